Background: an optimization exercise with open tools, aiming at small area, a short achievable clock period and few clock cycles. Do not read the settings as production practice.
Where RTL was checked, it was by simulation tests only, not by an equivalence proof against the original.
The runs stand in the order in which they began. Some may have run side by side, so a run need not build on the results above it, and the first need not be the original design.
Some runs may be left out. An edit can pass the tests and still lose a function that they never use.
Only the layout flow was run in run 2; the RTL was not checked for function there.
Power is estimated from default activity; no workload was simulated.

$ cat flow/design.v
`timescale 1ns/1ps
package cmd_pkg;
    localparam int byte_w    = 8;
    localparam int word_w    = 16;
    localparam int ram_depth = 256;
    localparam int ram_aw    = 8;
    localparam logic [byte_w-1:0] op_disable   = 8'd0;
    localparam logic [byte_w-1:0] op_enable    = 8'd1;
    localparam logic [byte_w-1:0] op_write_reg = 8'd2;
    localparam logic [byte_w-1:0] op_read_reg  = 8'd3;
    localparam logic [byte_w-1:0] op_write_ram = 8'd6;
    localparam logic [byte_w-1:0] op_read_ram  = 8'd7;
    localparam logic [byte_w-1:0] reg_sum  = 8'd0;
    localparam logic [byte_w-1:0] reg_num1 = 8'd1;
    localparam logic [byte_w-1:0] reg_num2 = 8'd2;
    localparam logic [byte_w-1:0] reg_num3 = 8'd3;
    localparam logic [byte_w-1:0] reg_en   = 8'd4;
endpackage
`timescale 1ns/1ps
module word_ram (
    input  logic                        clk,
    input  logic                        we,
    input  logic [cmd_pkg::ram_aw-1:0]  waddr,
    input  logic [cmd_pkg::word_w-1:0]  wdata,
    input  logic [cmd_pkg::ram_aw-1:0]  raddr,
    output logic [cmd_pkg::word_w-1:0]  rdata
);
    logic [cmd_pkg::word_w-1:0] mem [cmd_pkg::ram_depth];
    always_ff @(posedge clk) begin
        if (we)
            mem[waddr] <= wdata;
    end
    always_ff @(posedge clk) begin
        rdata <= mem[raddr];
    end
endmodule
`timescale 1ns/1ps
module frame_parser (
    input  logic                        clk,
    input  logic                        rst_n,
    input  logic                        rx_valid,
    input  logic [cmd_pkg::byte_w-1:0]  rx_data,
    output logic                        rx_ready,
    output logic                        cmd_valid,
    input  logic                        cmd_ready,
    output logic [cmd_pkg::byte_w-1:0]  cmd_op,
    output logic [cmd_pkg::word_w-1:0]  cmd_addr,
    output logic [cmd_pkg::word_w-1:0]  cmd_data
);
    localparam logic [2:0] ph_idle    = 3'd0;
    localparam logic [2:0] ph_addr    = 3'd1;
    localparam logic [2:0] ph_count   = 3'd2;
    localparam logic [2:0] ph_data_lo = 3'd3;
    localparam logic [2:0] ph_data_hi = 3'd4;
    localparam logic [2:0] ph_emit    = 3'd5;
    localparam int bw = cmd_pkg::byte_w;
    localparam int ww = cmd_pkg::word_w;
    logic [2:0]         phase;
    logic [2:0]         phase_d;
    logic [bw-1:0]      op_q;
    logic [ww-1:0]      addr_q;
    logic [ww-1:0]      data_q;
    logic [ww-1:0]      count_q;
    logic               hi_byte;
    logic               rx_fire;
    logic               item_fire;
    logic               is_ram;
    assign rx_fire   = rx_valid && rx_ready;
    assign item_fire = cmd_valid && cmd_ready;
    assign is_ram    = (op_q == cmd_pkg::op_write_ram) || (op_q == cmd_pkg::op_read_ram);
    assign cmd_valid = (phase == ph_emit);
    assign cmd_op    = op_q;
    assign cmd_addr  = addr_q;
    assign cmd_data  = data_q;
    always_comb begin
        phase_d = phase;
        case (phase)
            ph_idle: begin
                if (rx_fire) begin
                    case (rx_data)
                        cmd_pkg::op_disable,
                        cmd_pkg::op_enable:    phase_d = ph_emit;
                        cmd_pkg::op_write_reg,
                        cmd_pkg::op_read_reg,
                        cmd_pkg::op_write_ram,
                        cmd_pkg::op_read_ram:  phase_d = ph_addr;
                        default:               phase_d = ph_idle;
                    endcase
                end
            end
            ph_addr: begin
                if (rx_fire) begin
                    if (!is_ram)
                        phase_d = (op_q == cmd_pkg::op_read_reg) ? ph_emit : ph_data_lo;
                    else if (hi_byte)
                        phase_d = ph_count;
                end
            end
            ph_count: begin
                if (rx_fire && hi_byte) begin
                    if ({rx_data, count_q[bw-1:0]} == '0)
                        phase_d = ph_idle;
                    else if (op_q == cmd_pkg::op_write_ram)
                        phase_d = ph_data_lo;
                    else
                        phase_d = ph_emit;
                end
            end
            ph_data_lo: begin
                if (rx_fire)
                    phase_d = ph_data_hi;
            end
            ph_data_hi: begin
                if (rx_fire)
                    phase_d = ph_emit;
            end
            ph_emit: begin
                if (item_fire) begin
                    if (!is_ram || count_q == ww'(1))
                        phase_d = ph_idle;
                    else if (op_q == cmd_pkg::op_write_ram)
                        phase_d = ph_data_lo;
                end
            end
            default: phase_d = ph_idle;
        endcase
    end
    always_ff @(posedge clk or negedge rst_n) begin
        if (!rst_n) begin
            phase    <= ph_idle;
            rx_ready <= 1'b0;
            op_q     <= cmd_pkg::op_disable;
            hi_byte  <= 1'b0;
            count_q  <= '0;
        end else begin
            phase    <= phase_d;
            rx_ready <= (phase_d != ph_emit);
            if (phase == ph_idle && rx_fire)
                op_q <= rx_data;
            if (rx_fire && (phase == ph_addr || phase == ph_count))
                hi_byte <= is_ram && !hi_byte;
            if (rx_fire && phase == ph_count) begin
                if (hi_byte)
                    count_q[ww-1:bw] <= rx_data;
                else
                    count_q[bw-1:0] <= rx_data;
            end else if (item_fire && is_ram) begin
                count_q <= count_q - ww'(1);
            end
        end
    end
    always_ff @(posedge clk) begin
        if (rx_fire) begin
            case (phase)
                ph_addr: begin
                    if (!is_ram)
                        addr_q <= {{(ww-bw){1'b0}}, rx_data};
                    else if (hi_byte)
                        addr_q[ww-1:bw] <= rx_data;
                    else
                        addr_q[bw-1:0] <= rx_data;
                end
                ph_data_lo: data_q[bw-1:0] <= rx_data;
                ph_data_hi: data_q[ww-1:bw] <= rx_data;
                default: ;
            endcase
        end else if (item_fire && is_ram) begin
            addr_q <= addr_q + ww'(1);
        end
    end
endmodule
`timescale 1ns/1ps
module cmd_executor (
    input  logic                        clk,
    input  logic                        rst_n,
    input  logic                        cmd_valid,
    output logic                        cmd_ready,
    input  logic [cmd_pkg::byte_w-1:0]  cmd_op,
    input  logic [cmd_pkg::word_w-1:0]  cmd_addr,
    input  logic [cmd_pkg::word_w-1:0]  cmd_data,
    output logic                        resp_valid,
    output logic [cmd_pkg::word_w-1:0]  resp_data,
    input  logic                        resp_ready,
    input  logic [cmd_pkg::word_w-1:0]  sum,
    output logic [cmd_pkg::word_w-1:0]  num1,
    output logic [cmd_pkg::word_w-1:0]  num2,
    output logic [cmd_pkg::word_w-1:0]  num3,
    output logic                        en
);
    localparam int ww = cmd_pkg::word_w;
    localparam int aw = cmd_pkg::ram_aw;
    logic [cmd_pkg::byte_w-1:0] reg_sel;
    logic               item_fire;
    logic               in_range;
    logic [ww-1:0]      reg_rd;
    logic [ww-1:0]      reg_rd_q;
    logic               from_ram_q;
    logic               ram_ok_q;
    logic               ram_we;
    logic [aw-1:0]      ram_raddr;
    logic [aw-1:0]      raddr_q;
    logic [ww-1:0]      ram_rdata;
    assign cmd_ready = !resp_valid;
    assign item_fire = cmd_valid && cmd_ready;
    assign reg_sel   = cmd_addr[cmd_pkg::byte_w-1:0];
    assign in_range  = cmd_addr < ww'(cmd_pkg::ram_depth);
    always_comb begin
        case (reg_sel)
            cmd_pkg::reg_sum:  reg_rd = sum;
            cmd_pkg::reg_num1: reg_rd = num1;
            cmd_pkg::reg_num2: reg_rd = num2;
            cmd_pkg::reg_num3: reg_rd = num3;
            cmd_pkg::reg_en:   reg_rd = {{(ww-1){1'b0}}, en};
            default:           reg_rd = '0;
        endcase
    end
    always_ff @(posedge clk or negedge rst_n) begin
        if (!rst_n) begin
            num1 <= '0;
            num2 <= '0;
            num3 <= '0;
            en   <= 1'b0;
        end else if (item_fire) begin
            case (cmd_op)
                cmd_pkg::op_disable: en <= 1'b0;
                cmd_pkg::op_enable:  en <= 1'b1;
                cmd_pkg::op_write_reg: begin
                    case (reg_sel)
                        cmd_pkg::reg_num1: num1 <= cmd_data;
                        cmd_pkg::reg_num2: num2 <= cmd_data;
                        cmd_pkg::reg_num3: num3 <= cmd_data;
                        default: ;
                    endcase
                end
                default: ;
            endcase
        end
    end
    always_ff @(posedge clk or negedge rst_n) begin
        if (!rst_n) begin
            resp_valid <= 1'b0;
            from_ram_q <= 1'b0;
            ram_ok_q   <= 1'b0;
        end else if (item_fire && (cmd_op == cmd_pkg::op_read_reg
                                   || cmd_op == cmd_pkg::op_read_ram)) begin
            resp_valid <= 1'b1;
            from_ram_q <= (cmd_op == cmd_pkg::op_read_ram);
            ram_ok_q   <= in_range;
        end else if (resp_ready) begin
            resp_valid <= 1'b0;
        end
    end
    assign ram_raddr = (item_fire && cmd_op == cmd_pkg::op_read_ram)
                     ? cmd_addr[aw-1:0] : raddr_q;
    assign ram_we    = item_fire && (cmd_op == cmd_pkg::op_write_ram) && in_range;
    always_ff @(posedge clk) begin
        raddr_q <= ram_raddr;
        if (item_fire && cmd_op == cmd_pkg::op_read_reg)
            reg_rd_q <= reg_rd;
    end
    assign resp_data = from_ram_q ? (ram_ok_q ? ram_rdata : '0) : reg_rd_q;
    word_ram u_ram (
        .clk   (clk),
        .we    (ram_we),
        .waddr (cmd_addr[aw-1:0]),
        .wdata (cmd_data),
        .raddr (ram_raddr),
        .rdata (ram_rdata)
    );
endmodule
`timescale 1ns/1ps
module word_serializer (
    input  logic                        clk,
    input  logic                        rst_n,
    input  logic                        resp_valid,
    input  logic [cmd_pkg::word_w-1:0]  resp_data,
    output logic                        resp_ready,
    output logic                        tx_valid,
    output logic [cmd_pkg::byte_w-1:0]  tx_data,
    input  logic                        tx_ready
);
    localparam int bw = cmd_pkg::byte_w;
    localparam int ww = cmd_pkg::word_w;
    logic [ww-1:0]  word_q;
    logic           full;
    logic           hi_sel;
    assign resp_ready = !full;
    assign tx_valid   = full;
    assign tx_data    = hi_sel ? word_q[ww-1:bw] : word_q[bw-1:0];
    always_ff @(posedge clk or negedge rst_n) begin
        if (!rst_n) begin
            full   <= 1'b0;
            hi_sel <= 1'b0;
        end else if (resp_valid && resp_ready) begin
            full   <= 1'b1;
            hi_sel <= 1'b0;
        end else if (tx_valid && tx_ready) begin
            if (hi_sel)
                full <= 1'b0;
            else
                hi_sel <= 1'b1;
        end
    end
    always_ff @(posedge clk) begin
        if (resp_valid && resp_ready)
            word_q <= resp_data;
    end
endmodule
`timescale 1ns/1ps
module instr_parser_top (
    input  logic                        clk,
    input  logic                        rst_n,
    input  logic                        rx_valid,
    input  logic [cmd_pkg::byte_w-1:0]  rx_data,
    output logic                        rx_ready,
    output logic                        tx_valid,
    output logic [cmd_pkg::byte_w-1:0]  tx_data,
    input  logic                        tx_ready,
    input  logic [cmd_pkg::word_w-1:0]  sum,
    output logic [cmd_pkg::word_w-1:0]  num1,
    output logic [cmd_pkg::word_w-1:0]  num2,
    output logic [cmd_pkg::word_w-1:0]  num3,
    output logic                        en
);
    logic                       resp_valid;
    logic [cmd_pkg::word_w-1:0] resp_data;
    logic                       resp_ready;
    logic                       cmd_valid;
    logic                       cmd_ready;
    logic [cmd_pkg::byte_w-1:0] cmd_op;
    logic [cmd_pkg::word_w-1:0] cmd_addr;
    logic [cmd_pkg::word_w-1:0] cmd_data;
    frame_parser u_parser (
        .clk      (clk),
        .rst_n    (rst_n),
        .rx_valid (rx_valid),
        .rx_data  (rx_data),
        .rx_ready (rx_ready),
        .cmd_valid(cmd_valid),
        .cmd_ready(cmd_ready),
        .cmd_op   (cmd_op),
        .cmd_addr (cmd_addr),
        .cmd_data (cmd_data)
    );
    cmd_executor u_exec (
        .clk        (clk),
        .rst_n      (rst_n),
        .cmd_valid  (cmd_valid),
        .cmd_ready  (cmd_ready),
        .cmd_op     (cmd_op),
        .cmd_addr   (cmd_addr),
        .cmd_data   (cmd_data),
        .resp_valid (resp_valid),
        .resp_data  (resp_data),
        .resp_ready (resp_ready),
        .sum        (sum),
        .num1       (num1),
        .num2       (num2),
        .num3       (num3),
        .en         (en)
    );
    word_serializer u_ser (
        .clk        (clk),
        .rst_n      (rst_n),
        .resp_valid (resp_valid),
        .resp_data  (resp_data),
        .resp_ready (resp_ready),
        .tx_valid   (tx_valid),
        .tx_data    (tx_data),
        .tx_ready   (tx_ready)
    );
endmodule
$ cat flow/run.sh
#!/bin/bash
# synth_recipe.tcl (not shown) runs the flow's synth.tcl, then flattens the netlist and writes it again
# the make line also repeats each setting of config.mk as NAME=value (left out here)
make -C /OpenROAD-flow-scripts/flow DESIGN_CONFIG=/design/flow/config.mk WORK_HOME=/design/flow/orfs CLKGATE_MAP_FILE= SYNTH_SCRIPT=/design/flow/synth_recipe.tcl finish
$ cat flow/constraint.sdc
create_clock -name core_clock -period 5.5 [get_ports {clk}]
set_input_delay 1.1000 -clock core_clock [delete_from_list [all_inputs] [get_ports {clk}]]
set_output_delay 1.1000 -clock core_clock [all_outputs]
set_load 0.01 [all_outputs]
$ cat flow/config.mk
export PLATFORM = sky130hd
export DESIGN_NAME = instr_parser_top
export DESIGN_NICKNAME = instr_parser_top
export VERILOG_FILES = /design/flow/design.v
export SDC_FILE = /design/flow/constraint.sdc
export NUM_CORES = 4
export LEC_CHECK = 0
export CAP_MARGIN = 20
export CORE_MARGIN = 2
export CORE_UTILIZATION = 40
export PLACE_DENSITY = 0.6
export SLEW_MARGIN = 20
==> results of run 1 <==
==> routing by layer <==
layer / share of wire [%] / vias up / track usage [%]
met3: 9.3 / 706 / 3.69
met2: 46 / 5012 / 35.2
li1: - / 41700 / -
met4: 3.6 / 2 / 7.81
met1: 41 / 50300 / 31.4
met5: 0.0029 / - / 0
==> through the flow <==
stage	cells	setup slack [ns]	utilization, %
2_1_floorplan	10600	1.41	-
5_1_grt	16800	0.284	45.9
3_3_place_gp	16100	0.387	42.6
4_1_cts	16800	0.351	45.9
6_report	16900	0.351	46.0
3_5_place_dp	16100	0.347	42.6
==> layout make-up <==
| cell class | instances | area, um^2 |
|---|---|---|
| clock inverter | 268 | 2680 |
| inverter | 32 | 135 |
| sequential | 4267 | 127000 |
| timing repair buffer | 641 | 5930 |
| fill | 34800 | 221000 |
| multi-input combinational | 5670 | 34100 |
| antenna | 11 | 27.5 |
| clock buffer | 512 | 11100 |
| tap | 5451 | 6820 |
==> worst max-delay path, stage by stage, from the launching register on <==
cell and delay [ns]:
dfrtp_1 0.55, and4bb_4 0.37, nand4_4 0.58, nand3b_1 0.41, nand2_4 0.43, buf_12 0.39
a31oi_1 0.18, nand4_1 0.34, a32oi_1 0.78, a31oi_1 0.56, nor4_1 0.37
==> cells by family (layout without fill, tap and decap cells) <==
family	count (synthesis)	count (layout)	share of synthesized area (%)
mux	541	541	5.30
fa+ha+maj	7	7	0.0533
simple gates	3942	3942	10.2
flops	4267	4267	77.5
compound gates	1166	1166	4.87
buf+inv	704	1453	2.01
other cells	0	11	0
xor+xnor	14	14	0.0746
==> placed cells by master (no fill, tap or decap), types with 30 or more instances in the layout <==
cell type        netlist  final
mux4_2               256    256
inv_1                 30     30
mux2i_1              213    208
a31oi_1              318    312
clkdlybuf4s50_1        0     85
nor2_1               315    278
dfrtp_1               83     83
buf_4                 66    483
o21ai_0              146    146
clkbuf_1             366     77
a22oi_1               84     84
nand2_1             2472   2459
a2111oi_0             32     32
a21oi_1              199    197
buf_12                 0     70
nand3_1              803    802
nand4_1              262    262
clkinv_1               0    100
o2111ai_1            110    110
clkinv_2               0     84
a221oi_1             206    206
mux2_2                68     67
nor2_2                 0     32
edfxtp_1            4160   4160
clkbuf_16              0    426
bufinv_16              0     43
==> cell usage after synthesis (all sizes together) (8+ instances only) <==
cell type	number
a2111oi	32
a21oi	200
a221o	18
a221oi	206
a22oi	84
a31oi	319
a32oi	19
buf	305
clkbuf	367
dfrtp	83
dfxtp	24
edfxtp	4160
inv	32
mux2	69
mux2i	216
mux4	256
nand2	2472
nand3	803
nand4	263
nor2	315
nor2b	10
nor3	13
nor4	23
o2111ai	110
o21ai	147
o22ai	10
xnor2	8
==> flip-flops by register name, indices dropped and copies added, names as in the netlist, 3 cells and up <==
register            cells
u_exec.num1            16
u_exec.num2            16
u_exec.num3            16
u_exec.raddr_q          8
u_exec.reg_rd_q        16
u_exec.u_ram.mem     4096
u_exec.u_ram.rdata     16
u_parser.addr_q        16
u_parser.count_q       16
u_parser.data_q        16
u_parser.op_q           8
u_parser.phase          3
u_ser.word_q           16
==> worst max-delay path by stage <==
stage,end,slack [ns],cells past startpoint
final,u_exec.u_ram.rdata[1]$_DFF_P_,0.35,10
after global placement,u_exec.u_ram.rdata[1]$_DFF_P_,0.39,10
after global routing,u_exec.u_ram.rdata[10]$_DFF_P_,0.28,11
after CTS,u_exec.u_ram.rdata[1]$_DFF_P_,0.35,10
after detailed placement,u_exec.u_ram.rdata[1]$_DFF_P_,0.35,10
after floorplan,u_exec.u_ram.mem[0][0]$_DFFE_PP_,1.41,0
==> run summary, run 1 <==
cell row count=235; CTS tree=done; CTS max path bufs=4; Tightest Pin Transition=~1.2 ns; Mapped Area=0.164 mm^2; DRC Markers=0; final setup skew=about 0.053 ns; Resize count post-CTS=0; Via density=between 5 and 6; Worst Hold Class=input port to asynchronous set/reset pin; #FFs+latches synth=roughly 4,300; hold buffers post-CTS=0; Die W=around 650 um; antenna violations before repair=22; area of the core=between 0.4 and 0.5 mm^2; minimum hold slack=between 0.15 and 0.2 ns; Setup TNS Final=0 ns; maximum net fanout on the critical path=27; DPL Wire Length=approximately 280 mm; drt pass-1 iters=6; Synth Flop Type=edfxtp_1; Register-to-Register Path Depth=10; fin nets=~11,000; I/O pin cnt=87; Layout Area Growth over Synthesis=14.4%; crit path kind=register to register; RR Endpoint=u_exec.u_ram.rdata[1]$_DFF_P_; Port Buffer Count=between 80 and 90; global-route congestion overflow total=0; Initial DRC Count=~14,000; Max Cap Violations=0; GRT Util Overall=~22%; largest net degree at the start of global routing=between 150 and 200; CTS sink count=between 4,000 and 5,000; clock slew at reported path FFs=0.06 ns; crit path capture type=register; Slew Limit Fails=0; die area=between 0.4 and 0.5 mm^2; clock root buffer=clkbuf_16; final hold violation count=0; Initial Util=40.2%; Max Clock Freq=between 150 and 200 MHz; Critical R2R Launch=u_parser.phase[0]$_DFF_PN0_; Avg WL per Cell=28.3 um; H-tree lvl count=5; WL final=about 480 mm; routed via count=approximately 100,000; unrepaired setup endpoints after global routing=false; syn_area_per_cell=15.5 um^2; # Post-CTS Setup Buffers=0; fraction of layout instances using a drive strength above 1=between 10% and 20%; element type at the critical path start=register; Cells after Synth=about 11,000; Area after DPL=around 0.17 mm^2; flop2flop setup slack=roughly 0.35 ns; beginning of the critical path=u_parser.phase[0]$_DFF_PN0_; post-synth top area cell=edfxtp_1; design area=~0.19 mm^2; # setup viols final=0; vias in the first global route=~93,000; yosys warns=4; Rel. slew slack=16.6%; top-area cell type share of the netlist area=approximately 76%; number of synthesized flops with an enable pin=roughly 4,200; Net Count, Synth=10,700; first-pass GRT wire length=roughly 680 mm; status=no timing/DRC/antenna violations; WP data arrival=between 6 and 7 ns; Routability Congestion=around 0.87; Routed Antenna Nets=0; Num CTS Buffers=420; asr flop ratio synth=1.95%; fin crit period=slightly above 5 ns; DIE HEIGHT=approximately 650 um; Worst-Skew Late Latency=about 1.0 ns; largest cells by area after synthesis=edfxtp_1 76%, nand2_1 5.6%, mux4_2 3.5%; Final period util=between 90% and 100%; Yosys cell types=~70; CP required=between 6 and 7 ns; post-synthesis sequential area ratio=between 70% and 80%
Testbench counts, summed over its fixed seeds: cycles 67,275.
Power of run 1 is not shown: the default activity estimate is doubtful for this run.
==> run 2, diff against run 1 <==
==> flow/design.v (replaced) <==
`timescale 1ns/1ps
package cmd_pkg;
    localparam int byte_w    = 8;
    localparam int word_w    = 16;
    localparam int ram_depth = 256;
    localparam int ram_aw    = 8;
    localparam logic [byte_w-1:0] op_disable   = 8'd0;
    localparam logic [byte_w-1:0] op_enable    = 8'd1;
    localparam logic [byte_w-1:0] op_write_reg = 8'd2;
    localparam logic [byte_w-1:0] op_read_reg  = 8'd3;
    localparam logic [byte_w-1:0] op_write_ram = 8'd6;
    localparam logic [byte_w-1:0] op_read_ram  = 8'd7;
    localparam logic [byte_w-1:0] reg_sum  = 8'd0;
    localparam logic [byte_w-1:0] reg_num1 = 8'd1;
    localparam logic [byte_w-1:0] reg_num2 = 8'd2;
    localparam logic [byte_w-1:0] reg_num3 = 8'd3;
    localparam logic [byte_w-1:0] reg_en   = 8'd4;
endpackage
`timescale 1ns/1ps
module word_ram (
    input  logic                        clk,
    input  logic                        we,
    input  logic [cmd_pkg::ram_aw-1:0]  waddr,
    input  logic [cmd_pkg::word_w-1:0]  wdata,
    input  logic [cmd_pkg::ram_aw-1:0]  raddr,
    output logic [cmd_pkg::word_w-1:0]  rdata
);
    logic [cmd_pkg::word_w-1:0] mem [cmd_pkg::ram_depth];
    always_ff @(posedge clk) begin
        if (we)
            mem[waddr] <= wdata;
    end
    assign rdata = mem[raddr];
endmodule
`timescale 1ns/1ps
module instr_parser_top (
    input  logic                        clk,
    input  logic                        rst_n,
    input  logic                        rx_valid,
    input  logic [cmd_pkg::byte_w-1:0]  rx_data,
    output logic                        rx_ready,
    output logic                        tx_valid,
    output logic [cmd_pkg::byte_w-1:0]  tx_data,
    input  logic                        tx_ready,
    input  logic [cmd_pkg::word_w-1:0]  sum,
    output logic [cmd_pkg::word_w-1:0]  num1,
    output logic [cmd_pkg::word_w-1:0]  num2,
    output logic [cmd_pkg::word_w-1:0]  num3,
    output logic                        en
);
    localparam logic [3:0] S_OP  = 4'd0;
    localparam logic [3:0] S_RA  = 4'd1;
    localparam logic [3:0] S_RDL = 4'd2;
    localparam logic [3:0] S_RDH = 4'd3;
    localparam logic [3:0] S_AL  = 4'd4;
    localparam logic [3:0] S_AH  = 4'd5;
    localparam logic [3:0] S_CL  = 4'd6;
    localparam logic [3:0] S_CH  = 4'd7;
    localparam logic [3:0] S_WDL = 4'd8;
    localparam logic [3:0] S_WDH = 4'd9;
    logic [3:0]  st, st_d;
    logic        wr_q;           
    logic [15:0] addr_q;         
    logic [15:0] cnt_q;          
    logic [7:0]  dl_q;           
    logic        rx_fire;
    logic        wb_v;
    logic [7:0]  wb_addr;
    logic [15:0] wb_data;
    logic        wb_conf;
    logic        wb_go;
    localparam int QD = 4;
    localparam int QW = $clog2(QD);
    logic [QD-1:0] q_v, q_ram;
    logic [15:0]   q_a [QD];
    logic [15:0]   q_c [QD];
    logic [QW-1:0] q_wp, q_rp;
    logic        s_v, s_ram;
    logic [15:0] s_a, s_c;
    logic        q_full_d;
    logic [QD-1:0] q_conf;
    logic        s_take_reg, s_take_ram;
    logic        push_reg, push_ram;
    logic [15:0] reg_rd;
    logic [15:0] ra, rc;
    logic        rc_nz;
    logic        hi_v;
    logic [7:0]  hi_d;
    logic        tx_free;
    logic [15:0] rword;
    logic [15:0] ram_rdata;
    assign rx_fire = rx_valid && rx_ready;
    always_comb begin
        st_d = st;
        if (rx_fire) begin
            case (st)
                S_OP: begin
                    case (rx_data)
                        cmd_pkg::op_write_reg, cmd_pkg::op_read_reg:  st_d = S_RA;
                        cmd_pkg::op_write_ram, cmd_pkg::op_read_ram:  st_d = S_AL;
                        default:                                      st_d = S_OP;
                    endcase
                end
                S_RA:  st_d = wr_q ? S_RDL : S_OP;
                S_RDL: st_d = S_RDH;
                S_RDH: st_d = S_OP;
                S_AL:  st_d = S_AH;
                S_AH:  st_d = S_CL;
                S_CL:  st_d = S_CH;
                S_CH:  st_d = (wr_q && {rx_data, cnt_q[7:0]} != 16'd0) ? S_WDL : S_OP;
                S_WDL: st_d = S_WDH;
                S_WDH: st_d = (cnt_q == 16'd1) ? S_OP : S_WDL;
                default: st_d = S_OP;
            endcase
        end
    end
    always_comb begin
        case (rx_data)
            cmd_pkg::reg_sum:  reg_rd = sum;
            cmd_pkg::reg_num1: reg_rd = num1;
            cmd_pkg::reg_num2: reg_rd = num2;
            cmd_pkg::reg_num3: reg_rd = num3;
            cmd_pkg::reg_en:   reg_rd = {15'b0, en};
            default:           reg_rd = '0;
        endcase
    end
    assign push_reg = rx_fire && st == S_RA && !wr_q;
    assign push_ram = rx_fire && st == S_CH && !wr_q && {rx_data, cnt_q[7:0]} != 16'd0;
    always_ff @(posedge clk or negedge rst_n) begin
        if (!rst_n) begin
            st   <= S_OP;
            num1 <= '0;
            num2 <= '0;
            num3 <= '0;
            en   <= 1'b0;
        end else begin
            st <= st_d;
            if (rx_fire && st == S_OP) begin
                if (rx_data == cmd_pkg::op_disable) en <= 1'b0;
                if (rx_data == cmd_pkg::op_enable)  en <= 1'b1;
            end
            if (rx_fire && st == S_RDH) begin
                if (addr_q[7:0] == cmd_pkg::reg_num1) num1 <= {rx_data, dl_q};
                if (addr_q[7:0] == cmd_pkg::reg_num2) num2 <= {rx_data, dl_q};
                if (addr_q[7:0] == cmd_pkg::reg_num3) num3 <= {rx_data, dl_q};
            end
        end
    end
    always_ff @(posedge clk) begin
        if (rx_fire) begin
            case (st)
                S_OP:  wr_q <= (rx_data == cmd_pkg::op_write_reg) || (rx_data == cmd_pkg::op_write_ram);
                S_RA:  addr_q[7:0] <= rx_data;
                S_AL:  addr_q[7:0] <= rx_data;
                S_AH:  addr_q[15:8] <= rx_data;
                S_CL:  cnt_q[7:0] <= rx_data;
                S_CH:  cnt_q[15:8] <= rx_data;
                S_RDL, S_WDL: dl_q <= rx_data;
                S_WDH: begin
                    addr_q <= addr_q + 16'd1;
                    cnt_q  <= cnt_q - 16'd1;
                end
                default: ;
            endcase
        end
    end
    logic [7:0]  wb_addr_d;
    logic        conf_q;
    assign wb_addr_d = (rx_fire && st == S_WDH) ? addr_q[7:0] : wb_addr;
    always_comb begin
        for (int i = 0; i < QD; i++)
            q_conf[i] = q_v[i] && q_ram[i] && (({8'b0, wb_addr_d} - q_a[i]) < q_c[i]);
    end
    assign wb_conf = (rc_nz && (({8'b0, wb_addr_d} - ra) < rc)) || (|q_conf);
    assign wb_go   = wb_v && !conf_q;
    always_ff @(posedge clk or negedge rst_n) begin
        if (!rst_n) begin
            wb_v   <= 1'b0;
            conf_q <= 1'b0;
        end else begin
            conf_q <= wb_conf;
            if (rx_fire && st == S_WDH)
                wb_v <= addr_q[15:8] == 8'd0;
            else if (wb_go)
                wb_v <= 1'b0;
        end
    end
    always_ff @(posedge clk) begin
        if (rx_fire && st == S_WDH) begin
            wb_addr <= addr_q[7:0];
            wb_data <= {rx_data, dl_q};
        end
    end
    word_ram u_ram (
        .clk   (clk),
        .we    (wb_go),
        .waddr (wb_addr),
        .wdata (wb_data),
        .raddr (ra[7:0]),
        .rdata (ram_rdata)
    );
    logic s_v_d, wb_v_d, rx_ready_d;
    always_comb begin
        logic [QD-1:0] v;
        v = q_v;
        if (s_take_reg || s_take_ram) v[q_rp] = 1'b0;
        if (push_reg || push_ram) v[q_wp] = 1'b1;
        q_full_d = &v;
    end
    assign s_v_d = q_full_d;
    assign wb_v_d = wb_v && conf_q;
    always_comb begin
        rx_ready_d = 1'b1;
        if (st_d == S_WDH && wb_v_d)
            rx_ready_d = 1'b0;
        if ((st_d == S_CH || st_d == S_RA) && s_v_d)
            rx_ready_d = 1'b0;
        if (st_d == S_CH && wb_v_d)
            rx_ready_d = 1'b0;
    end
    always_ff @(posedge clk or negedge rst_n) begin
        if (!rst_n)
            rx_ready <= 1'b0;
        else
            rx_ready <= rx_ready_d;
    end
    assign s_v        = q_v[q_rp];
    assign s_ram      = q_ram[q_rp];
    assign s_a        = q_a[q_rp];
    assign s_c        = q_c[q_rp];
    assign rc_nz      = rc != 16'd0;
    assign tx_free    = !tx_valid || tx_ready;
    assign s_take_reg = tx_free && !hi_v && !rc_nz && s_v && !s_ram;
    assign s_take_ram = !rc_nz && s_v && s_ram;
    assign rword      = (ra[15:8] == 8'd0) ? ram_rdata : 16'd0;
    always_ff @(posedge clk or negedge rst_n) begin
        if (!rst_n) begin
            q_v      <= '0;
            q_wp     <= '0;
            q_rp     <= '0;
            rc       <= '0;
            hi_v     <= 1'b0;
            tx_valid <= 1'b0;
        end else begin
            if (s_take_reg || s_take_ram) begin
                q_v[q_rp] <= 1'b0;
                q_rp <= q_rp + 1'b1;
            end
            if (push_reg || push_ram) begin
                q_v[q_wp] <= 1'b1;
                q_wp <= q_wp + 1'b1;
            end
            if (s_take_ram)
                rc <= s_c;
            else if (tx_free && !hi_v && rc_nz)
                rc <= rc - 16'd1;
            if (tx_free) begin
                if (hi_v) begin
                    hi_v     <= 1'b0;
                    tx_valid <= 1'b1;
                end else if (rc_nz || s_take_reg) begin
                    hi_v     <= 1'b1;
                    tx_valid <= 1'b1;
                end else begin
                    tx_valid <= 1'b0;
                end
            end
        end
    end
    always_ff @(posedge clk) begin
        if (push_reg) begin
            q_ram[q_wp] <= 1'b0;
            q_a[q_wp]   <= reg_rd;
        end else if (push_ram) begin
            q_ram[q_wp] <= 1'b1;
            q_a[q_wp]   <= addr_q;
            q_c[q_wp]   <= {rx_data, cnt_q[7:0]};
        end
        if (s_take_ram)
            ra <= s_a;
        else if (tx_free && !hi_v && rc_nz)
            ra <= ra + 16'd1;
        if (tx_free) begin
            if (hi_v) begin
                tx_data <= hi_d;
            end else if (rc_nz) begin
                tx_data <= rword[7:0];
                hi_d    <= rword[15:8];
            end else if (s_take_reg) begin
                tx_data <= s_a[7:0];
                hi_d    <= s_a[15:8];
            end
        end
    end
endmodule
==> run summary, run 2 <==
status=no timing/DRC/antenna violations; minimum hold slack=approximately 0.24 ns; clock network fraction of total power=a little under 40%; first-pass GRT wire length=just over 700 mm; largest net degree at the start of global routing=~230; final core utilization=46.4%; Resize count post-CTS=0; clock root buffer=clkbuf_16; CTS sink count=4,415; drt pass-1 iters=6; number of fill cells in the layout=between 30,000 and 40,000; Tightest Pin Transition=about 1.3 ns; element type at the critical path start=input port; CTS max path bufs=4; top-area cell type share of the netlist area=74.0%; biggest regs=u_ram.mem (4096), q_a (64), q_c (64); Num CTS Buffers=approximately 440; leak pwr=64.5 nW; Max Cap Violations=0; DRC Markers=0; routed via count=about 91,000; Initial Util=40.2%; clock slew at reported path FFs=around 0.060 ns; most frequent cells in the layout=4,317 x edfxtp_1, 1,161 x mux4_2, 578 x buf_4; number of synthesized flops with an enable pin=~4,300; Max Clock Freq=192 MHz; pre-CTS setup slack=-0.971 ns; Routability Congestion=approximately 0.95; Net Count, Synth=8,525; Sw Ratio=between 20 and 25%; largest cells by area after synthesis=edfxtp_1 74%, mux4_2 15%, dfrtp_1 1.2%; Final period util=between 90% and 100%; final setup skew=between 0.09 and 0.1 ns; area occupied by multi-input gates=0.0412 mm^2; Total Power=0.0765 W; Avg WL per Cell=between 30 and 40 um; Mapped Area=roughly 0.18 mm^2; hold buffers post-CTS=0; WL final=between 500 and 600 mm; design area=0.202 mm^2; Slew Limit Fails=0; asr flop ratio synth=roughly 1.9%; CP required=about 6.4 ns; H-tree lvl count=5; CP top delay family=compound AO/OA/AOI/OAI gates; area of the core=between 0.4 and 0.5 mm^2; Crit path largest cell delay=between 0.4 and 0.5 ns; Die W=666 um; WP data arrival=between 6 and 7 ns; I/O pin cnt=87; syn_area_per_cell=20.9 um^2; crit path buf inv count=6; DIE HEIGHT=around 670 um; Worst-Skew Late Latency=1.04 ns; most common cell in the netlist=edfxtp_1; DPL Wire Length=about 320 mm; Gate power share=between 10% and 20%; crit path kind=input port to register; # Post-CTS Setup Buffers=0; # setup viols final=0; max FFs per register=4,096; Synth Flop Type=edfxtp_1; Routed Antenna Nets=0; Cells after Synth=roughly 8,400; post-synth top area cell=edfxtp_1; CTS tree=done; #FFs+latches synth=roughly 4,400; commonest non-fill, non-tap cell in the layout=edfxtp_1; register area=0.132 mm^2; cell row count=approximately 240; most frequent cells after synthesis=4,317 x edfxtp_1, 1,161 x mux4_2, 398 x nor2_1, 277 x nand2_1, 190 x a21oi_1; most used cell, CP=buf_4; maximum net fanout on the critical path=3; crit path capture type=register; yosys warns=2; Via density=between 5 and 6; global-route congestion overflow total=0; final hold violation count=0; GRT Util Overall=22.4%; Top reg by flops=u_ram.mem; Port Buffer Count=86; vias in the first global route=between 90,000 and 100k; Yosys cell types=71; antenna violations before repair=25; fraction of layout instances using a drive strength above 1=around 30%; unrepaired setup endpoints after global routing=false; fin nets=approximately 9,300; Final WS setup=about 0.28 ns; Rel. slew slack=13.3%; P per Cell Area=379 mW/mm^2; Area after DPL=between 0.15 and 0.2 mm^2; peak supply drop=between 0.3 and 0.4 mV; fin crit period=roughly 5.2 ns; Internal=around 0.057 W; Worst Hold Class=input port to asynchronous set/reset pin; switching power=0.0191 W; post-synthesis sequential area ratio=around 75%; Layout Area Growth over Synthesis=15.3%; sequential fraction of design power=between 40% and 50%; die area=0.443 mm^2; Critical Path Slowest Stage Cell=a2111oi_0; Initial DRC Count=~12,000
==> run 2: cell count changes after synthesis, moves of 83 or more <==
cell       previous run  this run
nor2_1              315       398
mux4_2              256      1161
nand3_1             803        73
a31oi_1             318        16
ha_1                  7       130
nand4_1             262        33
inv_1                30       156
a221oi_1            206         6
clkbuf_1            366       189
o2111ai_1           110         1
nand2_1            2472       277
edfxtp_1           4160      4317
==> run 2: through the flow <==
stage | TNS [ns] | cells
after global routing | 0 | 15200
after detailed placement | -0.971 | 14400
after global placement | -0.945 | 14400
final | 0 | 15200
after floorplan | 0 | 8362
after CTS | 0 | 15200
==> run 2: layout make-up <==
| type | count | share of cell area (%) |
|---|---|---|
| flip-flops and latches | 4415 | 65.4 |
| well taps | 5734 | 3.55 |
| multi-input cells | 3357 | 20.4 |
| repair buffers | 730 | 3.23 |
| clock buffers | 532 | 5.72 |
| clock inverters | 291 | 1.39 |
| diodes | 14 | 0.0174 |
| inverters | 159 | 0.299 |
==> run 2: layer usage <==
metal  track usage, %  up-vias  share of wire, %
li1                 -    36300                 -
met1             31.2    49000                40
met2             35.2     4623                47
met3             4.16      856               9.0
met4             8.72        0               4.4
met5                0        -                 0
==> run 2: path summary, 6_finish.rpt <==
| kind | end | start | cells after the start | slack, ns |
|---|---|---|---|---|
| max | conf_q$_DFF_PN0_ | rx_valid | 25 | 0.28 |
| min | num3[10]$_DFFE_PN0P_ | rst_n | 1 | 0.24 |
| max reg2reg | conf_q$_DFF_PN0_ | st[1]$_DFF_PN0_ | 25 | 0.30 |
| min reg2reg | rc[2]$_DFFE_PN0N_ | rc[2]$_DFFE_PN0N_ | 2 | 0.49 |
| max in group asynchronous | q_rp[0]$_DFFE_PN0N_ | rst_n | 2 | 4.30 |
| min in group core_clock | rc[2]$_DFFE_PN0N_ | rc[2]$_DFFE_PN0N_ | 2 | 0.49 |
==> run 2: logic make-up after synthesis <==
group                      synth area share, %
buffers and inverters                     1.53
and+or+nand+nor                           2.70
DFF                                       75.4
AOI/OAI and AO/OA                         2.49
adders and majority gates                0.986
muxes                                     16.4
xor gates and xnor gates                 0.555
==> run 2: power by group through the flow <==
stage	clock network, W	logic (W)	registers, W
detailed placement	0	0.00945	0.0377
floorplan	0	0.00564	0.0375
global placement	0	0.00936	0.0377
finish	0.0299	0.00952	0.0370
global route	0.0316	0.00992	0.0370
CTS	0.0304	0.00949	0.0370
==> run 3, diff against run 2 <==
--- a/flow/design.v
+++ b/flow/design.v
@@ -23,13 +23,23 @@
     input  logic [cmd_pkg::ram_aw-1:0]  waddr,
     input  logic [cmd_pkg::word_w-1:0]  wdata,
-    input  logic [cmd_pkg::ram_aw-1:0]  raddr,
+    input  logic [15:0]                 rlo,
+    input  logic [15:0]                 rhi,
+    input  logic                        rok,
     output logic [cmd_pkg::word_w-1:0]  rdata
 );
-    logic [cmd_pkg::word_w-1:0] mem [cmd_pkg::ram_depth];
+    localparam int depth = cmd_pkg::ram_depth;
+    localparam int ww    = cmd_pkg::word_w;
+    logic [ww-1:0] mem [depth];
+    logic [15:0]   hsel;
     always_ff @(posedge clk) begin
         if (we)
             mem[waddr] <= wdata;
     end
-    assign rdata = mem[raddr];
+    assign hsel = rhi & {16{rok}};
+    always_comb begin
+        rdata = '0;
+        for (int j = 0; j < depth; j++)
+            rdata = rdata | (mem[j] & {ww{rlo[j % 16] && hsel[j / 16]}});
+    end
 endmodule
 `timescale 1ns/1ps
@@ -59,36 +69,44 @@
     localparam logic [3:0] S_WDL = 4'd8;
     localparam logic [3:0] S_WDH = 4'd9;
+    localparam int QD = 4;
+    localparam int QW = 2;
     logic [3:0]  st, st_d;
     logic        wr_q;           
+    logic [7:0]  ra_q;           
     logic [15:0] addr_q;         
     logic [15:0] cnt_q;          
     logic [7:0]  dl_q;           
     logic        rx_fire;
-    logic        wb_v;
-    logic [7:0]  wb_addr;
+    logic [15:0] blk_cnt;        
+    logic [15:0] blk_end;        
+    logic        wb_v;           
+    logic        wb_we;          
     logic [15:0] wb_data;
     logic        wb_conf;
+    logic        conf_q;
     logic        wb_go;
-    localparam int QD = 4;
-    localparam int QW = $clog2(QD);
-    logic [QD-1:0] q_v, q_ram;
+    logic [QD-1:0] q_v, q_ram, q_smp;
     logic [15:0]   q_a [QD];
-    logic [15:0]   q_c [QD];
+    logic [15:0]   q_e [QD];
     logic [QW-1:0] q_wp, q_rp;
-    logic        s_v, s_ram;
-    logic [15:0] s_a, s_c;
-    logic        q_full_d;
     logic [QD-1:0] q_conf;
-    logic        s_take_reg, s_take_ram;
-    logic        push_reg, push_ram;
-    logic [15:0] reg_rd;
-    logic [15:0] ra, rc;
+    logic          q_full_d;
+    logic          s_v, s_ram, s_smp;
+    logic [15:0]   s_a, s_e;
+    logic          s_take_reg, s_take_ram;
+    logic          push_reg, push_ram;
+    logic [15:0]   reg_rd;
+    logic [15:0] ra, re, ra_inc, ra_d;
+    logic        r_smp;
     logic        rc_nz;
-    logic        hi_v;
-    logic [7:0]  hi_d;
-    logic        tx_free;
-    logic [15:0] rword;
+    logic [15:0] ra_lo1h, ra_hi1h;
+    logic        ra_ok;
+    logic        pv, hi_v;
+    logic [15:0] pw;
+    logic        tx_free, emit_lo, emit_hi, pw_free, rd_word;
     logic [15:0] ram_rdata;
     assign rx_fire = rx_valid && rx_ready;
+    assign blk_cnt = {rx_data, cnt_q[7:0]};
+    assign blk_end = addr_q + blk_cnt;
     always_comb begin
         st_d = st;
@@ -108,5 +126,5 @@
                 S_AH:  st_d = S_CL;
                 S_CL:  st_d = S_CH;
-                S_CH:  st_d = (wr_q && {rx_data, cnt_q[7:0]} != 16'd0) ? S_WDL : S_OP;
+                S_CH:  st_d = (wr_q && blk_cnt != 16'd0) ? S_WDL : S_OP;
                 S_WDL: st_d = S_WDH;
                 S_WDH: st_d = (cnt_q == 16'd1) ? S_OP : S_WDL;
@@ -126,5 +144,5 @@
     end
     assign push_reg = rx_fire && st == S_RA && !wr_q;
-    assign push_ram = rx_fire && st == S_CH && !wr_q && {rx_data, cnt_q[7:0]} != 16'd0;
+    assign push_ram = rx_fire && st == S_CH && !wr_q && blk_cnt != 16'd0;
     always_ff @(posedge clk or negedge rst_n) begin
         if (!rst_n) begin
@@ -141,7 +159,7 @@
             end
             if (rx_fire && st == S_RDH) begin
-                if (addr_q[7:0] == cmd_pkg::reg_num1) num1 <= {rx_data, dl_q};
-                if (addr_q[7:0] == cmd_pkg::reg_num2) num2 <= {rx_data, dl_q};
-                if (addr_q[7:0] == cmd_pkg::reg_num3) num3 <= {rx_data, dl_q};
+                if (ra_q == cmd_pkg::reg_num1) num1 <= {rx_data, dl_q};
+                if (ra_q == cmd_pkg::reg_num2) num2 <= {rx_data, dl_q};
+                if (ra_q == cmd_pkg::reg_num3) num3 <= {rx_data, dl_q};
             end
         end
@@ -151,54 +169,61 @@
             case (st)
                 S_OP:  wr_q <= (rx_data == cmd_pkg::op_write_reg) || (rx_data == cmd_pkg::op_write_ram);
-                S_RA:  addr_q[7:0] <= rx_data;
-                S_AL:  addr_q[7:0] <= rx_data;
-                S_AH:  addr_q[15:8] <= rx_data;
+                S_RA:  ra_q <= rx_data;
                 S_CL:  cnt_q[7:0] <= rx_data;
                 S_CH:  cnt_q[15:8] <= rx_data;
                 S_RDL, S_WDL: dl_q <= rx_data;
-                S_WDH: begin
-                    addr_q <= addr_q + 16'd1;
-                    cnt_q  <= cnt_q - 16'd1;
-                end
+                S_WDH: cnt_q <= cnt_q - 16'd1;
                 default: ;
             endcase
         end
-    end
-    logic [7:0]  wb_addr_d;
-    logic        conf_q;
-    assign wb_addr_d = (rx_fire && st == S_WDH) ? addr_q[7:0] : wb_addr;
+        if (rx_fire && st == S_AL)
+            addr_q[7:0] <= rx_data;
+        else if (rx_fire && st == S_AH)
+            addr_q[15:8] <= rx_data;
+        else if (wb_go)
+            addr_q <= addr_q + 16'd1;
+    end
+    function automatic logic blk_conf(input logic [7:0] w, input logic smp,
+                                      input logic [8:0] a, input logic [8:0] e);
+        blk_conf = !smp || (({1'b0, w} >= a) && ({1'b0, w} < e));
+    endfunction
     always_comb begin
         for (int i = 0; i < QD; i++)
-            q_conf[i] = q_v[i] && q_ram[i] && (({8'b0, wb_addr_d} - q_a[i]) < q_c[i]);
+            q_conf[i] = q_v[i] && q_ram[i] && blk_conf(addr_q[7:0], q_smp[i], q_a[i][8:0], q_e[i][8:0]);
     end
-    assign wb_conf = (rc_nz && (({8'b0, wb_addr_d} - ra) < rc)) || (|q_conf);
+    assign wb_conf = (addr_q[15:8] == 8'd0)
+                  && ((rc_nz && blk_conf(addr_q[7:0], r_smp, ra[8:0], re[8:0])) || (|q_conf));
     assign wb_go   = wb_v && !conf_q;
     always_ff @(posedge clk or negedge rst_n) begin
         if (!rst_n) begin
             wb_v   <= 1'b0;
+            wb_we  <= 1'b0;
             conf_q <= 1'b0;
         end else begin
             conf_q <= wb_conf;
-            if (rx_fire && st == S_WDH)
-                wb_v <= addr_q[15:8] == 8'd0;
-            else if (wb_go)
-                wb_v <= 1'b0;
+            if (rx_fire && st == S_WDH) begin
+                wb_v  <= 1'b1;
+                wb_we <= addr_q[15:8] == 8'd0;
+            end else if (wb_go) begin
+                wb_v  <= 1'b0;
+                wb_we <= 1'b0;
+            end
         end
     end
     always_ff @(posedge clk) begin
-        if (rx_fire && st == S_WDH) begin
-            wb_addr <= addr_q[7:0];
+        if (rx_fire && st == S_WDH)
             wb_data <= {rx_data, dl_q};
-        end
     end
     word_ram u_ram (
         .clk   (clk),
-        .we    (wb_go),
-        .waddr (wb_addr),
+        .we    (wb_we && !conf_q),
+        .waddr (addr_q[7:0]),
         .wdata (wb_data),
-        .raddr (ra[7:0]),
+        .rlo   (ra_lo1h),
+        .rhi   (ra_hi1h),
+        .rok   (ra_ok),
         .rdata (ram_rdata)
     );
-    logic s_v_d, wb_v_d, rx_ready_d;
+    logic wb_v_d, rx_ready_d;
     always_comb begin
         logic [QD-1:0] v;
@@ -208,5 +233,4 @@
         q_full_d = &v;
     end
-    assign s_v_d = q_full_d;
     assign wb_v_d = wb_v && conf_q;
     always_comb begin
@@ -214,7 +238,7 @@
         if (st_d == S_WDH && wb_v_d)
             rx_ready_d = 1'b0;
-        if ((st_d == S_CH || st_d == S_RA) && s_v_d)
+        if ((st_d == S_CH || st_d == S_RA) && q_full_d)
             rx_ready_d = 1'b0;
-        if (st_d == S_CH && wb_v_d)
+        if ((st_d == S_CH || st_d == S_AL) && wb_v_d)
             rx_ready_d = 1'b0;
     end
@@ -227,11 +251,16 @@
     assign s_v        = q_v[q_rp];
     assign s_ram      = q_ram[q_rp];
+    assign s_smp      = q_smp[q_rp];
     assign s_a        = q_a[q_rp];
-    assign s_c        = q_c[q_rp];
-    assign rc_nz      = rc != 16'd0;
+    assign s_e        = q_e[q_rp];
     assign tx_free    = !tx_valid || tx_ready;
-    assign s_take_reg = tx_free && !hi_v && !rc_nz && s_v && !s_ram;
+    assign emit_lo    = tx_free && pv && !hi_v;
+    assign emit_hi    = tx_free && pv && hi_v;
+    assign pw_free    = !pv || emit_hi;
+    assign rd_word    = pw_free && rc_nz;
+    assign s_take_reg = pw_free && !rc_nz && s_v && !s_ram;
     assign s_take_ram = !rc_nz && s_v && s_ram;
-    assign rword      = (ra[15:8] == 8'd0) ? ram_rdata : 16'd0;
+    assign ra_inc     = ra + 16'd1;
+    assign ra_d       = s_take_ram ? s_a : rd_word ? ra_inc : ra;
     always_ff @(posedge clk or negedge rst_n) begin
         if (!rst_n) begin
@@ -239,5 +268,6 @@
             q_wp     <= '0;
             q_rp     <= '0;
-            rc       <= '0;
+            rc_nz    <= 1'b0;
+            pv       <= 1'b0;
             hi_v     <= 1'b0;
             tx_valid <= 1'b0;
@@ -252,18 +282,18 @@
             end
             if (s_take_ram)
-                rc <= s_c;
-            else if (tx_free && !hi_v && rc_nz)
-                rc <= rc - 16'd1;
-            if (tx_free) begin
-                if (hi_v) begin
-                    hi_v     <= 1'b0;
-                    tx_valid <= 1'b1;
-                end else if (rc_nz || s_take_reg) begin
-                    hi_v     <= 1'b1;
-                    tx_valid <= 1'b1;
-                end else begin
-                    tx_valid <= 1'b0;
-                end
+                rc_nz <= 1'b1;
+            else if (rd_word)
+                rc_nz <= ra_inc != re;
+            if (rd_word || s_take_reg) begin
+                pv   <= 1'b1;
+                hi_v <= 1'b0;
+            end else if (emit_hi) begin
+                pv   <= 1'b0;
+                hi_v <= 1'b0;
+            end else if (emit_lo) begin
+                hi_v <= 1'b1;
             end
+            if (tx_free)
+                tx_valid <= pv;
         end
     end
@@ -274,22 +304,22 @@
         end else if (push_ram) begin
             q_ram[q_wp] <= 1'b1;
+            q_smp[q_wp] <= addr_q[15:8] == 8'd0 && rx_data == 8'd0;
             q_a[q_wp]   <= addr_q;
-            q_c[q_wp]   <= {rx_data, cnt_q[7:0]};
+            q_e[q_wp]   <= blk_end;
         end
-        if (s_take_ram)
-            ra <= s_a;
-        else if (tx_free && !hi_v && rc_nz)
-            ra <= ra + 16'd1;
-        if (tx_free) begin
-            if (hi_v) begin
-                tx_data <= hi_d;
-            end else if (rc_nz) begin
-                tx_data <= rword[7:0];
-                hi_d    <= rword[15:8];
-            end else if (s_take_reg) begin
-                tx_data <= s_a[7:0];
-                hi_d    <= s_a[15:8];
-            end
+        if (s_take_ram) begin
+            re    <= s_e;
+            r_smp <= s_smp;
         end
+        ra      <= ra_d;
+        ra_lo1h <= 16'd1 << ra_d[3:0];
+        ra_hi1h <= 16'd1 << ra_d[7:4];
+        ra_ok   <= ra_d[15:8] == 8'd0;
+        if (rd_word)
+            pw <= ram_rdata;
+        else if (s_take_reg)
+            pw <= s_a;
+        if (tx_free)
+            tx_data <= hi_v ? pw[15:8] : pw[7:0];
     end
 endmodule
--- a/flow/config.mk
+++ b/flow/config.mk
@@ -8,5 +8,6 @@
 export CAP_MARGIN = 20
 export CORE_MARGIN = 2
-export CORE_UTILIZATION = 40
-export PLACE_DENSITY = 0.6
+export CORE_UTILIZATION = 55
+export PLACE_DENSITY = 0.7
+export SETUP_SLACK_MARGIN = 2.0
 export SLEW_MARGIN = 20
==> run summary, run 3 <==
Initial Util=between 50% and 60%; yosys warns=2; vias in the first global route=between 100k and 150k; DPL Wire Length=between 800 and 900 mm; most frequent cells after synthesis=4,338 x edfxtp_1, 689 x a22oi_1, 655 x a221oi_1, 603 x clkbuf_1, 543 x a22o_1; post-synthesis sequential area ratio=79.9%; syn_area_per_cell=approximately 18 um^2; number of synthesized flops with an enable pin=roughly 4,300; status=did not finish; DIE HEIGHT=roughly 550 um; Die W=between 500 and 600 um; asr flop ratio synth=roughly 1.5%; largest net degree at the start of global routing=between 150 and 200; Yosys cell types=between 70 and 80; first-pass GRT wire length=between 1500 and 2000 mm; Area after DPL=about 0.18 mm^2; Cells after Synth=9,374; Port Buffer Count=between 80 and 90; Fail Step=global routing (5_1_grt); global-route congestion overflow total=approximately 2,100; largest cells by area after synthesis=edfxtp_1 78%, a221oi_1 3.4%, a22oi_1 3.1%; CTS sink count=about 4,500; CTS max path bufs=4; tool error=[ERROR GRT-0116] Global routing finished with congestion. Check the congestion regions in the DRC Viewer.; H-tree lvl count=5; Net Count, Synth=about 9,500; Synth Flop Type=edfxtp_1; GRT Util Overall=88.4%; Mapped Area=about 0.17 mm^2; #FFs+latches synth=about 4,500; Routability Congestion=roughly 1.4; top-area cell type share of the netlist area=between 70 and 80%; Num CTS Buffers=444; most common cell in the netlist=edfxtp_1; I/O pin cnt=87; post-synth top area cell=edfxtp_1; clock root buffer=clkbuf_16; cell row count=roughly 200
-- run 3: power by group through the flow --
stage	registers (W)	logic (W)	clock network (W)
4_1_cts	0.0375	0.00144	0.0305
3_5_place_dp	0.0382	0.00144	0
3_3_place_gp	0.0382	0.00140	0
2_1_floorplan	0.0386	0.000291	0
-- run 3: how the worst max path moves through the flow --
stage	start	end	slack (ns)	depth (start not counted)
CTS	ra_ok$_DFF_P_	pw[5]$_DFFE_PP_	1.40	9
detailed placement	ra_lo1h[9]$_SDFF_PN0_	pw[5]$_DFFE_PP_	-0.06	9
global placement	ra_ok$_DFF_P_	pw[8]$_DFFE_PP_	-0.81	9
floorplan	wb_data[0]$_DFFE_PP_	u_ram.mem[0][0]$_DFFE_PP_	1.45	0
-- run 3: cells by family after synthesis --
logic type	count (synthesis)	synth area share, %
multiplexers	126	1.07
AO/OA/AOI/OAI	2369	11.4
XOR/XNOR	85	0.447
AND/OR/NAND/NOR	1482	4.61
flip-flops	4456	79.9
buffers and inverters	750	1.74
adder cells (fa/ha/maj)	106	0.801
-- run 3: metal layers --
layer  overflow  global-route usage [%]
met2        801                    94.1
met3        291                    84.3
met5         33                    72.7
met4        624                    83.2
met1        341                    89.9
-- run 3: through the flow --
step           setup WS [ns]  cells  TNS (ns)  hold WS (ns)  util (%)
3_3_place_gp          -0.814  13900     -1.23         0.476      60.4
2_1_floorplan           1.45   9374         0         0.457         -
4_1_cts                 1.40  14800         0         0.254      66.2
3_5_place_dp         -0.0607  14000   -0.0607         0.495      60.6
-- run 3: timing repair --
item | 4_1_cts
setup buffers | 53
setup endpoints to repair | 838
gates cloned | 0
pin swaps | 74
hold buffers | 0
resized for setup | 379
Testbench counts for the RTL of run 3, summed over its fixed seeds: cycles 35,324.
==> run 4, diff against run 3 <==
--- a/flow/design.v
+++ b/flow/design.v
@@ -26,5 +26,5 @@
     input  logic [15:0]                 rhi,
     input  logic                        rok,
-    output logic [cmd_pkg::word_w-1:0]  rdata
+    output logic [8*cmd_pkg::word_w-1:0] rpart
 );
     localparam int depth = cmd_pkg::ram_depth;
@@ -38,7 +38,8 @@
     assign hsel = rhi & {16{rok}};
     always_comb begin
-        rdata = '0;
+        rpart = '0;
         for (int j = 0; j < depth; j++)
-            rdata = rdata | (mem[j] & {ww{rlo[j % 16] && hsel[j / 16]}});
+            rpart[(j / 32) * ww +: ww] = rpart[(j / 32) * ww +: ww]
+                                       | (mem[j] & {ww{rlo[j % 16] && hsel[j / 16]}});
     end
 endmodule
@@ -105,5 +106,7 @@
     logic [15:0] pw;
     logic        tx_free, emit_lo, emit_hi, pw_free, rd_word;
-    logic [15:0] ram_rdata;
+    logic [127:0] ram_rpart;
+    logic [127:0] part;          
+    logic        p1v, pw_load;
     assign rx_fire = rx_valid && rx_ready;
     assign blk_cnt = {rx_data, cnt_q[7:0]};
@@ -223,5 +226,5 @@
         .rhi   (ra_hi1h),
         .rok   (ra_ok),
-        .rdata (ram_rdata)
+        .rpart (ram_rpart)
     );
     logic wb_v_d, rx_ready_d;
@@ -258,6 +261,7 @@
     assign emit_hi    = tx_free && pv && hi_v;
     assign pw_free    = !pv || emit_hi;
-    assign rd_word    = pw_free && rc_nz;
-    assign s_take_reg = pw_free && !rc_nz && s_v && !s_ram;
+    assign pw_load    = pw_free && p1v;
+    assign rd_word    = (!p1v || pw_load) && rc_nz;
+    assign s_take_reg = pw_free && !p1v && !rc_nz && s_v && !s_ram;
     assign s_take_ram = !rc_nz && s_v && s_ram;
     assign ra_inc     = ra + 16'd1;
@@ -269,4 +273,5 @@
             q_rp     <= '0;
             rc_nz    <= 1'b0;
+            p1v      <= 1'b0;
             pv       <= 1'b0;
             hi_v     <= 1'b0;
@@ -285,5 +290,9 @@
             else if (rd_word)
                 rc_nz <= ra_inc != re;
-            if (rd_word || s_take_reg) begin
+            if (rd_word)
+                p1v <= 1'b1;
+            else if (pw_load)
+                p1v <= 1'b0;
+            if (pw_load || s_take_reg) begin
                 pv   <= 1'b1;
                 hi_v <= 1'b0;
@@ -317,5 +326,8 @@
         ra_ok   <= ra_d[15:8] == 8'd0;
         if (rd_word)
-            pw <= ram_rdata;
+            part <= ram_rpart;
+        if (pw_load)
+            pw <= part[15:0] | part[31:16] | part[47:32] | part[63:48]
+                | part[79:64] | part[95:80] | part[111:96] | part[127:112];
         else if (s_take_reg)
             pw <= s_a;
--- a/flow/config.mk
+++ b/flow/config.mk
@@ -8,6 +8,6 @@
 export CAP_MARGIN = 20
 export CORE_MARGIN = 2
-export CORE_UTILIZATION = 55
-export PLACE_DENSITY = 0.7
-export SETUP_SLACK_MARGIN = 2.0
+export CORE_UTILIZATION = 45
+export PLACE_DENSITY = 0.6
+export SETUP_SLACK_MARGIN = 2.5
 export SLEW_MARGIN = 20
==> run summary, run 4 <==
status=no timing/DRC/antenna violations; final hold violation count=0; first-pass GRT wire length=approximately 810 mm; CTS sink count=approximately 4,600; commonest non-fill, non-tap cell in the layout=edfxtp_1; CTS max path bufs=4; #FFs+latches synth=approximately 4,600; global-route congestion overflow total=0; GRT Util Overall=a little under a third; DRC Markers=0; fraction of layout instances using a drive strength above 1=between 10% and 20%; routed via count=between 100k and 150k; unrepaired setup endpoints after global routing=true; largest net degree at the start of global routing=192; Yosys cell types=slightly below 80; most frequent cells in the layout=4,466 x edfxtp_1, 1,257 x a22oi_1, 594 x buf_4; element type at the critical path start=register; crit path capture type=register; WP data arrival=~3.9 ns; Num CTS Buffers=443; clock slew at reported path FFs=0.06 ns; cell row count=around 230; minimum hold slack=about 0.27 ns; post-synth top area cell=edfxtp_1; asr flop ratio synth=between 1.5 and 2%; Mapped Area=around 0.17 mm^2; Max Cap Violations=0; area occupied by multi-input gates=roughly 0.033 mm^2; WL final=600 mm; top-area cell type share of the netlist area=between 70% and 80%; Layout Area Growth over Synthesis=16.0%; Tightest Pin Transition=between 1 and 1.5 ns; DIE HEIGHT=between 600 and 700 um; antenna violations before repair=40; P per Cell Area=about 370 mW/mm^2; Final period util=between 50% and 60%; Via density=6.79; most common cell in the netlist=edfxtp_1; CP required=around 6.2 ns; number of synthesized flops with an enable pin=~4,500; Non-Filler Instances=~15,000; die area=0.382 mm^2; area of the core=approximately 0.38 mm^2; CTS tree=done; Worst Hold Class=input port to asynchronous set/reset pin; Rel. slew slack=roughly 15%; clock root buffer=clkbuf_16; Max Clock Freq=approximately 320 MHz; Initial DRC Count=about 18,000; number of fill cells in the layout=a little under 30,000; Synth Flop Type=edfxtp_1; Cells after Synth=between 9,000 and 10,000; fin nets=about 10,000; Worst-Skew Late Latency=between 1 and 1.5 ns; Die W=618 um; largest cells by area after synthesis=edfxtp_1 79%, a22oi_1 5.6%, a22o_1 2.1%; biggest regs=u_ram.mem (4096), part (128); maximum net fanout on the critical path=16; # setup viols final=0; H-tree lvl count=5; Slew Limit Fails=0; post-synthesis sequential area ratio=80.6%; Port Buffer Count=86; DPL Wire Length=around 350 mm; Routed Antenna Nets=0; drt pass-1 iters=7; Top reg by flops=u_ram.mem; Avg WL per Cell=38.9 um; most frequent cells after synthesis=4,466 x edfxtp_1, 1,258 x a22oi_1, 635 x clkbuf_1, 413 x a22o_1, 396 x a221oi_1; yosys warns=2; syn_area_per_cell=~18 um^2; dpl cells=between 10,000 and 15,000; fin crit period=~3.1 ns; Routability Congestion=between 0.9 and 1; Total Power=around 0.073 W; Initial Util=between 40% and 50%; crit path kind=register to register; Setup TNS Final=0 ns; pre-CTS setup slack=1.33 ns; max FFs per register=between 4,000 and 5,000; final setup skew=0.0633 ns; leak pwr=64.3 nW; Final WS setup=~2.4 ns; vias in the first global route=98,600; I/O pin cnt=87; register area=0.137 mm^2; peak supply drop=roughly 0.40 mV; Net Count, Synth=a little under 10,000
==> run 4: final cells by class <==
cell class | instances | area share [%]
multi-input cells | 4153 | 16.5
inverters | 102 | 0.201
clock buffers | 542 | 5.94
diodes | 35 | 0.0445
repair buffers | 754 | 3.35
flip-flops and latches | 4585 | 69.5
well taps | 4994 | 3.17
clock inverters | 269 | 1.32
==> run 4: report_power, final <==
part | switching, W | internal [W] | leakage, nW
clock | 0.0133 | 0.0169 | 6.99
combinational | 0.00230 | 0.000760 | 15.7
sequential | 0.000960 | 0.0386 | 41.6
total | 0.0166 | 0.0563 | 64.3
==> run 4: final timing paths <==
path,from,to,slack [ns],depth (start not counted)
setup reg to reg,ra_lo1h[11]$_SDFF_PN0_,part[2]$_DFFE_PP_,2.35,6
setup / recovery,ra_lo1h[11]$_SDFF_PN0_,part[2]$_DFFE_PP_,2.35,6
hold / removal,rst_n,num3[8]$_DFFE_PN0P_,0.27,1
max in group asynchronous,rst_n,q_rp[0]$_DFFE_PN0N_,4.48,1
hold reg to reg,num1[1]$_DFFE_PN0P_,num1[1]$_DFFE_PN0P_,0.53,1
min in group core_clock,num1[1]$_DFFE_PN0P_,num1[1]$_DFFE_PN0P_,0.53,1
==> run 4: cells by family (layout without fill, tap and decap cells) <==
logic type	after synthesis	count (layout)	synth area share [%]
DFF	4585	4585	80.6
muxes	124	124	1.03
xor gates and xnor gates	80	80	0.413
other	0	35	0
AOI/OAI and AO/OA	2311	2311	10.6
adders and majority gates	106	106	0.786
and+or+nand+nor	1532	1532	4.87
buffers and inverters	760	1667	1.70
==> run 4: critical path, cell delays in order, from the launching register on <==
cell and delay (ns):
dfxtp_2 0.49, buf_4 0.33, and3_2 0.43, a22o_1 0.36
a221oi_1 0.39, nand4_1 0.30, or3_1 0.53
==> run 4: per-stage QoR <==
| step | util [%] | instance area (um^2) |
|---|---|---|
| after CTS | 52.3 | 196000 |
| after detailed placement | 47.9 | 180000 |
| after global routing | 52.4 | 197000 |
| final | 52.5 | 197000 |
| after global placement | 47.9 | 180000 |
| after floorplan | - | 170000 |
==> run 4: metal layers <==
metal	vias up	wire, um	share of wire (%)	GRT usage (%)
met5	-	148	0.025	0
met4	22	28300	4.7	12.4
met3	1380	83400	14	8.06
met2	8778	269000	45	46.7
met1	54000	219000	36	41.9
li1	40600	-	-	-
==> run 4: timing repair <==
| action | 4_1_cts | 5_1_grt |
|---|---|---|
| pin swaps | 53 | 26 |
| resized for setup | 392 | 107 |
| setup endpoints to repair | 3350 | 389 |
| gates cloned | 2 | 1 |
| setup buffers | 70 | 16 |
| hold buffers | 0 | 0 |
Testbench counts for the RTL of run 4, summed over its fixed seeds: cycles 35,364.
==> run 5, diff against run 4 <==
--- a/flow/config.mk
+++ b/flow/config.mk
@@ -9,5 +9,7 @@
 export CORE_MARGIN = 2
 export CORE_UTILIZATION = 45
+export CTS_CLUSTER_DIAMETER = 100
+export CTS_CLUSTER_SIZE = 25
 export PLACE_DENSITY = 0.6
-export SETUP_SLACK_MARGIN = 2.5
+export SETUP_SLACK_MARGIN = 3.0
 export SLEW_MARGIN = 20
==> run summary, run 5 <==
final setup skew=approximately 0.066 ns; Setup TNS Final=0 ns; area of the core=0.376 mm^2; DIE HEIGHT=618 um; WP data arrival=1.80 ns; GRT Util Overall=~31%; most common cell in the netlist=edfxtp_1; DRC Markers=0; Crit path largest cell delay=between 0.6 and 0.7 ns; Via density=6.87; number of synthesized flops with an enable pin=4,466; Avg WL per Cell=around 40 um; Initial DRC Count=20,500; status=finished with violations; Net Count, Synth=between 9,000 and 10,000; Final period util=a little over half; Initial Util=45.2%; Top reg by flops=u_ram.mem; post-synthesis sequential area ratio=between 80% and 90%; die area=between 0.3 and 0.4 mm^2; fraction of layout instances using a drive strength above 1=30.9%; Yosys cell types=77; top-area cell type share of the netlist area=between 70% and 80%; crit path cell chain=buf_2; # setup viols final=0; drt pass-1 iters=7; Mapped Area=0.170 mm^2; Fail Reasons=slew limit; Critical Path Slowest Stage Cell=edfxtp_1; post-synthesis mux area share=about 1.0%; CTS sink count=~4,600; asr flop ratio synth=approximately 1.5%; Max Clock Freq=between 300 and 400 MHz; largest net degree at the start of global routing=about 190; Rel. slew slack=-7.39%; peak supply drop=between 0.3 and 0.4 mV; Layout Area Growth over Synthesis=22.0%; post-synth top area cell=edfxtp_1; Routability Congestion=~0.93; antenna violations before repair=37; Synth Flop Type=edfxtp_1; routed via count=~110k; syn_area_per_cell=about 18 um^2; crit path capture type=output pin; largest family of logic cells by synthesized area=compound AO/OA/AOI/OAI gates; max FFs per register=a little over 4,000; Port Buffer Count=86; commonest non-fill, non-tap cell in the layout=edfxtp_1; crit path kind=register to output pin; largest cells by area after synthesis=edfxtp_1 79%, a22oi_1 5.6%, a22o_1 2.1%; unrepaired setup endpoints after global routing=true; fin crit period=about 2.9 ns; leak pwr=roughly 67 nW; biggest regs=u_ram.mem (4096), part (128); Internal=0.0469 W; Routed Antenna Nets=0; H-tree lvl count=4; CTS tree=done; Sw Ratio=between 20% and 30%; clock root buffer=clkbuf_16; vias in the first global route=between 90,000 and 100k; crit path buf inv count=1; Die W=a little over 600 um; final hold violation count=0; sequential fraction of design power=about two thirds; switching power=about 0.014 W; post-synthesis simple-gate area fraction=4.87%; Num CTS Buffers=between 200 and 250; most frequent cells in the layout=4,466 x edfxtp_1, 1,172 x a22oi_1, 896 x buf_4; Cells after Synth=about 9,500; CP top delay family=flip-flops; cell row count=225; clock network fraction of total power=slightly below 30%; Compound-Gate Fraction of Synth Area=10.6%; clock slew at reported path FFs=approximately 0.10 ns; xor-xnor portion of the synthesized cell area=less than 1%; WL final=around 640 mm; post-synthesis adder-cell area fraction=less than 1%; #FFs+latches synth=roughly 4,600; Gate power share=under 10%; first-pass GRT wire length=~830 mm; Slew Limit Fails=68; flop2flop setup slack=2.61 ns; Worst Hold Class=input port to asynchronous set/reset pin; most frequent cells after synthesis=4,466 x edfxtp_1, 1,258 x a22oi_1, 635 x clkbuf_1, 413 x a22o_1, 396 x a221oi_1; I/O pin cnt=87; Max Cap Violations=0; maximum net fanout on the critical path=1; CTS max path bufs=4; element type at the critical path start=register; Worst-Skew Late Latency=1.01 ns; DPL Wire Length=~350 mm; minimum hold slack=between 0.3 and 0.4 ns; CP required=4.40 ns; global-route congestion overflow total=0; yosys warns=2; Tightest Pin Transition=between 1.5 and 2 ns; fin nets=10,800; P per Cell Area=between 200 and 300 mW/mm^2
-- run 5: per-layer routing --
metal	GRT usage (%)	wire (um)	part of all wire, %	vias up
li1	-	-	-	41700
met1	42.1	225000	35	55600
met2	47.9	284000	45	9539
met3	8.36	93000	15	1626
met4	13.8	36400	5.7	24
met5	0	253	0.040	-
-- run 5: area by class of cell --
| class | count | area, um^2 |
|---|---|---|
| Fill cell | 28400 | 168000 |
| Timing Repair Buffer | 1629 | 19000 |
| Antenna cell | 40 | 100 |
| Timing Repair inverter | 1 | 8.76 |
| Multi-Input combinational cell | 4178 | 38800 |
| Tap cell | 4994 | 6250 |
| Clock inverter | 14 | 188 |
| Clock buffer | 249 | 5490 |
| Inverter | 102 | 423 |
| Sequential cell | 4585 | 137000 |
-- run 5: kinds of logic (layout without fill, tap and decap cells) --
logic type                 count (synthesis)  in the layout
DFF                                     4585           4585
AOI/OAI and AO/OA                       2311           2311
and+or+nand+nor                         1532           1557
buffers and inverters                    760           1995
muxes                                    124            124
adders and majority gates                106            106
xor gates and xnor gates                  80             80
other                                      0             40
-- run 5: stage by stage --
stage / instances / setup WS [ns] / util (%) / area, um^2 / power, W
4_1_cts: 15200 / 2.62 / 52.4 / 197000 / 0.0607
3_3_place_gp: 14400 / 1.11 / 48.0 / 180000 / 0.0432
5_1_grt: 15800 / 2.59 / 55.1 / 207000 / 0.0624
3_5_place_dp: 14400 / 1.12 / 48.1 / 180000 / 0.0432
2_1_floorplan: 9498 / 1.45 / - / 172000 / 0.0412
6_report: 15800 / 2.60 / 55.2 / 207000 / 0.0613
-- run 5: repair_timing --
action,in CTS,in global routing
setup endpoints to repair,4720,2130
setup buffers,510,513
pin swaps,399,482
hold buffers,0,0
gates resized for setup,1252,959
cloned,14,68
-- run 5: path summary, 6_finish.rpt --
path	from	to	cells after the start
worst max-delay path	tx_data[0]$_DFFE_PN_	tx_data[0]	1
worst min-delay path	rst_n	num2[8]$_DFFE_PN0P_	1
worst max register to register	ra_ok$_DFF_P_	part[48]$_DFFE_PP_	8
worst min register to register	wb_we$_DFFE_PN0P_	wb_we$_DFFE_PN0P_	2
max in group asynchronous	rst_n	q_rp[0]$_DFFE_PN0N_	1
min in group core_clock	wb_we$_DFFE_PN0P_	wb_we$_DFFE_PN0P_	2
-- run 5: power groups by stage --
stage	Clock, W	Sequential, W	Combinational [W]
2_1_floorplan	0	0.0396	0.00154
3_3_place_gp	0	0.0406	0.00255
3_5_place_dp	0	0.0406	0.00259
4_1_cts	0.0178	0.0398	0.00305
5_1_grt	0.0189	0.0400	0.00355
6_report	0.0179	0.0400	0.00345
==> run 6, diff against run 5 <==
--- a/flow/config.mk
+++ b/flow/config.mk
@@ -6,5 +6,5 @@
 export NUM_CORES = 4
 export LEC_CHECK = 0
-export CAP_MARGIN = 20
+export CAP_MARGIN = 10
 export CORE_MARGIN = 2
 export CORE_UTILIZATION = 45
@@ -13,3 +13,3 @@
 export PLACE_DENSITY = 0.6
 export SETUP_SLACK_MARGIN = 3.0
-export SLEW_MARGIN = 20
+export SLEW_MARGIN = 10
==> run summary, run 6 <==
P per Cell Area=between 200 and 300 mW/mm^2; first-pass GRT wire length=between 800 and 900 mm; Worst-Skew Late Latency=a little over 1 ns; Cells after Synth=9,498; fin crit period=2.88 ns; Routed Antenna Nets=0; cell row count=~230; CTS max path bufs=4; number of synthesized flops with an enable pin=4,466; number of fill cells in the layout=28,100; Yosys cell types=77; Setup TNS Final=0 ns; crit path cell chain=buf_12 -> buf_12 -> buf_16 -> and3_4 -> buf_8 -> a22o_1 -> a221oi_2 -> nand4_1 -> or3_4; CP required=between 6 and 7 ns; Avg WL per Cell=between 40 and 50 um; fraction of layout instances using a drive strength above 1=between 30 and 40%; Total Power=0.0611 W; final setup skew=0.0485 ns; max FFs per register=approximately 4,100; top-area cell type share of the netlist area=79.0%; fin nets=approximately 11,000; most common cell in the netlist=edfxtp_1; Max Cap Violations=0; maximum net fanout on the critical path=7; peak supply drop=roughly 0.27 mV; clock slew at reported path FFs=0.10 ns; Mapped Area=between 0.15 and 0.2 mm^2; leak pwr=slightly below 70 nW; area of the core=between 0.3 and 0.4 mm^2; Layout Area Growth over Synthesis=23.1%; I/O pin cnt=87; crit path buf inv count=4; largest cells by area after synthesis=edfxtp_1 79%, a22oi_1 5.6%, a22o_1 2.1%; clock root buffer=clkbuf_16; Final period util=between 50% and 60%; antenna violations before repair=35; crit path capture type=register; Fail Reasons=slew limit; Critical Path Slowest Stage Cell=or3_4; CP top delay family=simple AND/OR/NAND/NOR gates; Rel. slew slack=-11.4%; global-route congestion overflow total=0; WL final=between 600 and 700 mm; yosys warns=2; hold buffers post-CTS=0; DIE HEIGHT=~620 um; post-synth top area cell=edfxtp_1; element type at the critical path start=register; die area=between 0.3 and 0.4 mm^2; most frequent cells after synthesis=4,466 x edfxtp_1, 1,258 x a22oi_1, 635 x clkbuf_1, 413 x a22o_1, 396 x a221oi_1; Num CTS Buffers=approximately 210; Tightest Pin Transition=about 1.7 ns; Top reg by flops=u_ram.mem; asr flop ratio synth=under 10%; Synth Flop Type=edfxtp_1; #FFs+latches synth=around 4,600; Worst Hold Class=input port to asynchronous set/reset pin; # setup viols final=0; Initial DRC Count=just over 20,000; Net Count, Synth=between 9,000 and 10,000; post-synthesis sequential area ratio=around 80%; CTS sink count=~4,600; Via density=6.85; status=finished with violations; Slew Limit Fails=about 130; Initial Util=45.2%; most used cell, CP=buf_12; Max Clock Freq=approximately 350 MHz; most frequent cells in the layout=4,466 x edfxtp_1, 1,136 x a22oi_1, 977 x buf_4; Crit path largest cell delay=between 0.5 and 0.6 ns; GRT Util Overall=between 30% and 40%; crit path kind=register to register; vias in the first global route=between 100k and 150k; final hold violation count=0; DPL Wire Length=354 mm; unrepaired setup endpoints after global routing=true; largest net degree at the start of global routing=~190; biggest regs=u_ram.mem (4096), part (128); CTS tree=done; Port Buffer Count=86; DRC Markers=0; drt pass-1 iters=8; Die W=just over 600 um; WP data arrival=between 3 and 4 ns; Routability Congestion=0.929; syn_area_per_cell=between 15 and 20 um^2; routed via count=109,000; commonest non-fill, non-tap cell in the layout=edfxtp_1; H-tree lvl count=4
[run 6: metrics by stage]
step	cells	worst slack (ns)	utilization [%]	hold WS, ns	cell area, um^2
after floorplan	9498	1.45	-	0.459	172000
after global placement	14400	1.11	48.0	0.502	180000
after detailed placement	14400	1.13	48.0	0.514	180000
after CTS	15500	2.61	54.2	0.273	203000
after global routing	15900	2.63	55.6	0.340	209000
final	15900	2.62	55.6	0.278	209000
[run 6: cells by family (layout without fill, tap and decap cells)]
kind of cell | after synthesis | in the layout | synth area share [%]
DFF | 4585 | 4585 | 80.6
AOI/OAI and AO/OA | 2311 | 2311 | 10.6
and+or+nand+nor | 1532 | 1547 | 4.87
buffers and inverters | 760 | 2126 | 1.70
muxes | 124 | 124 | 1.03
adders and majority gates | 106 | 106 | 0.786
xor gates and xnor gates | 80 | 80 | 0.413
other | 0 | 28 | 0
[run 6: final timing paths]
| path | startpoint | endpoint | slack (ns) | cells after the start |
|---|---|---|---|---|
| max | ra_ok$_DFF_P_ | part[98]$_DFFE_PP_ | 2.62 | 9 |
| min | rst_n | num2[8]$_DFFE_PN0P_ | 0.28 | 1 |
| max reg2reg | ra_ok$_DFF_P_ | part[98]$_DFFE_PP_ | 2.62 | 9 |
| min reg2reg | pv$_DFFE_PN0N_ | tx_valid$_DFFE_PN0N_ | 0.53 | 1 |
| max in group asynchronous | rst_n | hi_v$_DFFE_PN0P_ | 4.49 | 1 |
| min in group core_clock | rx_data[4] | ra_q[4]$_DFFE_PP_ | 0.44 | 2 |
[run 6: layout make-up]
class	instances	area (um^2)	share of cell area, %
diodes	28	70.1	0.0335
clock buffers	247	5420	2.59
clock inverters	16	198	0.0946
inverters	102	425	0.204
multi-input cells	4168	39000	18.7
flip-flops and latches	4585	137000	65.5
well taps	4994	6250	2.99
repair buffers	1760	20600	9.87
repair inverters	1	8.76	0.00419
[run 6: per-layer routing]
layer  vias up  wire, um  global-route usage (%)
met4        16     38600                    15.5
met3      1690     95600                    9.65
met5         -       103                       0
li1      41900         -                       -
met2      9616    287000                    49.4
met1     55700    224000                    43.0
[run 6: repair_timing]
item | 4_1_cts | 5_1_grt
setup endpoints to repair | 4721 | 1692
setup buffers | 837 | 322
pin swaps | 630 | 345
gates cloned | 52 | 18
gates resized for setup | 1912 | 467
[run 6: power by group]
part	total, W	switching, W	internal (W)
combinational	0.00337	0.00228	0.00109
sequential	0.0400	0.00140	0.0386
clock	0.0178	0.0107	0.00704
total	0.0611	0.0144	0.0468
==> run 7, diff against run 6 <==
--- a/flow/config.mk
+++ b/flow/config.mk
@@ -6,10 +6,10 @@
 export NUM_CORES = 4
 export LEC_CHECK = 0
-export CAP_MARGIN = 10
+export CAP_MARGIN = 20
 export CORE_MARGIN = 2
 export CORE_UTILIZATION = 45
 export CTS_CLUSTER_DIAMETER = 100
-export CTS_CLUSTER_SIZE = 25
+export CTS_CLUSTER_SIZE = 20
 export PLACE_DENSITY = 0.6
-export SETUP_SLACK_MARGIN = 3.0
-export SLEW_MARGIN = 10
+export SETUP_SLACK_MARGIN = 2.5
+export SLEW_MARGIN = 20
==> run summary, run 7 <==
status=no timing/DRC/antenna violations; CTS tree=done; final setup skew=0.0662 ns; # setup viols final=0; Critical Path Slowest Stage Cell=or3_1; Setup TNS Final=0 ns; most frequent cells in the layout=4,466 x edfxtp_1, 1,258 x a22oi_1, 597 x buf_4; Rel. slew slack=a little under a fifth; commonest non-fill, non-tap cell in the layout=edfxtp_1; largest net degree at the start of global routing=192; max FFs per register=4,096; Gate power share=4.8%; peak supply drop=0.375 mV; crit path kind=register to register; CTS sink count=~4,600; Cells after Synth=9,498; Initial Util=a little under half; fin crit period=just over 3 ns; Internal=roughly 0.048 W; antenna violations before repair=38; Max Clock Freq=between 300 and 400 MHz; Synth Flop Type=edfxtp_1; Routability Congestion=just over 0.9; Tightest Pin Transition=between 1 and 1.5 ns; largest cells by area after synthesis=edfxtp_1 79%, a22oi_1 5.6%, a22o_1 2.1%; hold buffers post-CTS=0; sequential fraction of design power=62.8%; top-area cell type share of the netlist area=between 70% and 80%; post-synth top area cell=edfxtp_1; Die W=618 um; final hold violation count=0; Avg WL per Cell=between 30 and 40 um; Final period util=a little under three fifths; Top reg by flops=u_ram.mem; Via density=about 7; drt pass-1 iters=6; #FFs+latches synth=between 4,000 and 5,000; DIE HEIGHT=618 um; routed via count=approximately 100k; GRT Util Overall=30.4%; global-route congestion overflow total=0; number of synthesized flops with an enable pin=4,466; Sw Ratio=between 20% and 30%; Worst Hold Class=input port to asynchronous set/reset pin; Worst-Skew Late Latency=around 0.97 ns; Slew Limit Fails=0; clock root buffer=clkbuf_16; Area after DPL=roughly 0.18 mm^2; switching power=0.0145 W; Routed Antenna Nets=0; element type at the critical path start=register; unrepaired setup endpoints after global routing=true; area of the core=0.376 mm^2; P per Cell Area=roughly 330 mW/mm^2; clock slew at reported path FFs=about 0.1 ns; WL final=594 mm; Yosys cell types=77; design area=about 0.19 mm^2; maximum net fanout on the critical path=11; WP data arrival=around 3.8 ns; Crit path largest cell delay=0.53 ns; vias in the first global route=between 90,000 and 100k; crit path capture type=register; CP required=approximately 6 ns; syn_area_per_cell=about 18 um^2; post-synthesis sequential area ratio=about four fifths; crit path cell chain=clkbuf_4 -> buf_4 -> and3_2 -> buf_4 -> a22o_1 -> a221oi_1 -> nand4_1 -> or3_1; fraction of layout instances using a drive strength above 1=between 10% and 20%; Max Cap Violations=0; most common cell in the netlist=edfxtp_1; yosys warns=2; Layout Area Growth over Synthesis=11.9%; crit path buf inv count=3; Num CTS Buffers=between 200 and 300; CTS max path bufs=4; Net Count, Synth=between 9,000 and 10,000; H-tree lvl count=5; die area=0.382 mm^2; biggest regs=u_ram.mem (4096), part (128); CP top delay family=simple AND/OR/NAND/NOR gates; I/O pin cnt=87; clock network fraction of total power=between 30% and 40%; most frequent cells after synthesis=4,466 x edfxtp_1, 1,258 x a22oi_1, 635 x clkbuf_1, 413 x a22o_1, 396 x a221oi_1; Mapped Area=0.170 mm^2; Port Buffer Count=86; DPL Wire Length=between 300 and 400 mm; asr flop ratio synth=~1.5%; leak pwr=slightly above 60 nW; first-pass GRT wire length=around 800 mm; cell row count=225; number of fill cells in the layout=30,400; Initial DRC Count=about 19,000; fin nets=9,998; most used cell, CP=buf_4; DRC Markers=0
-- run 7: kinds of logic after synthesis --
logic type / count (synthesis) / share of synthesized area (%)
AO/OA/AOI/OAI: 2311 / 10.6
XOR/XNOR: 80 / 0.413
adder cells (fa/ha/maj): 106 / 0.786
buffers and inverters: 760 / 1.70
flip-flops: 4585 / 80.6
multiplexers: 124 / 1.03
AND/OR/NAND/NOR: 1532 / 4.87
-- run 7: repair_timing --
item	CTS	global route
pin swaps	43	20
endpoints found under the hold margin	0	0
setup endpoints to repair	3379	654
resized for setup	385	97
cloned	1	0
setup buffers	68	20
-- run 7: area by class of cell --
class                   instances  area, um^2  share of cell area [%]
repair buffers                754        6570                    3.46
inverters                     102         399                   0.210
well taps                    4994        6250                    3.29
flip-flops and latches       4585      137000                    72.0
diodes                         38        95.1                  0.0501
clock buffers                 317        6990                    3.68
clock inverters                28         342                   0.180
multi-input cells            4153       32500                    17.1
-- run 7: final timing paths --
path / startpoint / end / slack, ns / depth (start not counted)
max: ra_ok$_DFF_P_ / part[96]$_DFFE_PP_ / 2.40 / 8
min: rst_n / num1[10]$_DFFE_PN0P_ / 0.30 / 1
max reg2reg: ra_ok$_DFF_P_ / part[96]$_DFFE_PP_ / 2.40 / 8
min reg2reg: num1[1]$_DFFE_PN0P_ / num1[1]$_DFFE_PN0P_ / 0.54 / 1
max in group asynchronous: rst_n / q_rp[0]$_DFFE_PN0N_ / 4.45 / 1
min in group core_clock: num1[1]$_DFFE_PN0P_ / num1[1]$_DFFE_PN0P_ / 0.54 / 1
-- run 7: layer usage --
layer | track usage [%] | part of all wire, %
met1 | 41.9 | 36
met2 | 46.3 | 45
met3 | 7.77 | 14
met4 | 12.0 | 4.7
met5 | 0 | 0.023
-- run 7: power groups by stage --
stage	clock network (W)	registers, W	logic, W
finish	0.0204	0.0395	0.00305
global route	0.0215	0.0395	0.00311
CTS	0.0204	0.0394	0.00286
detailed placement	0	0.0402	0.00283
global placement	0	0.0402	0.00280
floorplan	0	0.0396	0.00135
-- run 7: through the flow --
stage | hold slack, ns | utilization [%] | cells | total power [W] | worst slack [ns]
after floorplan | 0.459 | - | 9498 | 0.0410 | 1.45
after global placement | 0.528 | 47.9 | 14500 | 0.0430 | 1.21
final | 0.300 | 50.6 | 15000 | 0.0629 | 2.40
after CTS | 0.289 | 50.4 | 14900 | 0.0627 | 2.38
after global routing | 0.352 | 50.6 | 14900 | 0.0642 | 2.44
after detailed placement | 0.520 | 47.9 | 14500 | 0.0430 | 1.33

## what the ideal ports hide
How much do the figures lean on ideal ports? The routed layouts below were timed once more, with nothing changed but the port constraints. Step 1 (the two cells are an assumption about what drives the block):
set clk [get_ports {clk}]
set_driving_cell -lib_cell sky130_fd_sc_hd__clkbuf_16 $clk
set_driving_cell -lib_cell sky130_fd_sc_hd__buf_2 [delete_from_list [all_inputs] $clk]
Step 2 adds t to the input delays and takes it off the output delays; t is the mean of the earliest and latest rising clock arrival at the registers after step 1. Input paths then give back, and output paths get back, about the clock's delay inside the block. Slacks: no drivers / after step 1 / after step 2; pairs: no drivers / after step 1.
run	shift t [ns]	setup slack, ns	hold WS [ns]	worst setup path at the end	worst slew at a driven data input, ns
run 1	1.081	0.351 / 0.351 / 0.351	0.195 / 0.129 / 0.517	register to register	0.08
run 2	1.113	0.285 / 0.305 / -0.782	0.245 / 0.151 / 0.492	input to register	0.07
run 4	1.099	2.351 / 2.351 / 1.639	0.272 / 0.189 / 0.533	input to register	0.07
run 5	1.079	2.599 / 2.490 / 1.832	0.300 / 0.228 / 0.547	input to register	0.04
run 6	1.095	2.617 / 2.531 / 1.940	0.278 / 0.203 / 0.526	input to register	0.05
run 7	1.053	2.399 / 2.399 / 1.594	0.300 / 0.208 / 0.537	input to register	0.07
With both steps, setup timing fails in run 2, where it was met with ideal ports. For run 2, which loses most, drivers alone change the setup slack by +0.020 ns; drivers and shift together by -1.067 ns.
